This is an optimization exercise on Yosys and OpenROAD, whose aim is small area and a short achievable clock period, not a production implementation.
The RTL was checked by simulation tests, not by an equivalence proof against the original design.
Order is by start time. A run may have started before the one above it ended, and the first run may already hold edits.
Some runs may be left out. An edit can pass the tests and still lose a function that they never use.
Power figures rest on the tool's default switching activity, not on a simulated workload. No driver is modelled on the clock port, so clocking that relies on it looks cheaper here than on a real chip.

### flow/design.v
package lc3b_types;
  typedef logic [15:0] lc3b_word;
endpackage
module lc3b_byte_ram (
  input  logic         clk,
  input  logic [255:0] i_wl,
  input  logic [15:0]  i_b,
  output logic [15:0]  o_rd_n
);
  logic [127:0] r_j;
  logic [4095:0] r_x;
  logic [4095:0] w_wl;
  logic [4095:0] w_b;
  for (genvar w = 0; w < 256; w++) begin : g_w
    assign w_wl[w*16 +: 16] = {16{i_wl[w]}};
    assign w_b[w*16 +: 16]  = i_b;
  end
  always_ff @(posedge clk) r_x <= ~((w_wl & w_b) | r_x);
  for (genvar k = 0; k < 16; k++) begin : g_rd
    logic [255:0] w_col;
    logic [85:0]  w_g;
    logic [21:0]  w_h;
    logic [7:0]   w_j;
    logic [1:0]   w_k;
    logic [7:0]   w_jr;
    for (genvar w = 0; w < 256; w++) begin : g_c
      assign w_col[w] = r_x[w*16 + k];
    end
    for (genvar j = 0; j < 85; j++) begin : g_g
      lc3b_rd3 u_rd3 (
        .i_x (w_col[3*j +: 3]),
        .i_wl(i_wl[3*j +: 3]),
        .o_n (w_g[j])
      );
    end
    lc3b_nand2 u_g85 (.i_a({w_col[255], i_wl[255]}), .o_y(w_g[85]));
    lc3b_nand4 u_h0 (.i_a(w_g[3:0]), .o_y(w_h[0]));
    lc3b_nand4 u_h1 (.i_a(w_g[7:4]), .o_y(w_h[1]));
    lc3b_nand4 u_h2 (.i_a(w_g[11:8]), .o_y(w_h[2]));
    lc3b_nand4 u_h3 (.i_a(w_g[15:12]), .o_y(w_h[3]));
    lc3b_nand4 u_h4 (.i_a(w_g[19:16]), .o_y(w_h[4]));
    lc3b_nand4 u_h5 (.i_a(w_g[23:20]), .o_y(w_h[5]));
    lc3b_nand4 u_h6 (.i_a(w_g[27:24]), .o_y(w_h[6]));
    lc3b_nand4 u_h7 (.i_a(w_g[31:28]), .o_y(w_h[7]));
    lc3b_nand4 u_h8 (.i_a(w_g[35:32]), .o_y(w_h[8]));
    lc3b_nand4 u_h9 (.i_a(w_g[39:36]), .o_y(w_h[9]));
    lc3b_nand4 u_h10 (.i_a(w_g[43:40]), .o_y(w_h[10]));
    lc3b_nand4 u_h11 (.i_a(w_g[47:44]), .o_y(w_h[11]));
    lc3b_nand4 u_h12 (.i_a(w_g[51:48]), .o_y(w_h[12]));
    lc3b_nand4 u_h13 (.i_a(w_g[55:52]), .o_y(w_h[13]));
    lc3b_nand4 u_h14 (.i_a(w_g[59:56]), .o_y(w_h[14]));
    lc3b_nand4 u_h15 (.i_a(w_g[63:60]), .o_y(w_h[15]));
    lc3b_nand4 u_h16 (.i_a(w_g[67:64]), .o_y(w_h[16]));
    lc3b_nand4 u_h17 (.i_a(w_g[71:68]), .o_y(w_h[17]));
    lc3b_nand4 u_h18 (.i_a(w_g[75:72]), .o_y(w_h[18]));
    lc3b_nand4 u_h19 (.i_a(w_g[79:76]), .o_y(w_h[19]));
    lc3b_nand4 u_h20 (.i_a(w_g[83:80]), .o_y(w_h[20]));
    lc3b_nand2 u_h21 (.i_a(w_g[85:84]), .o_y(w_h[21]));
    lc3b_nor3 u_j0 (.i_a(w_h[2:0]), .o_y(w_j[0]));
    lc3b_nor3 u_j1 (.i_a(w_h[5:3]), .o_y(w_j[1]));
    lc3b_nor3 u_j2 (.i_a(w_h[8:6]), .o_y(w_j[2]));
    lc3b_nor3 u_j3 (.i_a(w_h[11:9]), .o_y(w_j[3]));
    lc3b_nor3 u_j4 (.i_a(w_h[14:12]), .o_y(w_j[4]));
    lc3b_nor3 u_j5 (.i_a(w_h[17:15]), .o_y(w_j[5]));
    lc3b_nor2 u_j6 (.i_a(w_h[19:18]), .o_y(w_j[6]));
    lc3b_nor2 u_j7 (.i_a(w_h[21:20]), .o_y(w_j[7]));
    always_ff @(posedge clk) r_j[8*k +: 8] <= w_j;
    assign w_jr = r_j[8*k +: 8];
    lc3b_nand4 u_k0 (.i_a(w_jr[3:0]), .o_y(w_k[0]));
    lc3b_nand4 u_k1 (.i_a(w_jr[7:4]), .o_y(w_k[1]));
    lc3b_nor2 u_l (.i_a(w_k), .o_y(o_rd_n[k]));
  end
endmodule
module lc3b_rd3 (
  input  logic [2:0] i_x,
  input  logic [2:0] i_wl,
  output logic       o_n
);
  assign o_n = ~|(i_x & i_wl);
endmodule
module lc3b_nand2 (
  input  logic [1:0] i_a,
  output logic       o_y
);
  assign o_y = ~&i_a;
endmodule
module lc3b_nand4 (
  input  logic [3:0] i_a,
  output logic       o_y
);
  assign o_y = ~&i_a;
endmodule
module lc3b_nor2 (
  input  logic [1:0] i_a,
  output logic       o_y
);
  assign o_y = ~|i_a;
endmodule
module lc3b_nor3 (
  input  logic [2:0] i_a,
  output logic       o_y
);
  assign o_y = ~|i_a;
endmodule
module lc3b_mem_responder
#(
  parameter int DEPTH_WORDS = 256,
  parameter int LATENCY     = 2
) (
  input  logic       clk,
  input  logic       rst_n,
  input  logic       mem_read,
  input  logic       mem_write,
  input  logic [1:0] mem_byte_enable,
  input  lc3b_types::lc3b_word   mem_address,
  input  lc3b_types::lc3b_word   mem_wdata,
  output lc3b_types::lc3b_word   mem_rdata,
  output logic       mem_resp
);
  logic        r_s1, r_s2, r_resp;
  logic [15:0] r_pa_n, r_pb_n;
  logic        r_p;
  logic [1:0]  r_c;
  logic [15:0] r_d;
  logic [15:0] r_rdata;
  logic        w_cap;
  logic [15:0] w_lane;
  logic [15:0] w_pa, w_pb;
  logic [255:0] w_wl;
  logic [15:0] w_b;
  logic [15:0] w_rd_n;
  logic        w_unused;
  assign w_unused = ^{mem_address[15:9], mem_address[0]};
  assign w_cap = ~(r_s1 | r_s2 | r_resp) & (mem_read | mem_write);
  always_ff @(posedge clk or negedge rst_n) begin
    if (!rst_n) begin
      r_s1   <= 1'b0;
      r_s2   <= 1'b0;
      r_resp <= 1'b0;
    end else begin
      r_s1   <= w_cap;
      r_s2   <= r_s1;
      r_resp <= r_s2;
    end
  end
  for (genvar i = 0; i < 16; i++) begin : g_pd
    assign w_pa[i] = (mem_address[8:5] == 4'(i));
    assign w_pb[i] = (mem_address[4:1] == 4'(i));
  end
  always_ff @(posedge clk) begin
    if (w_cap) begin
      r_pa_n <= ~w_pa;
      r_pb_n <= ~w_pb;
    end
  end
  always_ff @(posedge clk) r_p <= ~r_p;
  assign w_lane = {{8{mem_byte_enable[1]}}, {8{mem_byte_enable[0]}}} & {16{mem_write & ~mem_read}};
  always_ff @(posedge clk or negedge rst_n) begin
    if (!rst_n) begin
      r_c <= 2'b00;
      r_d <= '0;
    end else if (w_cap) begin
      r_c <= {w_lane[8], w_lane[0]};
      r_d <= w_lane & ~(mem_wdata ^ {16{r_p}});
    end else if (r_resp) begin
      r_c <= 2'b00;
      r_d <= '0;
    end
  end
  assign w_b = r_d | ({{8{r_c[1]}}, {8{r_c[0]}}} & {16{r_s2}});
  for (genvar w = 0; w < 256; w++) begin : g_wl
    assign w_wl[w] = ~(r_pa_n[w / 16] | r_pb_n[w % 16]);
  end
  lc3b_byte_ram u_ram (
    .clk   (clk),
    .i_wl  (w_wl),
    .i_b   (w_b),
    .o_rd_n(w_rd_n)
  );
  always_ff @(posedge clk) r_rdata <= w_rd_n ^ {16{r_p}};
  assign mem_rdata = r_rdata;
  assign mem_resp  = r_resp;
endmodule
### flow/run.sh
#!/bin/bash
# synth_recipe.tcl (not shown) runs the flow's synth.tcl, then flattens the netlist and writes it again
# the make line also repeats each setting of config.mk as NAME=value (left out here)
make -C /OpenROAD-flow-scripts/flow DESIGN_CONFIG=/design/flow/config.mk WORK_HOME=/design/flow/orfs CLKGATE_MAP_FILE= SYNTH_SCRIPT=/design/flow/synth_recipe.tcl finish
### flow/constraint.sdc
create_clock -name core_clock -period 7.0 [get_ports {clk}]
set_input_delay 1.4000 -clock core_clock [delete_from_list [all_inputs] [get_ports {clk}]]
set_output_delay 1.4000 -clock core_clock [all_outputs]
set_load 0.01 [all_outputs]
### flow/config.mk
export PLATFORM = sky130hd
export DESIGN_NAME = lc3b_mem_responder
export DESIGN_NICKNAME = lc3b_mem_responder
export VERILOG_FILES = /design/flow/design.v
export SDC_FILE = /design/flow/constraint.sdc
export NUM_CORES = 4
export LEC_CHECK = 0
export CAP_MARGIN = 30
export CORE_MARGIN = 2
export CORE_UTILIZATION = 60
export CTS_BUF_LIST = sky130_fd_sc_hd__clkbuf_16
export CTS_CLUSTER_DIAMETER = 100
export CTS_CLUSTER_SIZE = 30
export SETUP_SLACK_MARGIN = 4.3
export SLEW_MARGIN = 30
export SYNTH_HIERARCHICAL = 1
export SYNTH_MINIMUM_KEEP_SIZE = 0
==> flow_metrics.py, run 1 <==
metrics = {
    "clocking": {
        "clkLatencyLatePin_ns": 0.87,
        "h-tree-depth": 4,
        "cts.path.max_buffers": 3,
        "cts_inserted_buffers": 161,
        "path_clk_slew_ns": 0.11,
        "cts_tree": "done",
        "cts.hold.buffers_added": 0,
        "tritoncts_num_sinks": 4294,
        "clk_root_buffer_cell": "sky130_fd_sc_hd__clkbuf_16",
    },
    "placement": {
        "place_congestion": 0.8259,
        "detailed_place_hpwl_mm": 214.2,
        "setup_ws_pre_cts_ns": 3.731,
        "placedCellCount": 13900,
        "placement.io_buffers": 46,
    },
    "timing": {
        "max_freq_mhz": 355.1,
        "tightestPinTransition_ns": 1.012,
        "layout_min_cycle_time_ns": 2.816,
        "timing.max_slew.rel_slack_pct": 32.44,
        "timing.final.hold_violations": 0,
        "setup_repair_after_global_routing_missed_its_margin": "yes",
        "setup_total_negative_slack_ns": 0,
        "clock-skew-final_ns": 0.03224,
        "min_period_over_period_pct": 40.23,
        "timing_max_transition_violations_final": 0,
        "final-setup-viol-count": 0,
        "post-route-worst-setup-slack_ns": 4.184,
    },
    "finish": {
        "nFillCells": 16860,
        "area.growth.synth_to_final_pct": 5.998,
        "leading_cell_type_in_the_layout_fill_and_taps_excluded": "sky130_fd_sc_hd__dfxtp_1",
        "drive_above_1_share_pct": 8.508,
        "final-instance-count-excl-fill": 14150,
        "most-common-layout-cells": "sky130_fd_sc_hd__dfxtp_1 (4,227), sky130_fd_sc_hd__a21oi_1 (4,098), sky130_fd_sc_hd__a222oi_1 (1,360)",
        "nets": 11300,
    },
    "drt": {
        "routed_wl_mm": 371.8,
        "detailedRoute.firstIterationViolations": 14970,
        "vias": 96510,
        "post_drt_via_cell_ratio": 6.822,
        "firstDrtPassIters": 13,
        "ant_nets": 0,
        "post_drt_wl_per_cell_um": 26.29,
        "post-route-drc-count": 0,
    },
    "critical_path": {
        "timing.critical_path.arrival_ns": 1.42,
        "cp_cell_sequence": "buf_6",
        "timing.reg2reg.setup_slack_ns": 4.30,
        "worst_path_required_ns": 5.60,
        "slowest_stage": "sky130_fd_sc_hd__dfrtp_2",
        "number_of_buffers_and_inverters_on_the_critical_path": 1,
        "critical_path_source_type": "flop",
        "crit_family": "flip-flops",
        "path_max_fanout": 2,
        "crit_path_max_incr_delay_ns": 0.44,
        "worst_setup_path_end_kind": "output pin",
        "path_class": "flop to output pin",
    },
    "global_route": {
        "grt_max_degree": 185,
        "overflow": 0,
        "wire_length_of_the_first_global_routing_pass_mm": 547.3,
        "via_count_of_the_first_global_routing_pass": 90350,
        "gr-usage-all-layers_pct": 31.70,
        "antenna_found_initial": 19,
    },
    "yosys": {
        "synth_seq_cells": 4294,
        "synth_fp_nets": 11740,
        "yosys_warnings": 8,
        "synth-seq-area-share_pct": 66.08,
        "synthesis.area_mm2": 0.1307,
        "netlist_instances": 11700,
        "post_synth.cell_area_avg_um2": 11.17,
        "number_of_distinct_library_cell_variants_in_the_gate_level_netlist_after_synthesis": 26,
    },
    "hold_path": {
        "worstHoldPathType": "flop to flop",
    },
    "floorplanning": {
        "die_height_um": 470.8,
        "floorplan.initialDensity_pct": 60.26,
        "row_count": 171,
        "floorplan.die_area_mm2": 0.2216,
        "die_outline_width_um": 470.8,
        "core_area_mm2": 0.2170,
        "io-pin-count": 55,
    },
    "flow_run": {
        "cap_violations": 0,
    },
    "power_and_ir_drop": {
        "total_leakage_power_nw": 58.33,
        "power_per_cell_area_mw_per_mm2": 365.0,
        "power.total_mw": 50.58,
        "ir_worst_vdd_uv": 275.5,
    },
    "run_status": {
        "outcome": "no timing/DRC/antenna violations",
    },
}
registers in the layout (all words and copies together) (netlist names):
register   flops
r_s2           1
r_rdata       16
u_ram.r_j    128
r_p            1
r_resp         1
r_pa_n        16
r_s1           1
r_d           16
r_c            2
u_ram.r_x   4096
r_pb_n        16
cell type report:
| cell class | count | area [um^2] | share of cell area (%) |
|---|---|---|---|
| clock buffers | 171 | 4279 | 3.088 |
| multi-input cells | 6398 | 40500 | 29.22 |
| clock inverters | 16 | 96.34 | 0.06952 |
| inverters | 1 | 3.754 | 0.002709 |
| well taps | 2854 | 3571 | 2.577 |
| flip-flops and latches | 4294 | 86410 | 62.35 |
| diodes | 9 | 22.52 | 0.01625 |
| repair buffers | 403 | 3701 | 2.671 |
final timing paths:
| kind | from | endpoint | depth (start not counted) |
|---|---|---|---|
| min in group asynchronous | rst_n | r_d[14] | 1 |
| min | u_ram.r_x[1506] | u_ram.r_x[1506] | 1 |
| max | r_resp | mem_resp | 1 |
| min reg2reg | u_ram.r_x[1506] | u_ram.r_x[1506] | 1 |
| max reg2reg | r_pb_n[4] | u_ram.r_j[66] | 6 |
| max in group asynchronous | rst_n | r_s2 | 1 |
modules after synthesis (local to each module, per instance):
module | times used | cells inside | flip-flops and latches
lc3b_byte_ram | 1 | 9280 | 4224
lc3b_nand2 | 32 | 1 | 0
lc3b_rd3 | 1360 | 1 | 0
lc3b_nand4 | 368 | 1 | 0
lc3b_mem_responder | 1 | 520 | 70
lc3b_nor2 | 48 | 1 | 0
lc3b_nor3 | 96 | 1 | 0
metal layers:
metal | vias to the layer above | routed length, um | global-route usage [%]
met1 | 48120 | 161500 | 44.55
met3 | 485 | 29230 | 4.231
met2 | 3711 | 168000 | 50.36
met5 | - | 13 | 0
met4 | 2 | 13020 | 11.19
li1 | 44190 | - | -
synth_stat cells (all sizes together):
| master | number | share of area (%) |
|---|---|---|
| edfxtp | 32 | 0.73 |
| nand4b | 2 | 0.013 |
| clkbuf | 208 | 0.60 |
| a222oi | 1360 | 10 |
| nor2b | 8 | 0.038 |
| o31ai | 2 | 0.011 |
| nor2 | 311 | 0.90 |
| or2 | 1 | 0.0067 |
| nor4 | 1 | 0.0048 |
| dfrtp | 21 | 0.40 |
| nand4 | 372 | 1.8 |
| nand2b | 16 | 0.077 |
| o2bb2ai | 16 | 0.11 |
| buf | 821 | 3.1 |
| xor2 | 32 | 0.21 |
| a21oi | 4099 | 16 |
| dfxtp | 4241 | 65 |
| inv | 1 | 0.0029 |
| nor3 | 96 | 0.73 |
| nand3 | 12 | 0.046 |
| nand2 | 52 | 0.15 |
metrics by stage:
stage	area, um^2	util, %	hold slack (ns)
floorplan	130800	-	0.3884
global placement	133200	61.39	0.3960
detailed placement	133400	61.47	0.3985
CTS	138200	63.72	0.4134
global route	138600	63.87	0.4194
finish	138600	63.88	0.4122
kinds of logic (layout without fill, tap and decap cells):
group                  Yosys count  after routing  synth area share (%)
flip-flops                    4294           4294                 66.08
AND/OR/NAND/NOR                871            889                 3.749
AO/OA/AOI/OAI                 5477           5477                 26.23
other                            0              9                     0
buffers and inverters         1030            591                 3.729
XOR/XNOR                        32             32                0.2144
worst register-to-register path, delay by kind of cell (launching register included):
kind / cells / cell delay (ns)
AOI/OAI and AO/OA: 1 / 0.43
buffers and inverters: 2 / 0.74
DFF: 1 / 0.44
and+or+nand+nor: 3 / 0.91
power breakdown:
group	internal (mW)	switching, mW
clock	4.43	7.14
sequential	28.7	2.36
combinational	2.38	5.60
total	35.5	15.1
what timing repair did:
action,in CTS,in global routing
hold endpoints to repair,0,0
gates cloned,18,6
setup buffers,12,14
gates resized for setup,127,15
endpoints found under the setup margin,3093,2346
==> run 2: changes to the inputs <==
--- a/flow/design.v
+++ b/flow/design.v
@@ -10,10 +10,11 @@
   logic [127:0] r_j;
-  logic [4095:0] r_x;
-  logic [4095:0] w_wl;
-  logic [4095:0] w_b;
-  for (genvar w = 0; w < 256; w++) begin : g_w
-    assign w_wl[w*16 +: 16] = {16{i_wl[w]}};
-    assign w_b[w*16 +: 16]  = i_b;
-  end
-  always_ff @(posedge clk) r_x <= ~((w_wl & w_b) | r_x);
+  logic [4095:0] w_x;
+  for (genvar k = 0; k < 16; k++) begin : g_s
+    lc3b_slice u_s (
+      .clk (clk),
+      .i_wl(i_wl),
+      .i_b (i_b[k]),
+      .o_x (w_x[k*256 +: 256])
+    );
+  end
   for (genvar k = 0; k < 16; k++) begin : g_rd
@@ -26,3 +27,3 @@
     for (genvar w = 0; w < 256; w++) begin : g_c
-      assign w_col[w] = r_x[w*16 + k];
+      assign w_col[w] = w_x[k*256 + w];
     end
@@ -73,2 +74,12 @@
 endmodule
+module lc3b_slice (
+  input  logic         clk,
+  input  logic [255:0] i_wl,
+  input  logic         i_b,
+  output logic [255:0] o_x
+);
+  logic [255:0] r_x;
+  always_ff @(posedge clk) r_x <= ~((i_wl & {256{i_b}}) | r_x);
+  assign o_x = r_x;
+endmodule
 module lc3b_rd3 (
@@ -120,6 +131,6 @@
   logic        r_s1, r_s2, r_resp;
-  logic [15:0] r_pa_n, r_pb_n;
+  logic [15:0] r_pa, r_pb;
   logic        r_p;
-  logic [1:0]  r_c;
-  logic [15:0] r_d;
+  logic [15:0] r_w;
+  logic [15:0] r_b;
   logic [15:0] r_rdata;
@@ -129,3 +140,2 @@
   logic [255:0] w_wl;
-  logic [15:0] w_b;
   logic [15:0] w_rd_n;
@@ -151,4 +161,4 @@
     if (w_cap) begin
-      r_pa_n <= ~w_pa;
-      r_pb_n <= ~w_pb;
+      r_pa <= w_pa;
+      r_pb <= w_pb;
     end
@@ -157,17 +167,17 @@
   assign w_lane = {{8{mem_byte_enable[1]}}, {8{mem_byte_enable[0]}}} & {16{mem_write & ~mem_read}};
+  always_ff @(posedge clk) begin
+    if (w_cap) r_w <= w_lane & mem_wdata;
+  end
   always_ff @(posedge clk or negedge rst_n) begin
-    if (!rst_n) begin
-      r_c <= 2'b00;
-      r_d <= '0;
-    end else if (w_cap) begin
-      r_c <= {w_lane[8], w_lane[0]};
-      r_d <= w_lane & ~(mem_wdata ^ {16{r_p}});
-    end else if (r_resp) begin
-      r_c <= 2'b00;
-      r_d <= '0;
-    end
-  end
-  assign w_b = r_d | ({{8{r_c[1]}}, {8{r_c[0]}}} & {16{r_s2}});
+    if (!rst_n)     r_b <= '0;
+    else if (w_cap) r_b <= w_lane;
+    else if (r_s1)  r_b <= r_b & ~(r_w ^ {16{r_p}});
+    else            r_b <= '0;
+  end
   for (genvar w = 0; w < 256; w++) begin : g_wl
-    assign w_wl[w] = ~(r_pa_n[w / 16] | r_pb_n[w % 16]);
+    lc3b_wl_and u_wl (
+      .i_a(r_pa[w / 16]),
+      .i_b(r_pb[w % 16]),
+      .o_y(w_wl[w])
+    );
   end
@@ -176,3 +186,3 @@
     .i_wl  (w_wl),
-    .i_b   (w_b),
+    .i_b   (r_b),
     .o_rd_n(w_rd_n)
@@ -183 +193,8 @@
 endmodule
+module lc3b_wl_and (
+  input  logic i_a,
+  input  logic i_b,
+  output logic o_y
+);
+  assign o_y = i_a & i_b;
+endmodule
==> flow_metrics.py, run 2 <==
metrics = {
    "run_status": {
        "outcome": "no timing/DRC/antenna violations",
    },
    "yosys": {
        "yosys-top-cells-count": "sky130_fd_sc_hd__dfxtp_1 (4,241), sky130_fd_sc_hd__a21oi_1 (4,096), sky130_fd_sc_hd__a222oi_1 (1,360)",
        "synth_async_sr_flop_share_pct": 0.4410,
        "count_of_flip_flops_with_a_built_in_enable_after_synthesis": 48,
        "yosys_warnings": 9,
        "synth_seq_cells": 4308,
        "synth_comb_area_leader": "compound AO/OA/AOI/OAI gates",
        "post_synth_mux_area_share_pct": 0,
        "netlist_instances": 11150,
        "synth_simple_gate_area_share_pct": 4.247,
        "post_synth.cell_area_avg_um2": 11.79,
        "synth_ff_type": "sky130_fd_sc_hd__dfxtp_1",
        "synth.area.top_cells": "sky130_fd_sc_hd__dfxtp_1 (65%), sky130_fd_sc_hd__a21oi_1 (16%), sky130_fd_sc_hd__a222oi_1 (10%)",
        "number_of_distinct_library_cell_variants_in_the_gate_level_netlist_after_synthesis": 23,
        "post-synth-top-count-cell": "sky130_fd_sc_hd__dfxtp_1",
        "yosys.area_share.adder_pct": 0,
        "share_of_the_synthesized_netlist_area_taken_by_xor_and_xnor_gates_pct": 0.2132,
        "synth-compound-area-share_pct": 26.03,
        "synthesis.area_mm2": 0.1314,
        "synth_fp_nets": 11190,
        "yosys.area.top_type_share_pct": 64.59,
        "post-synth-top-area-cell": "sky130_fd_sc_hd__dfxtp_1",
        "synth-seq-area-share_pct": 66.05,
    },
    "timing": {
        "timing_max_transition_violations_final": 0,
        "setup_total_negative_slack_ns": 0,
        "hold_slack_ns": 0.3991,
        "setup_repair_after_global_routing_missed_its_margin": "yes",
        "tightestPinTransition_ns": 1.132,
        "layout_min_cycle_time_ns": 2.806,
        "min_period_over_period_pct": 40.08,
        "final-setup-viol-count": 0,
        "post-route-worst-setup-slack_ns": 4.194,
        "clock-skew-final_ns": 0.02873,
        "max_freq_mhz": 356.4,
        "timing.max_slew.rel_slack_pct": 24.51,
        "timing.final.hold_violations": 0,
    },
    "floorplanning": {
        "io-pin-count": 55,
        "floorplan.initialDensity_pct": 60.46,
        "floorplan.die_area_mm2": 0.2228,
        "die_height_um": 472.0,
        "row_count": 171,
        "die_outline_width_um": 472.0,
        "core_area_mm2": 0.2174,
    },
    "critical_path": {
        "slowest_stage": "sky130_fd_sc_hd__dfrtp_1",
        "critical_path_source_type": "flop",
        "crit_path_max_incr_delay_ns": 0.39,
        "crit_family": "flip-flops",
        "timing.reg2reg.setup_slack_ns": 4.27,
        "number_of_buffers_and_inverters_on_the_critical_path": 1,
        "worst_setup_path_end_kind": "output pin",
        "path_class": "flop to output pin",
        "cp_cell_sequence": "buf_2",
        "worst_path_required_ns": 5.60,
        "path_max_fanout": 2,
        "timing.critical_path.arrival_ns": 1.41,
    },
    "clocking": {
        "tritoncts_num_sinks": 4308,
        "cts.path.max_buffers": 3,
        "path_clk_slew_ns": 0.11,
        "clkLatencyLatePin_ns": 0.88,
        "cts.hold.buffers_added": 0,
        "cts_tree": "done",
        "clk_root_buffer_cell": "sky130_fd_sc_hd__clkbuf_16",
        "h-tree-depth": 4,
        "cts_inserted_buffers": 161,
    },
    "drt": {
        "post_drt_via_cell_ratio": 6.756,
        "detailedRoute.firstIterationViolations": 14290,
        "post-route-drc-count": 0,
        "vias": 95500,
        "firstDrtPassIters": 15,
        "post_drt_wl_per_cell_um": 25.43,
        "ant_nets": 0,
        "routed_wl_mm": 359.4,
    },
    "global_route": {
        "via_count_of_the_first_global_routing_pass": 89320,
        "grt_max_degree": 193,
        "antenna_found_initial": 28,
        "overflow": 0,
        "gr-usage-all-layers_pct": 30.86,
        "wire_length_of_the_first_global_routing_pass_mm": 536.6,
    },
    "finish": {
        "drive_above_1_share_pct": 5.784,
        "largest_registers_in_the_final_layout": "u_ram.g_s.u_s.r_x x4096, u_ram.r_j x128",
        "largest_register": "u_ram.g_s.u_s.r_x",
        "most-common-layout-cells": "sky130_fd_sc_hd__dfxtp_1 (4,230), sky130_fd_sc_hd__a21oi_1 (4,096), sky130_fd_sc_hd__a222oi_1 (1,360)",
        "largest_register_ffs": 4096,
        "leading_cell_type_in_the_layout_fill_and_taps_excluded": "sky130_fd_sc_hd__dfxtp_1",
        "nets": 11270,
        "final-instance-count-excl-fill": 14130,
        "post-route-util_pct": 63.59,
        "area.growth.synth_to_final_pct": 5.176,
    },
    "power_and_ir_drop": {
        "power_per_cell_area_mw_per_mm2": 543.3,
        "total_leakage_power_nw": 54.88,
        "ir_worst_vdd_uv": 334.4,
    },
    "flow_run": {
        "cap_violations": 0,
    },
    "hold_path": {
        "worstHoldPathType": "flop to flop",
    },
    "placement": {
        "setup_ws_pre_cts_ns": 3.790,
        "placedCellCount": 13900,
        "detailed_place_hpwl_mm": 215.5,
        "placement.io_buffers": 46,
        "place_congestion": 0.8094,
    },
}
run 2: cell types whose count changed after synthesis, moves of 45 or more:
| cell | previous run | this run |
|---|---|---|
| sky130_fd_sc_hd__buf_2 | 647 | 35 |
| sky130_fd_sc_hd__nor2_1 | 310 | 68 |
| sky130_fd_sc_hd__clkbuf_1 | 208 | 2 |
| sky130_fd_sc_hd__and2_1 | 0 | 272 |
| sky130_fd_sc_hd__buf_1 | 122 | 0 |
| sky130_fd_sc_hd__buf_6 | 1 | 323 |
| sky130_fd_sc_hd__buf_4 | 51 | 96 |
run 2: layout make-up:
cell class                      count  area [um^2]
Sequential cell                  4308        86890
Inverter                            1        3.754
Clock inverter                     20        102.6
Tap cell                         2854         3571
Fill cell                       16830        79140
Antenna cell                       25        62.56
Timing Repair Buffer              368         3229
Multi-Input combinational cell   6387        40100
Clock buffer                      171         4279
run 2: repair_timing:
item | 4_1_cts | 5_1_grt
hold endpoints to repair | 0 | 0
setup buffers | 5 | 2
resized for setup | 86 | 16
pin swaps | 3 | 4
setup endpoints to repair | 74 | 89
run 2: Yosys stat by module, one instance, submodules excluded:
module,cells inside,cell area (um^2),copies in the design
lc3b_byte_ram,128,2562,1
lc3b_mem_responder,224,3114,1
lc3b_nand2,1,3.754,32
lc3b_nand4,1,6.256,368
lc3b_nor2,1,3.754,48
lc3b_nor3,1,10.01,96
lc3b_rd3,1,10.01,1360
lc3b_slice,540,6686,16
lc3b_wl_and,1,6.256,256
run 2: where the power goes:
part | switching, mW | internal (mW)
Sequential | 7.16 | 37.0
Combinational | 12.1 | 7.27
Clock | 7.15 | 4.42
run 2: kinds of logic (layout without fill, tap and decap cells):
kind of cell	Yosys count	count (layout)
AO/OA/AOI/OAI	5472	5472
XOR/XNOR	32	32
buffers and inverters	457	560
flip-flops	4308	4308
other	0	25
AND/OR/NAND/NOR	883	883
run 2: final timing paths:
check,start,endpoint,cells after the start
min in group asynchronous,rst_n,r_b[15],1
hold reg to reg,r_s2,r_resp,0
hold / removal,r_s2,r_resp,0
setup reg to reg,r_pb[11],u_ram.r_j[74],6
setup / recovery,r_resp,mem_resp,1
max in group asynchronous,rst_n,r_b[9],1
run 2: worst register-to-register path: cells and delay by family, from the launching register on:
family / cells / cell delay (ns)
compound gates: 1 / 0.59
buf+inv: 2 / 0.60
simple gates: 3 / 0.97
flops: 1 / 0.51
run 2: stage by stage:
stage,instance area (um^2),total power [mW]
2_1_floorplan,131400,55.46
3_3_place_gp,133400,61.97
3_5_place_dp,133400,63.51
4_1_cts,137800,74.82
5_1_grt,138200,79.26
6_report,138200,75.11
run 2: metal layers:
layer	wire length [um]	GRT usage [%]	part of all wire [%]
met3	27830	4.160	7.7
met4	9516	9.826	2.6
met1	157700	43.28	44
met5	36	0	0.010
met2	164300	49.61	46
==> run 3: changes to the inputs <==
--- a/flow/design.v
+++ b/flow/design.v
@@ -9,3 +9,3 @@
 );
-  logic [127:0] r_j;
+  logic [31:0] r_k;
   logic [4095:0] w_x;
@@ -25,3 +25,3 @@
     logic [1:0]   w_k;
-    logic [7:0]   w_jr;
+    logic [1:0]   w_kr;
     for (genvar w = 0; w < 256; w++) begin : g_c
@@ -67,7 +67,7 @@
     lc3b_nor2 u_j7 (.i_a(w_h[21:20]), .o_y(w_j[7]));
-    always_ff @(posedge clk) r_j[8*k +: 8] <= w_j;
-    assign w_jr = r_j[8*k +: 8];
-    lc3b_nand4 u_k0 (.i_a(w_jr[3:0]), .o_y(w_k[0]));
-    lc3b_nand4 u_k1 (.i_a(w_jr[7:4]), .o_y(w_k[1]));
-    lc3b_nor2 u_l (.i_a(w_k), .o_y(o_rd_n[k]));
+    lc3b_nand4 u_k0 (.i_a(w_j[3:0]), .o_y(w_k[0]));
+    lc3b_nand4 u_k1 (.i_a(w_j[7:4]), .o_y(w_k[1]));
+    always_ff @(posedge clk) r_k[2*k +: 2] <= w_k;
+    assign w_kr = r_k[2*k +: 2];
+    lc3b_nor2 u_l (.i_a(w_kr), .o_y(o_rd_n[k]));
   end
@@ -159,8 +159,10 @@
   end
-  always_ff @(posedge clk) begin
-    if (w_cap) begin
-      r_pa <= w_pa;
-      r_pb <= w_pb;
-    end
-  end
+  logic [31:0] w_pd_nxt;
+  lc3b_hold #(.W(32)) u_pd_hold (
+    .i_sel(w_cap),
+    .i_new({w_pa, w_pb}),
+    .i_old({r_pa, r_pb}),
+    .o_y  (w_pd_nxt)
+  );
+  always_ff @(posedge clk) {r_pa, r_pb} <= w_pd_nxt;
   always_ff @(posedge clk) r_p <= ~r_p;
@@ -200 +202,11 @@
 endmodule
+module lc3b_hold #(
+  parameter int W = 1
+) (
+  input  logic         i_sel,
+  input  logic [W-1:0] i_new,
+  input  logic [W-1:0] i_old,
+  output logic [W-1:0] o_y
+);
+  assign o_y = i_sel ? i_new : i_old;
+endmodule
==> flow_metrics.py, run 3 <==
metrics = {
    "run_status": {
        "outcome": "no timing/DRC/antenna violations",
    },
    "yosys": {
        "yosys.area_share.adder_pct": 0,
        "yosys_warnings": 9,
        "post-synth-top-area-cell": "sky130_fd_sc_hd__dfxtp_1",
        "share_of_the_synthesized_netlist_area_taken_by_xor_and_xnor_gates_pct": 0.2160,
        "yosys-top-cells-count": "sky130_fd_sc_hd__dfxtp_1 (4,177), sky130_fd_sc_hd__a21oi_1 (4,096), sky130_fd_sc_hd__a222oi_1 (1,360)",
        "synthesis.area_mm2": 0.1297,
        "synth-compound-area-share_pct": 26.37,
        "netlist_instances": 11090,
        "count_of_flip_flops_with_a_built_in_enable_after_synthesis": 16,
        "post_synth.cell_area_avg_um2": 11.70,
        "yosys.area.top_type_share_pct": 64.45,
        "post_synth_mux_area_share_pct": 0.3645,
        "synth.area.top_cells": "sky130_fd_sc_hd__dfxtp_1 (64%), sky130_fd_sc_hd__a21oi_1 (16%), sky130_fd_sc_hd__a222oi_1 (10%)",
        "synth_async_sr_flop_share_pct": 0.4511,
        "synth_simple_gate_area_share_pct": 4.302,
        "synth-seq-area-share_pct": 65.19,
        "synth_comb_area_leader": "compound AO/OA/AOI/OAI gates",
        "synth_seq_cells": 4212,
        "post-synth-top-count-cell": "sky130_fd_sc_hd__dfxtp_1",
        "synth_ff_type": "sky130_fd_sc_hd__dfxtp_1",
        "synth_fp_nets": 11130,
        "number_of_distinct_library_cell_variants_in_the_gate_level_netlist_after_synthesis": 26,
    },
    "critical_path": {
        "worst_setup_path_end_kind": "output pin",
        "number_of_buffers_and_inverters_on_the_critical_path": 1,
        "critical_path_source_type": "flop",
        "cp_cell_sequence": "buf_2",
        "worstSetupPathDepth": 1,
        "path_class": "flop to output pin",
        "timing.critical_path.arrival_ns": 1.36,
        "slowest_stage": "sky130_fd_sc_hd__dfrtp_1",
        "reg2reg_depth": 7,
        "crit_path_max_incr_delay_ns": 0.39,
        "path_max_fanout": 2,
        "worst_path_required_ns": 5.60,
        "crit_family": "flip-flops",
    },
    "power_and_ir_drop": {
        "clk_pwr_share_pct": 25.0,
        "power.total_mw": 44.21,
        "pwr-share-comb_pct": 15.4,
        "seq_power_share_pct": 59.5,
        "power_per_cell_area_mw_per_mm2": 322.9,
        "power.share.switching_pct": 28.78,
        "total_leakage_power_nw": 58.95,
        "cellInternalPower_mw": 31.49,
        "ir_worst_vdd_uv": 276.4,
        "p_switching_mw": 12.72,
    },
    "timing": {
        "setup_total_negative_slack_ns": 0,
        "layout_min_cycle_time_ns": 2.762,
        "timing_max_transition_violations_final": 0,
        "tightestPinTransition_ns": 1.118,
        "timing.max_slew.rel_slack_pct": 25.49,
        "timing.final.hold_violations": 0,
        "setup_repair_after_global_routing_missed_its_margin": "yes",
        "final-setup-viol-count": 0,
        "clock-skew-final_ns": 0.03288,
        "min_period_over_period_pct": 39.46,
        "max_freq_mhz": 362.0,
    },
    "clocking": {
        "path_clk_slew_ns": 0.11,
        "clkLatencyLatePin_ns": 0.84,
        "cts.hold.buffers_added": 0,
        "clk_root_buffer_cell": "sky130_fd_sc_hd__clkbuf_16",
        "cts.path.max_buffers": 3,
        "cts_inserted_buffers": 158,
        "cts_tree": "done",
        "h-tree-depth": 4,
        "tritoncts_num_sinks": 4212,
    },
    "drt": {
        "detailedRoute.firstIterationViolations": 14650,
        "post_drt_wl_per_cell_um": 25.39,
        "routed_wl_mm": 356.7,
        "post_drt_via_cell_ratio": 6.769,
        "post-route-drc-count": 0,
        "ant_nets": 0,
        "firstDrtPassIters": 11,
        "vias": 95110,
    },
    "finish": {
        "sequential_cell_area_mm2": 0.08471,
        "nFillCells": 16760,
        "largest_registers_in_the_final_layout": "u_ram.g_s.u_s.r_x x4096, u_ram.r_k x32",
        "drive_above_1_share_pct": 6.649,
        "most-common-layout-cells": "sky130_fd_sc_hd__dfxtp_1 (4,146), sky130_fd_sc_hd__a21oi_1 (4,096), sky130_fd_sc_hd__a222oi_1 (1,360)",
        "largest_register": "u_ram.g_s.u_s.r_x",
        "area.growth.synth_to_final_pct": 5.551,
        "leading_cell_type_in_the_layout_fill_and_taps_excluded": "sky130_fd_sc_hd__dfxtp_1",
        "multi_input_gate_area_in_the_final_layout_mm2": 0.04093,
        "nets": 11220,
        "largest_register_ffs": 4096,
    },
    "global_route": {
        "global_route.peak_usage_layer": "met2",
        "overflow": 0,
        "via_count_of_the_first_global_routing_pass": 88540,
        "gr-usage-all-layers_pct": 31.08,
        "wire_length_of_the_first_global_routing_pass_mm": 530.5,
        "use_met1_pct": 43.03,
        "grt_util_met3_pct": 3.496,
        "antenna_found_initial": 29,
        "grt_use_met2_pct": 50.58,
        "grt_max_degree": 185,
    },
    "floorplanning": {
        "io-pin-count": 55,
        "row_count": 170,
        "core_area_mm2": 0.2148,
        "floorplan.die_area_mm2": 0.2200,
        "die_outline_width_um": 469.0,
        "die_height_um": 469.0,
        "floorplan.initialDensity_pct": 60.39,
    },
    "flow_run": {
        "cap_violations": 0,
    },
    "hold_path": {
        "cells_on_worst_hold_path": 1,
        "worstHoldPathType": "flop to flop",
    },
    "placement": {
        "placement.io_buffers": 46,
        "place_congestion": 0.8089,
        "detailed_place_hpwl_mm": 216.1,
    },
}
==> run 3: changes by cell type after synthesis <==
cell / delta
sky130_fd_sc_hd__buf_12: +3
sky130_fd_sc_hd__mux2_4: +30
sky130_fd_sc_hd__dfxtp_1: -64
sky130_fd_sc_hd__mux2_2: +2
sky130_fd_sc_hd__buf_6: +1
sky130_fd_sc_hd__edfxtp_1: -32
==> run 3: power groups by stage <==
stage	combinational (mW)	sequential (mW)	clock (mW)
6_report	6.83	26.3	11.1
5_1_grt	7.10	26.4	12.1
4_1_cts	6.51	26.3	11.3
3_5_place_dp	6.23	26.9	0
3_3_place_gp	6.03	26.9	0
2_1_floorplan	3.96	26.4	0
==> run 3: per-stage QoR <==
stage | cell area, um^2 | hold slack [ns] | utilization [%] | setup WS [ns] | cells
finish | 136900 | 0.3924 | 63.74 | 4.238 | 14050
global route | 136900 | 0.4046 | 63.72 | 4.145 | 14030
CTS | 136200 | 0.3944 | 63.42 | 4.171 | 14000
detailed placement | 131700 | 0.3680 | 61.31 | 3.458 | 13830
global placement | 131600 | 0.3602 | 61.26 | 3.491 | 13820
floorplan | 129700 | 0.3547 | - | 4.496 | 11090
==> run 3: routing by layer <==
metal	vias to the layer above	wire length, um
met5	-	29
met2	3351	164000
li1	44020	-
met3	472	25320
met1	47260	154600
met4	4	12820
==> run 3: cells by family (layout without fill, tap and decap cells) <==
group                     after synthesis  after routing
AOI/OAI and AO/OA                    5472           5472
and+or+nand+nor                       883            883
buffers and inverters                 461            558
muxes                                  32             32
other                                   0             23
DFF                                  4212           4212
xor gates and xnor gates               32             32
==> run 3: final cells by class <==
type                    instances  area share [%]
flip-flops and latches       4212           61.86
well taps                    2838           2.593
clock inverters                 5         0.02558
clock buffers                 161           2.942
multi-input cells            6419           29.89
inverters                       1        0.002741
repair buffers                391           2.647
diodes                         23         0.04203
==> run 3: worst paths after layout <==
path | endpoint | slack [ns] | start
max | mem_resp | 4.24 | r_resp
min | r_p | 0.39 | r_p
max reg2reg | u_ram.r_k[10] | 4.28 | r_pb[10]
min reg2reg | r_p | 0.39 | r_p
max in group asynchronous | r_b[9] | 6.04 | rst_n
min in group asynchronous | r_resp | 0.53 | rst_n
==> run 3: what timing repair did <==
| item | in CTS | in global routing |
|---|---|---|
| cloned | 0 | 0 |
| setup endpoints to repair | 341 | 53 |
| gates resized for setup | 191 | 91 |
| setup buffers | 10 | 13 |
| pin swaps | 33 | 49 |
==> run 3: per-module statistics from Yosys, one instance, submodules excluded, a selection <==
| module | times used | flip-flops and latches | area (um^2) |
|---|---|---|---|
| lc3b_nor2 | 48 | 0 | 3.754 |
| lc3b_rd3 | 1360 | 0 | 10.01 |
| lc3b_mem_responder | 1 | 84 | 2794 |
| lc3b_slice | 16 | 256 | 6686 |
| lc3b_byte_ram | 1 | 32 | 640.6 |
| lc3b_nor3 | 96 | 0 | 10.01 |
| lc3b_nand2 | 32 | 0 | 3.754 |
| lc3b_nand4 | 368 | 0 | 6.256 |
| lc3b_wl_and | 256 | 0 | 6.256 |
==> run 4: changes to the inputs <==
--- a/flow/design.v
+++ b/flow/design.v
@@ -130,3 +130,3 @@
 );
-  logic        r_s1, r_s2, r_resp;
+  logic        r_s1, r_s2, r_resp, r_busy;
   logic [15:0] r_pa, r_pb;
@@ -143,3 +143,3 @@
   assign w_unused = ^{mem_address[15:9], mem_address[0]};
-  assign w_cap = ~(r_s1 | r_s2 | r_resp) & (mem_read | mem_write);
+  assign w_cap = ~r_busy & (mem_read | mem_write);
   always_ff @(posedge clk or negedge rst_n) begin
@@ -149,2 +149,3 @@
       r_resp <= 1'b0;
+      r_busy <= 1'b0;
     end else begin
@@ -153,2 +154,3 @@
       r_resp <= r_s2;
+      r_busy <= w_cap | r_s1 | r_s2;
     end
==> flow_metrics.py, run 4 <==
metrics = {
    "run_status": {
        "outcome": "no timing/DRC/antenna violations",
    },
    "yosys": {
        "post-synth-top-count-cell": "sky130_fd_sc_hd__dfxtp_1",
        "yosys.area_share.adder_pct": 0,
        "yosys_warnings": 9,
        "yosys.area.top_type_share_pct": 64.41,
        "post-synth-top-area-cell": "sky130_fd_sc_hd__dfxtp_1",
        "number_of_distinct_library_cell_variants_in_the_gate_level_netlist_after_synthesis": 27,
        "synth-compound-area-share_pct": 26.41,
        "synthesis.area_mm2": 0.1298,
        "synth_ff_type": "sky130_fd_sc_hd__dfxtp_1",
        "synth_simple_gate_area_share_pct": 4.252,
        "count_of_flip_flops_with_a_built_in_enable_after_synthesis": 16,
        "synth.area.top_cells": "sky130_fd_sc_hd__dfxtp_1 (64%), sky130_fd_sc_hd__a21oi_1 (16%), sky130_fd_sc_hd__a222oi_1 (10%)",
        "synth_comb_area_leader": "compound AO/OA/AOI/OAI gates",
        "share_of_the_synthesized_netlist_area_taken_by_xor_and_xnor_gates_pct": 0.2159,
        "synth_fp_nets": 11120,
        "post_synth_mux_area_share_pct": 0.3643,
        "netlist_instances": 11080,
        "synth_async_sr_flop_share_pct": 0.4747,
        "synth-seq-area-share_pct": 65.16,
        "synth_seq_cells": 4213,
        "yosys-top-cells-count": "sky130_fd_sc_hd__dfxtp_1 (4,177), sky130_fd_sc_hd__a21oi_1 (4,096), sky130_fd_sc_hd__a222oi_1 (1,360)",
        "post_synth.cell_area_avg_um2": 11.72,
    },
    "clocking": {
        "h-tree-depth": 4,
        "cts_inserted_buffers": 158,
        "cts.path.max_buffers": 3,
        "path_clk_slew_ns": 0.11,
        "cts.hold.buffers_added": 0,
        "clkLatencyLatePin_ns": 0.86,
        "clk_root_buffer_cell": "sky130_fd_sc_hd__clkbuf_16",
        "tritoncts_num_sinks": 4213,
        "cts_tree": "done",
    },
    "timing": {
        "timing_max_transition_violations_final": 0,
        "hold_slack_ns": 0.3818,
        "max_freq_mhz": 359.0,
        "min_period_over_period_pct": 39.79,
        "clock-skew-final_ns": 0.02470,
        "timing.final.hold_violations": 0,
        "setup_total_negative_slack_ns": 0,
        "final-setup-viol-count": 0,
        "layout_min_cycle_time_ns": 2.785,
        "setup_repair_after_global_routing_missed_its_margin": "yes",
        "timing.max_slew.rel_slack_pct": 31.19,
        "tightestPinTransition_ns": 1.032,
    },
    "drt": {
        "metal_1_wl_mm": 160.3,
        "post_drt_wl_per_cell_um": 25.66,
        "firstDrtPassIters": 14,
        "vias": 95620,
        "ant_nets": 0,
        "post-route-drc-count": 0,
        "detailedRoute.firstIterationViolations": 15050,
        "met2_length_mm": 161.0,
        "post_drt_via_cell_ratio": 6.807,
        "routed_wl_mm": 360.4,
        "top_layer": "met5",
        "wl_met3_mm": 28.52,
    },
    "global_route": {
        "antenna_found_initial": 39,
        "grt_max_degree": 200,
        "via_count_of_the_first_global_routing_pass": 88280,
        "overflow": 0,
        "wire_length_of_the_first_global_routing_pass_mm": 532.2,
        "gr-usage-all-layers_pct": 31.11,
    },
    "floorplanning": {
        "floorplan.initialDensity_pct": 60.43,
        "io-pin-count": 55,
        "floorplan.die_area_mm2": 0.2201,
        "core_area_mm2": 0.2148,
        "die_height_um": 469.2,
        "row_count": 170,
        "die_outline_width_um": 469.2,
    },
    "placement": {
        "placedCellCount": 13810,
        "placement.io_buffers": 46,
        "place_congestion": 0.8138,
        "detailed_place_hpwl_mm": 219.2,
    },
    "power_and_ir_drop": {
        "cellInternalPower_mw": 30.87,
        "total_leakage_power_nw": 59.20,
        "ir_worst_vdd_uv": 271.6,
        "clk_pwr_share_pct": 26.9,
        "power_per_cell_area_mw_per_mm2": 308.6,
        "p_switching_mw": 11.48,
        "power.share.switching_pct": 27.12,
        "pwr-share-comb_pct": 12.4,
        "power.total_mw": 42.35,
        "seq_power_share_pct": 60.8,
    },
    "finish": {
        "multi_input_gate_area_in_the_final_layout_mm2": 0.04103,
        "leading_cell_type_in_the_layout_fill_and_taps_excluded": "sky130_fd_sc_hd__dfxtp_1",
        "drive_above_1_share_pct": 7.052,
        "final-instance-count-excl-fill": 14050,
        "area.growth.synth_to_final_pct": 5.695,
        "nFillCells": 16670,
        "nets": 11200,
        "largest_register_ffs": 4096,
        "largest_registers_in_the_final_layout": "u_ram.g_s.u_s.r_x x4096, u_ram.r_k x32",
        "sequential_cell_area_mm2": 0.08475,
        "most-common-layout-cells": "sky130_fd_sc_hd__dfxtp_1 (4,142), sky130_fd_sc_hd__a21oi_1 (4,096), sky130_fd_sc_hd__a222oi_1 (1,360)",
        "largest_register": "u_ram.g_s.u_s.r_x",
        "post-route-util_pct": 63.88,
    },
    "critical_path": {
        "cp_cell_sequence": "clkbuf_2",
        "path_max_fanout": 1,
        "worst_setup_path_end_kind": "output pin",
        "crit_path_max_incr_delay_ns": 0.40,
        "worst_path_required_ns": 5.60,
        "timing.critical_path.arrival_ns": 1.39,
        "crit_family": "flip-flops",
        "critical_path_source_type": "flop",
        "path_class": "flop to output pin",
        "slowest_stage": "sky130_fd_sc_hd__dfxtp_4",
        "number_of_buffers_and_inverters_on_the_critical_path": 1,
    },
    "hold_path": {
        "worstHoldPathType": "flop to flop",
    },
    "flow_run": {
        "cap_violations": 0,
    },
}
## run 4: final timing paths
kind	start	end	slack, ns	cells after the start
min reg2reg	r_s2	r_resp	0.38	0
max	r_rdata[3]	mem_rdata[3]	4.21	1
min	r_s2	r_resp	0.38	0
max reg2reg	r_pb[10]	u_ram.r_k[18]	4.24	7
max in group asynchronous	rst_n	r_b[10]	6.06	1
min in group asynchronous	rst_n	r_b[13]	0.52	1
## run 4: cell type report
cell class                      count  area share (%)
Inverter                            2        0.006383
Clock inverter                     13         0.05927
Sequential cell                  4213           61.76
Antenna cell                       20         0.03647
Tap cell                         2838           2.588
Timing Repair Buffer              388           2.568
Multi-Input combinational cell   6403           29.90
Clock buffer                      169           3.082
## run 4: per-stage QoR
step | setup slack, ns | instance area [um^2]
CTS | 4.034 | 136500
finish | 4.215 | 137200
detailed placement | 3.120 | 131700
global placement | 3.177 | 131600
floorplan | 4.206 | 129800
global route | 4.165 | 137200
## run 4: cells by family after synthesis
family          after synthesis
buf+inv                     463
xor+xnor                     32
flops                      4213
compound gates             5473
mux                          32
simple gates                866
## run 4: per-layer routing
metal	vias to the layer above	global-route usage (%)
li1	43980	-
met4	14	10.20
met3	414	4.406
met5	-	0
met1	47760	44.66
met2	3444	48.49
## run 4: modules after synthesis, one instance, submodules excluded, excerpt
module              cell area (um^2)  cells inside
lc3b_nand4                     6.256             1
lc3b_mem_responder              2885           211
lc3b_rd3                       10.01             1
lc3b_wl_and                    6.256             1
lc3b_nor2                      3.754             1
lc3b_byte_ram                  640.6            32
lc3b_nor3                      10.01             1
lc3b_nand2                     3.754             1
lc3b_slice                      6686           540
## run 4: power groups by stage
stage | registers, mW | logic [mW] | clock network [mW]
floorplan | 25.9 | 2.91 | 0
global placement | 26.2 | 4.64 | 0
detailed placement | 26.3 | 4.76 | 0
CTS | 25.7 | 4.97 | 11.6
global route | 25.8 | 5.42 | 12.4
finish | 25.7 | 5.24 | 11.4
## run 4: what timing repair did
action / CTS / global route
gates resized for setup: 223 / 104
setup buffers: 10 / 21
setup endpoints to repair: 154 / 199
pin swaps: 35 / 53
==> run 5: changes to the inputs <==
--- a/flow/design.v
+++ b/flow/design.v
@@ -6,2 +6,3 @@
   input  logic [255:0] i_wl,
+  input  logic [255:0] i_wl_r,
   input  logic [15:0]  i_b,
@@ -32,3 +33,3 @@
         .i_x (w_col[3*j +: 3]),
-        .i_wl(i_wl[3*j +: 3]),
+        .i_wl(i_wl_r[3*j +: 3]),
         .o_n (w_g[j])
@@ -36,3 +37,3 @@
     end
-    lc3b_nand2 u_g85 (.i_a({w_col[255], i_wl[255]}), .o_y(w_g[85]));
+    lc3b_nand2 u_g85 (.i_a({w_col[255], i_wl_r[255]}), .o_y(w_g[85]));
     lc3b_nand4 u_h0 (.i_a(w_g[3:0]), .o_y(w_h[0]));
@@ -139,3 +140,3 @@
   logic [15:0] w_pa, w_pb;
-  logic [255:0] w_wl;
+  logic [255:0] w_wl, w_wl_r;
   logic [15:0] w_rd_n;
@@ -186,2 +187,7 @@
     );
+    lc3b_wl_and u_wl_r (
+      .i_a(r_pa[w / 16]),
+      .i_b(r_pb[w % 16]),
+      .o_y(w_wl_r[w])
+    );
   end
@@ -190,2 +196,3 @@
     .i_wl  (w_wl),
+    .i_wl_r(w_wl_r),
     .i_b   (r_b),
--- a/flow/config.mk
+++ b/flow/config.mk
@@ -9,3 +9,3 @@
 export CORE_MARGIN = 2
-export CORE_UTILIZATION = 60
+export CORE_UTILIZATION = 65
 export CTS_BUF_LIST = sky130_fd_sc_hd__clkbuf_16
==> flow_metrics.py, run 5 <==
metrics = {
    "run_status": {
        "outcome": "no timing/DRC/antenna violations",
    },
    "floorplanning": {
        "die_height_um": 453.7,
        "floorplan.die_area_mm2": 0.2058,
        "die_outline_width_um": 453.7,
        "row_count": 165,
        "io-pin-count": 55,
        "core_area_mm2": 0.2015,
        "floorplan.initialDensity_pct": 65.23,
    },
    "finish": {
        "final-instance-count-excl-fill": 13950,
        "nFillCells": 14960,
        "largest_registers_in_the_final_layout": "u_ram.g_s.u_s.r_x x4096, u_ram.r_k x32",
        "post-route-util_pct": 68.16,
        "nets": 11290,
        "finalInstanceArea_mm2": 0.1373,
        "area.growth.synth_to_final_pct": 4.493,
        "leading_cell_type_in_the_layout_fill_and_taps_excluded": "sky130_fd_sc_hd__dfxtp_1",
        "drive_above_1_share_pct": 5.934,
        "largest_register_ffs": 4096,
        "largest_register": "u_ram.g_s.u_s.r_x",
        "most-common-layout-cells": "sky130_fd_sc_hd__dfxtp_1 (4,148), sky130_fd_sc_hd__a21oi_1 (4,096), sky130_fd_sc_hd__a222oi_1 (1,360)",
    },
    "yosys": {
        "yosys_warnings": 9,
        "post-synth-top-count-cell": "sky130_fd_sc_hd__dfxtp_1",
        "netlist_instances": 11340,
        "synth.area.top_cells": "sky130_fd_sc_hd__dfxtp_1 (64%), sky130_fd_sc_hd__a21oi_1 (16%), sky130_fd_sc_hd__a222oi_1 (10%)",
        "number_of_distinct_library_cell_variants_in_the_gate_level_netlist_after_synthesis": 27,
        "synth_seq_cells": 4213,
        "synthesis.area_mm2": 0.1314,
        "post_synth.cell_area_avg_um2": 11.60,
        "synth-seq-area-share_pct": 64.37,
        "synth_ff_type": "sky130_fd_sc_hd__dfxtp_1",
        "synth_fp_nets": 11370,
        "synth_async_sr_flop_share_pct": 0.4747,
        "count_of_flip_flops_with_a_built_in_enable_after_synthesis": 16,
        "post-synth-top-area-cell": "sky130_fd_sc_hd__dfxtp_1",
        "yosys.area.top_type_share_pct": 63.62,
        "yosys-top-cells-count": "sky130_fd_sc_hd__dfxtp_1 (4,177), sky130_fd_sc_hd__a21oi_1 (4,096), sky130_fd_sc_hd__a222oi_1 (1,360)",
    },
    "clocking": {
        "cts_tree": "done",
        "h-tree-depth": 4,
        "cts.hold.buffers_added": 0,
        "clkLatencyLatePin_ns": 0.88,
        "cts_inserted_buffers": 158,
        "path_clk_slew_ns": 0.11,
        "clk_root_buffer_cell": "sky130_fd_sc_hd__clkbuf_16",
        "tritoncts_num_sinks": 4213,
        "cts.path.max_buffers": 3,
    },
    "placement": {
        "detailed_place_hpwl_mm": 250.5,
        "place_congestion": 0.9107,
        "post_dp_cell_area_mm2": 0.1314,
        "placement.io_buffers": 46,
        "placedCellCount": 13670,
    },
    "critical_path": {
        "r2r_startpoint": "r_pa[0]",
        "critical_path_source_type": "flop",
        "reg2reg_depth": 6,
        "critical_path_launch_point": "r_pa[0]",
        "timing.reg2reg.setup_slack_ns": 4.19,
        "crit_path_end": "u_ram.r_k[2]",
        "path_class": "flop to flop",
        "timing.critical_path.arrival_ns": 3.56,
        "path_max_fanout": 18,
        "r2r_end": "u_ram.r_k[2]",
        "worst_setup_path_end_kind": "flop",
        "worst_path_required_ns": 7.74,
    },
    "timing": {
        "clock-skew-final_ns": 0.02504,
        "tightestPinTransition_ns": 1.234,
        "max_freq_mhz": 355.3,
        "layout_min_cycle_time_ns": 2.814,
        "timing.final.hold_violations": 0,
        "min_period_over_period_pct": 40.20,
        "setup_repair_after_global_routing_missed_its_margin": "yes",
        "timing.max_slew.rel_slack_pct": 17.75,
        "final-setup-viol-count": 0,
        "setup_total_negative_slack_ns": 0,
        "timing_max_transition_violations_final": 0,
    },
    "global_route": {
        "antenna_found_initial": 29,
        "wire_length_of_the_first_global_routing_pass_mm": 589.5,
        "overflow": 0,
        "gr-usage-all-layers_pct": 37.35,
        "grt_max_degree": 176,
        "via_count_of_the_first_global_routing_pass": 91420,
    },
    "power_and_ir_drop": {
        "power_per_cell_area_mw_per_mm2": 310.7,
        "ir_worst_vdd_uv": 302.8,
        "power.total_mw": 42.68,
        "total_leakage_power_nw": 58.95,
    },
    "drt": {
        "ant_nets": 0,
        "post_drt_via_cell_ratio": 7.304,
        "post-route-drc-count": 0,
        "detailedRoute.firstIterationViolations": 21650,
        "post_drt_wl_per_cell_um": 29.41,
        "routed_wl_mm": 410.2,
        "firstDrtPassIters": 15,
        "vias": 101900,
    },
    "flow_run": {
        "cap_violations": 0,
    },
    "hold_path": {
        "worstHoldPathType": "flop to flop",
    },
}
==> run 5: cell types whose count changed in the layout (fill, tap and decap cells not counted), moves of 4 or more <==
cell,previous run,this run
sky130_fd_sc_hd__dfxtp_1,4142,4148
sky130_fd_sc_hd__nor2_2,15,11
sky130_fd_sc_hd__nor3_4,52,45
sky130_fd_sc_hd__and2_2,32,74
sky130_fd_sc_hd__inv_6,4,0
sky130_fd_sc_hd__buf_12,22,33
sky130_fd_sc_hd__diode_2,20,16
sky130_fd_sc_hd__and2_1,214,399
sky130_fd_sc_hd__buf_4,273,106
sky130_fd_sc_hd__and2_4,26,60
sky130_fd_sc_hd__dfxtp_2,18,13
sky130_fd_sc_hd__buf_6,44,14
sky130_fd_sc_hd__nor3_2,44,51
==> run 5: area by class of cell <==
cell class | count | area (um^2) | area share (%)
flip-flops and latches | 4213 | 84740 | 61.70
repair buffers | 212 | 2380 | 1.733
multi-input cells | 6664 | 42760 | 31.14
clock inverters | 5 | 35.03 | 0.02551
inverters | 2 | 8.758 | 0.006377
clock buffers | 161 | 4029 | 2.934
diodes | 16 | 40.04 | 0.02915
well taps | 2672 | 3343 | 2.434
==> run 5: worst min-delay path by stage <==
stage	startpoint	endpoint	slack (ns)	cells after the start
finish	r_s2	r_resp	0.40	0
global route	r_s2	r_resp	0.41	0
CTS	r_s2	r_resp	0.40	0
detailed placement	r_s2	r_resp	0.37	0
global placement	r_s2	r_resp	0.37	0
floorplan	r_s1	r_s2	0.35	0
==> run 5: logic make-up (layout without fill, tap and decap cells) <==
group | Yosys count | after routing | synth area share (%)
AO/OA/AOI/OAI | 5473 | 5473 | 26.09
XOR/XNOR | 32 | 32 | 0.2132
buffers and inverters | 463 | 380 | 3.549
flip-flops | 4213 | 4213 | 64.37
multiplexers | 32 | 32 | 0.3598
other | 0 | 16 | 0
AND/OR/NAND/NOR | 1122 | 1127 | 5.419
==> run 5: power by group <==
part	leakage (nW)	switching (mW)	internal, mW	total (mW)
registers	35.6	0.757	24.9	25.7
clock network	2.02	7.00	4.17	11.2
logic	21.3	4.18	1.62	5.81
==> run 5: per-stage QoR <==
step,setup WS (ns),hold WS (ns)
final,4.186,0.3984
after global routing,4.172,0.4147
after CTS,4.192,0.3973
after detailed placement,3.422,0.3687
after global placement,3.477,0.3713
after floorplan,4.206,0.3519
==> run 5: per-layer routing <==
layer,track usage [%],routed length [um],up-vias
met5,0,70,-
met4,16.78,19000,12
met3,6.968,46780,758
met2,55.31,180800,6202
met1,53.30,163500,50440
li1,-,-,44440
==> run 5: timing repair <==
item	in CTS	in global routing
endpoints found under the hold margin	0	0
setup endpoints to repair	105	131
cloned	1	9
setup buffers	18	64
pin swaps	111	99
gates resized for setup	305	102
==> run 5: worst max-delay path, cell delays in order, from the launching register on <==
cell	delay, ns
sky130_fd_sc_hd__dfxtp_4	0.37
sky130_fd_sc_hd__buf_12	0.15
sky130_fd_sc_hd__and2_4	0.20
sky130_fd_sc_hd__a222oi_1	0.58
sky130_fd_sc_hd__nand4_1	0.54
sky130_fd_sc_hd__nor3_4	0.65
sky130_fd_sc_hd__nand4_1	0.15
==> run 5: per-module statistics from Yosys, one instance, submodules excluded, a selection <==
module / cells inside / times used
lc3b_byte_ram: 32 / 1
lc3b_mem_responder: 211 / 1
lc3b_nand2: 1 / 32
lc3b_nand4: 1 / 368
lc3b_nor2: 1 / 48
lc3b_nor3: 1 / 96
lc3b_rd3: 1 / 1360
lc3b_slice: 540 / 16
lc3b_wl_and: 1 / 512
==> run 6: changes to the inputs <==
--- a/flow/design.v
+++ b/flow/design.v
@@ -6,3 +6,2 @@
   input  logic [255:0] i_wl,
-  input  logic [255:0] i_wl_r,
   input  logic [15:0]  i_b,
@@ -10,3 +9,3 @@
 );
-  logic [31:0] r_k;
+  logic [127:0] r_j;
   logic [4095:0] w_x;
@@ -26,3 +25,3 @@
     logic [1:0]   w_k;
-    logic [1:0]   w_kr;
+    logic [7:0]   w_jr;
     for (genvar w = 0; w < 256; w++) begin : g_c
@@ -33,3 +32,3 @@
         .i_x (w_col[3*j +: 3]),
-        .i_wl(i_wl_r[3*j +: 3]),
+        .i_wl(i_wl[3*j +: 3]),
         .o_n (w_g[j])
@@ -37,3 +36,3 @@
     end
-    lc3b_nand2 u_g85 (.i_a({w_col[255], i_wl_r[255]}), .o_y(w_g[85]));
+    lc3b_nand2 u_g85 (.i_a({w_col[255], i_wl[255]}), .o_y(w_g[85]));
     lc3b_nand4 u_h0 (.i_a(w_g[3:0]), .o_y(w_h[0]));
@@ -68,7 +67,7 @@
     lc3b_nor2 u_j7 (.i_a(w_h[21:20]), .o_y(w_j[7]));
-    lc3b_nand4 u_k0 (.i_a(w_j[3:0]), .o_y(w_k[0]));
-    lc3b_nand4 u_k1 (.i_a(w_j[7:4]), .o_y(w_k[1]));
-    always_ff @(posedge clk) r_k[2*k +: 2] <= w_k;
-    assign w_kr = r_k[2*k +: 2];
-    lc3b_nor2 u_l (.i_a(w_kr), .o_y(o_rd_n[k]));
+    always_ff @(posedge clk) r_j[8*k +: 8] <= w_j;
+    assign w_jr = r_j[8*k +: 8];
+    lc3b_nand4 u_k0 (.i_a(w_jr[3:0]), .o_y(w_k[0]));
+    lc3b_nand4 u_k1 (.i_a(w_jr[7:4]), .o_y(w_k[1]));
+    lc3b_nor2 u_l (.i_a(w_k), .o_y(o_rd_n[k]));
   end
@@ -140,3 +139,3 @@
   logic [15:0] w_pa, w_pb;
-  logic [255:0] w_wl, w_wl_r;
+  logic [255:0] w_wl;
   logic [15:0] w_rd_n;
@@ -187,7 +186,2 @@
     );
-    lc3b_wl_and u_wl_r (
-      .i_a(r_pa[w / 16]),
-      .i_b(r_pb[w % 16]),
-      .o_y(w_wl_r[w])
-    );
   end
@@ -196,3 +190,2 @@
     .i_wl  (w_wl),
-    .i_wl_r(w_wl_r),
     .i_b   (r_b),
--- a/flow/config.mk
+++ b/flow/config.mk
@@ -9,3 +9,3 @@
 export CORE_MARGIN = 2
-export CORE_UTILIZATION = 65
+export CORE_UTILIZATION = 60
 export CTS_BUF_LIST = sky130_fd_sc_hd__clkbuf_16
==> flow_metrics.py, run 6 <==
metrics = {
    "timing": {
        "final-setup-viol-count": 0,
        "timing.final.hold_violations": 0,
        "timing_max_transition_violations_final": 0,
        "layout_min_cycle_time_ns": 2.779,
        "clock-skew-final_ns": 0.02891,
        "setup_total_negative_slack_ns": 0,
        "setup_repair_after_global_routing_missed_its_margin": "yes",
        "min_period_over_period_pct": 39.70,
        "tightestPinTransition_ns": 1.022,
        "timing.max_slew.rel_slack_pct": 31.90,
        "hold_slack_ns": 0.4000,
        "max_freq_mhz": 359.8,
    },
    "floorplanning": {
        "die_height_um": 472.6,
        "floorplan.initialDensity_pct": 60.14,
        "row_count": 172,
        "io-pin-count": 55,
        "core_area_mm2": 0.2191,
        "floorplan.die_area_mm2": 0.2234,
        "die_outline_width_um": 472.6,
    },
    "finish": {
        "largest_registers_in_the_final_layout": "u_ram.g_s.u_s.r_x x4096, u_ram.r_j x128",
        "final-instance-count-excl-fill": 14140,
        "largest_register_ffs": 4096,
        "post-route-util_pct": 63.14,
        "most-common-layout-cells": "sky130_fd_sc_hd__dfxtp_1 (4,256), sky130_fd_sc_hd__a21oi_1 (4,096), sky130_fd_sc_hd__a222oi_1 (1,360)",
        "largest_register": "u_ram.g_s.u_s.r_x",
        "drive_above_1_share_pct": 6.045,
        "area.growth.synth_to_final_pct": 4.991,
        "leading_cell_type_in_the_layout_fill_and_taps_excluded": "sky130_fd_sc_hd__dfxtp_1",
        "nets": 11270,
        "nFillCells": 17170,
    },
    "power_and_ir_drop": {
        "clk_pwr_share_pct": 27.8,
        "pwr-share-comb_pct": 9.2,
        "ir_worst_vdd_uv": 295.5,
        "total_leakage_power_nw": 59.63,
        "power_per_cell_area_mw_per_mm2": 302.2,
        "p_switching_mw": 10.53,
        "cellInternalPower_mw": 31.27,
        "power.share.switching_pct": 25.18,
        "seq_power_share_pct": 63.0,
    },
    "placement": {
        "detailed_place_hpwl_mm": 217.6,
        "placement.io_buffers": 46,
        "place_congestion": 0.8086,
        "placedCellCount": 13930,
    },
    "critical_path": {
        "worst_path_required_ns": 5.60,
        "slowest_stage": "sky130_fd_sc_hd__dfrtp_1",
        "crit_path_max_incr_delay_ns": 0.38,
        "crit_family": "flip-flops",
        "worst_setup_path_end_kind": "output pin",
        "cp_cell_sequence": "clkbuf_2",
        "timing.critical_path.arrival_ns": 1.38,
        "number_of_buffers_and_inverters_on_the_critical_path": 1,
        "critical_path_source_type": "flop",
        "path_max_fanout": 1,
        "path_class": "flop to output pin",
        "timing.reg2reg.setup_slack_ns": 4.28,
    },
    "yosys": {
        "synth_async_sr_flop_share_pct": 0.4641,
        "synthesis.area_mm2": 0.1318,
        "yosys.area_share.adder_pct": 0,
        "post_synth.cell_area_avg_um2": 11.79,
        "number_of_distinct_library_cell_variants_in_the_gate_level_netlist_after_synthesis": 27,
        "yosys_warnings": 9,
        "post-synth-top-area-cell": "sky130_fd_sc_hd__dfxtp_1",
        "post_synth_mux_area_share_pct": 0.3590,
        "synth_seq_cells": 4309,
        "post-synth-top-count-cell": "sky130_fd_sc_hd__dfxtp_1",
        "count_of_flip_flops_with_a_built_in_enable_after_synthesis": 16,
        "synth-seq-area-share_pct": 65.67,
        "synth_ff_type": "sky130_fd_sc_hd__dfxtp_1",
        "netlist_instances": 11180,
        "share_of_the_synthesized_netlist_area_taken_by_xor_and_xnor_gates_pct": 0.2127,
        "synth_simple_gate_area_share_pct": 4.190,
        "synth_comb_area_leader": "compound AO/OA/AOI/OAI gates",
        "synth-compound-area-share_pct": 26.03,
        "synth_fp_nets": 11210,
        "synth.area.top_cells": "sky130_fd_sc_hd__dfxtp_1 (65%), sky130_fd_sc_hd__a21oi_1 (16%), sky130_fd_sc_hd__a222oi_1 (10%)",
        "yosys-top-cells-count": "sky130_fd_sc_hd__dfxtp_1 (4,273), sky130_fd_sc_hd__a21oi_1 (4,096), sky130_fd_sc_hd__a222oi_1 (1,360)",
        "yosys.area.top_type_share_pct": 64.93,
    },
    "clocking": {
        "cts_inserted_buffers": 161,
        "path_clk_slew_ns": 0.11,
        "cts.path.max_buffers": 3,
        "cts.hold.buffers_added": 0,
        "clk_root_buffer_cell": "sky130_fd_sc_hd__clkbuf_16",
        "cts_tree": "done",
        "tritoncts_num_sinks": 4309,
        "h-tree-depth": 4,
        "clkLatencyLatePin_ns": 0.87,
    },
    "drt": {
        "routed_wl_mm": 361.3,
        "post_drt_via_cell_ratio": 6.765,
        "post-route-drc-count": 0,
        "firstDrtPassIters": 14,
        "vias": 95620,
        "ant_nets": 0,
        "post_drt_wl_per_cell_um": 25.56,
        "detailedRoute.firstIterationViolations": 14130,
    },
    "global_route": {
        "gr-usage-all-layers_pct": 30.96,
        "via_count_of_the_first_global_routing_pass": 90160,
        "antenna_found_initial": 31,
        "overflow": 0,
        "grt_max_degree": 197,
        "wire_length_of_the_first_global_routing_pass_mm": 540.4,
    },
    "run_status": {
        "outcome": "no timing/DRC/antenna violations",
    },
    "flow_run": {
        "cap_violations": 0,
    },
    "hold_path": {
        "worstHoldPathType": "flop to flop",
    },
}
==> run 6: metrics by stage <==
step | instance area, um^2 | setup WS, ns | power, mW
2_1_floorplan | 131800 | 4.206 | 29.20
3_3_place_gp | 133500 | 3.352 | 30.44
3_5_place_dp | 133600 | 3.291 | 30.60
4_1_cts | 138000 | 4.064 | 41.88
5_1_grt | 138300 | 4.167 | 43.16
6_report | 138300 | 4.221 | 41.80
==> run 6: cells by family (layout without fill, tap and decap cells) <==
group / Yosys count / after routing
and+or+nand+nor: 866 / 866
muxes: 32 / 32
xor gates and xnor gates: 32 / 32
buffers and inverters: 463 / 537
AOI/OAI and AO/OA: 5473 / 5473
DFF: 4309 / 4309
other: 0 / 16
==> run 6: final timing paths <==
| kind | start | to | cells after the start |
|---|---|---|---|
| max | r_resp | mem_resp | 1 |
| min | r_s2 | r_resp | 0 |
| max reg2reg | r_pb[12] | u_ram.r_j[18] | 6 |
| min reg2reg | r_s2 | r_resp | 0 |
| max in group asynchronous | rst_n | r_b[8] | 1 |
| min in group asynchronous | rst_n | r_b[2] | 1 |
==> run 6: cell type report <==
class	count	area, um^2	share of cell area (%)
flip-flops and latches	4309	86600	62.61
inverters	2	8.758	0.006332
diodes	16	40.04	0.02894
clock inverters	10	78.83	0.05698
multi-input cells	6403	40590	29.34
repair buffers	352	3083	2.229
clock buffers	173	4329	3.130
well taps	2871	3592	2.597
==> run 6: modules after synthesis, one instance, submodules excluded, a selection <==
| module | flops+latches | times used | cells |
|---|---|---|---|
| lc3b_byte_ram | 128 | 1 | 128 |
| lc3b_mem_responder | 85 | 1 | 211 |
| lc3b_nand2 | 0 | 32 | 1 |
| lc3b_nand4 | 0 | 368 | 1 |
| lc3b_nor2 | 0 | 48 | 1 |
| lc3b_nor3 | 0 | 96 | 1 |
| lc3b_rd3 | 0 | 1360 | 1 |
| lc3b_slice | 256 | 16 | 540 |
| lc3b_wl_and | 0 | 256 | 1 |
==> run 6: what timing repair did <==
item / CTS / global route
hold endpoints to repair: 0 / 0
setup buffers: 1 / 0
endpoints found under the setup margin: 265 / 34
pin swaps: 1 / 0
gates resized for setup: 92 / 12
==> run 6: layer usage <==
metal  global-route usage, %  vias to the layer above  routed length [um]
li1                        -                    44150                   -
met1                   44.00                    47570              160900
met2                   50.04                     3455              164600
met3                   3.508                      447               25970
met4                   8.879                        8                9757
met5                       0                        -                  56
==> run 6: power groups by stage <==
| stage | Combinational, mW | Sequential, mW | Clock [mW] |
|---|---|---|---|
| after CTS | 3.73 | 26.3 | 11.8 |
| after global routing | 4.06 | 26.4 | 12.7 |
| after global placement | 3.61 | 26.8 | 0 |
| after detailed placement | 3.73 | 26.9 | 0 |
| final | 3.83 | 26.3 | 11.6 |
| after floorplan | 2.73 | 26.5 | 0 |
==> run 7: changes to the inputs <==
--- a/flow/design.v
+++ b/flow/design.v
@@ -9,3 +9,3 @@
 );
-  logic [127:0] r_j;
+  logic [31:0] r_k;
   logic [4095:0] w_x;
@@ -25,3 +25,3 @@
     logic [1:0]   w_k;
-    logic [7:0]   w_jr;
+    logic [1:0]   w_kr;
     for (genvar w = 0; w < 256; w++) begin : g_c
@@ -67,7 +67,7 @@
     lc3b_nor2 u_j7 (.i_a(w_h[21:20]), .o_y(w_j[7]));
-    always_ff @(posedge clk) r_j[8*k +: 8] <= w_j;
-    assign w_jr = r_j[8*k +: 8];
-    lc3b_nand4 u_k0 (.i_a(w_jr[3:0]), .o_y(w_k[0]));
-    lc3b_nand4 u_k1 (.i_a(w_jr[7:4]), .o_y(w_k[1]));
-    lc3b_nor2 u_l (.i_a(w_k), .o_y(o_rd_n[k]));
+    lc3b_nand4 u_k0 (.i_a(w_j[3:0]), .o_y(w_k[0]));
+    lc3b_nand4 u_k1 (.i_a(w_j[7:4]), .o_y(w_k[1]));
+    always_ff @(posedge clk) r_k[2*k +: 2] <= w_k;
+    assign w_kr = r_k[2*k +: 2];
+    lc3b_nor2 u_l (.i_a(w_kr), .o_y(o_rd_n[k]));
   end
@@ -130,3 +130,3 @@
 );
-  logic        r_s1, r_s2, r_resp, r_busy;
+  logic        r_s1, r_s2, r_resp;
   logic [15:0] r_pa, r_pb;
@@ -143,3 +143,3 @@
   assign w_unused = ^{mem_address[15:9], mem_address[0]};
-  assign w_cap = ~r_busy & (mem_read | mem_write);
+  assign w_cap = ~(r_s1 | r_s2 | r_resp) & (mem_read | mem_write);
   always_ff @(posedge clk or negedge rst_n) begin
@@ -149,3 +149,2 @@
       r_resp <= 1'b0;
-      r_busy <= 1'b0;
     end else begin
@@ -154,3 +153,2 @@
       r_resp <= r_s2;
-      r_busy <= w_cap | r_s1 | r_s2;
     end
--- a/flow/config.mk
+++ b/flow/config.mk
@@ -13,3 +13,3 @@
 export CTS_CLUSTER_SIZE = 30
-export SETUP_SLACK_MARGIN = 4.3
+export SETUP_SLACK_MARGIN = 4.4
 export SLEW_MARGIN = 30
==> flow_metrics.py, run 7 <==
metrics = {
    "run_status": {
        "outcome": "no timing/DRC/antenna violations",
    },
    "global_route": {
        "via_count_of_the_first_global_routing_pass": 88630,
        "overflow": 0,
        "grt_max_degree": 185,
        "gr-usage-all-layers_pct": 31.11,
        "wire_length_of_the_first_global_routing_pass_mm": 531.0,
        "antenna_found_initial": 29,
    },
    "critical_path": {
        "slowest_stage": "sky130_fd_sc_hd__dfrtp_1",
        "crit_family": "flip-flops",
        "worst_setup_path_end_kind": "output pin",
        "crit_path_max_incr_delay_ns": 0.39,
        "timing.reg2reg.setup_slack_ns": 4.35,
        "path_max_fanout": 2,
        "number_of_buffers_and_inverters_on_the_critical_path": 1,
        "critical_path_source_type": "flop",
        "cp_cell_sequence": "buf_2",
        "worst_path_required_ns": 5.60,
        "timing.critical_path.arrival_ns": 1.37,
        "path_class": "flop to output pin",
    },
    "power_and_ir_drop": {
        "power_per_cell_area_mw_per_mm2": 321.7,
        "power.total_mw": 44.51,
        "ir_worst_vdd_uv": 280.6,
        "total_leakage_power_nw": 59.60,
    },
    "floorplanning": {
        "floorplan.die_area_mm2": 0.2200,
        "core_area_mm2": 0.2148,
        "io-pin-count": 55,
        "die_outline_width_um": 469.0,
        "die_height_um": 469.0,
        "floorplan.initialDensity_pct": 60.39,
        "row_count": 170,
    },
    "timing": {
        "setup_repair_after_global_routing_missed_its_margin": "yes",
        "timing.max_slew.rel_slack_pct": 30.63,
        "timing_max_transition_violations_final": 0,
        "max_freq_mhz": 360.7,
        "timing.final.hold_violations": 0,
        "final-setup-viol-count": 0,
        "setup_total_negative_slack_ns": 0,
        "tightestPinTransition_ns": 1.041,
        "hold_slack_ns": 0.3933,
        "min_period_over_period_pct": 39.61,
        "clock-skew-final_ns": 0.03607,
        "layout_min_cycle_time_ns": 2.773,
    },
    "yosys": {
        "post_synth.cell_area_avg_um2": 11.70,
        "synth_seq_cells": 4212,
        "netlist_instances": 11090,
        "yosys.area.top_type_share_pct": 64.45,
        "post-synth-top-count-cell": "sky130_fd_sc_hd__dfxtp_1",
        "yosys_warnings": 9,
        "number_of_distinct_library_cell_variants_in_the_gate_level_netlist_after_synthesis": 26,
        "synth_ff_type": "sky130_fd_sc_hd__dfxtp_1",
        "count_of_flip_flops_with_a_built_in_enable_after_synthesis": 16,
        "synthesis.area_mm2": 0.1297,
        "yosys-top-cells-count": "sky130_fd_sc_hd__dfxtp_1 (4,177), sky130_fd_sc_hd__a21oi_1 (4,096), sky130_fd_sc_hd__a222oi_1 (1,360)",
        "post-synth-top-area-cell": "sky130_fd_sc_hd__dfxtp_1",
        "synth-seq-area-share_pct": 65.19,
        "synth.area.top_cells": "sky130_fd_sc_hd__dfxtp_1 (64%), sky130_fd_sc_hd__a21oi_1 (16%), sky130_fd_sc_hd__a222oi_1 (10%)",
        "synth_async_sr_flop_share_pct": 0.4511,
        "synth_fp_nets": 11130,
    },
    "clocking": {
        "clkLatencyLatePin_ns": 0.85,
        "clk_root_buffer_cell": "sky130_fd_sc_hd__clkbuf_16",
        "tritoncts_num_sinks": 4212,
        "path_clk_slew_ns": 0.11,
        "cts.path.max_buffers": 3,
        "cts_inserted_buffers": 158,
        "h-tree-depth": 4,
        "cts.hold.buffers_added": 0,
        "cts_tree": "done",
    },
    "finish": {
        "drive_above_1_share_pct": 7.493,
        "most-common-layout-cells": "sky130_fd_sc_hd__dfxtp_1 (4,141), sky130_fd_sc_hd__a21oi_1 (4,096), sky130_fd_sc_hd__a222oi_1 (1,360)",
        "largest_registers_in_the_final_layout": "u_ram.g_s.u_s.r_x x4096, u_ram.r_k x32",
        "area.growth.synth_to_final_pct": 6.651,
        "largest_register_ffs": 4096,
        "largest_register": "u_ram.g_s.u_s.r_x",
        "nFillCells": 16600,
        "leading_cell_type_in_the_layout_fill_and_taps_excluded": "sky130_fd_sc_hd__dfxtp_1",
        "nets": 11300,
    },
    "drt": {
        "detailedRoute.firstIterationViolations": 14640,
        "post-route-drc-count": 0,
        "routed_wl_mm": 364.7,
        "firstDrtPassIters": 11,
        "ant_nets": 0,
        "post_drt_via_cell_ratio": 6.772,
        "post_drt_wl_per_cell_um": 25.84,
        "vias": 95580,
    },
    "placement": {
        "placement.io_buffers": 46,
        "place_congestion": 0.8089,
        "detailed_place_hpwl_mm": 216.1,
    },
    "hold_path": {
        "worstHoldPathType": "flop to flop",
    },
    "flow_run": {
        "cap_violations": 0,
    },
}
## run 7: final cells by class
| type | count | area, um^2 | area share (%) |
|---|---|---|---|
| multi-input combinational | 6419 | 41030 | 29.65 |
| tap | 2838 | 3551 | 2.566 |
| sequential | 4212 | 84730 | 61.23 |
| clock inverter | 5 | 35.03 | 0.02532 |
| antenna | 12 | 30.03 | 0.02170 |
| inverter | 1 | 3.754 | 0.002713 |
| timing repair buffer | 466 | 4964 | 3.587 |
| clock buffer | 161 | 4029 | 2.912 |
## run 7: through the flow
| stage | instances | cell area (um^2) | util (%) | worst slack (ns) |
|---|---|---|---|---|
| global route | 14110 | 138300 | 64.40 | 4.145 |
| CTS | 14010 | 136500 | 63.52 | 4.171 |
| global placement | 13820 | 131600 | 61.26 | 3.491 |
| floorplan | 11090 | 129700 | - | 4.496 |
| detailed placement | 13830 | 131700 | 61.31 | 3.458 |
| finish | 14110 | 138400 | 64.41 | 4.227 |
## run 7: path summary, 6_finish.rpt
path,to,cells after the start,from
max reg2reg,u_ram.r_k[6],9,r_pb[13]
min in group asynchronous,r_b[13],1,rst_n
min reg2reg,r_p,1,r_p
max,mem_resp,1,r_resp
max in group asynchronous,r_b[9],1,rst_n
min,r_p,1,r_p
## run 7: logic make-up after synthesis
| logic type | count (synthesis) | synth area share [%] |
|---|---|---|
| simple gates | 883 | 4.302 |
| xor+xnor | 32 | 0.2160 |
| mux | 32 | 0.3645 |
| compound gates | 5472 | 26.37 |
| buf+inv | 461 | 3.558 |
| flops | 4212 | 65.19 |
## run 7: modules after synthesis (local to each module, per instance), excerpt
| module | cells inside | times used |
|---|---|---|
| lc3b_slice | 540 | 16 |
| lc3b_byte_ram | 32 | 1 |
| lc3b_mem_responder | 224 | 1 |
| lc3b_nand4 | 1 | 368 |
| lc3b_nor3 | 1 | 96 |
| lc3b_nor2 | 1 | 48 |
| lc3b_wl_and | 1 | 256 |
| lc3b_rd3 | 1 | 1360 |
| lc3b_nand2 | 1 | 32 |
## run 7: power by group
| part | leakage, nW | switching (mW) | internal (mW) |
|---|---|---|---|
| registers | 35.6 | 1.03 | 25.3 |
| logic | 22.0 | 4.90 | 2.19 |
| clock network | 2.02 | 6.93 | 4.17 |
## run 7: routing by layer
layer | global-route usage [%] | vias to the layer above | wire, um
met1 | 42.78 | 47370 | 156600
li1 | - | 44150 | -
met3 | 3.896 | 504 | 27520
met5 | 0 | - | 10
met2 | 50.51 | 3553 | 166700
met4 | 11.38 | 2 | 13890
## run 7: repair_timing
item                       CTS  global route
pin swaps                   60            91
setup endpoints to repair  353           318
cloned                       1            16
setup buffers               12            69
resized for setup          243           189

-- port drivers added, routing unchanged --
The results above use ideal ports. As a check the final layouts listed here were re-extracted and re-timed, cells and wires unchanged. Step 1, drivers: a clkbuf_16 drives clk and a buf_2 each remaining input, both assumed. Step 2 also shifts input and output timing later by t, the mid clock arrival at the registers, as if the neighbouring blocks saw the same clock. a / b / c = ideal / step 1 / step 2; a / b = the first two.
| run | t, ns | setup slack, ns | hold WS [ns] | cell pins on the clock port's net |
|---|---|---|---|---|
| run 1 | 0.942 | 4.184 / 4.094 / 3.911 | 0.412 / 0.405 / 0.412 | 1 |
| run 2 | 0.950 | 4.194 / 4.113 / 3.613 | 0.399 / 0.399 / 0.399 | 1 |
| run 3 | 0.919 | 4.238 / 4.148 / 3.614 | 0.392 / 0.392 / 0.392 | 1 |
| run 4 | 0.942 | 4.215 / 4.120 / 3.520 | 0.382 / 0.382 / 0.382 | 1 |
| run 5 | 0.954 | 4.186 / 4.140 / 3.519 | 0.398 / 0.398 / 0.398 | 1 |
| run 6 | 0.944 | 4.221 / 4.133 / 3.448 | 0.400 / 0.400 / 0.400 | 1 |
| run 7 | 0.927 | 4.227 / 4.135 / 3.614 | 0.393 / 0.393 / 0.393 | 1 |
After both steps every run listed still meets setup and hold. For run 6, which loses most, drivers alone change the setup slack by -0.088 ns; drivers and shift together by -0.773 ns.
